From an optimization exercise on the open Yosys and OpenROAD flow, aimed at small area; shortcuts taken in it are not production practice. RTL that was checked went through simulation tests only; none was proved equivalent to the original. Runs are listed by start time; runs that overlapped did not see each other's results, and the first one shown may already differ from the original design. Not every run is shown, and edits may drop behaviour that the tests do not exercise. The RTL of run 2 was laid out without a check of its function. Power figures rest on the tool's default switching activity, not on a simulated workload.

[flow/config.mk]
export PLATFORM = sky130hd
export DESIGN_NAME = mat_calc_top
export DESIGN_NICKNAME = mat_calc_top
export VERILOG_FILES = /design/flow/design.v
export SDC_FILE = /design/flow/constraint.sdc
export NUM_CORES = 4
export LEC_CHECK = 0
export CAP_MARGIN = 20
export CORE_MARGIN = 2
export CORE_UTILIZATION = 40
export SLEW_MARGIN = 20
[flow/constraint.sdc]
create_clock -name core_clock -period 10.0 [get_ports {clk}]
set_input_delay 2.0000 -clock core_clock [delete_from_list [all_inputs] [get_ports {clk}]]
set_output_delay 2.0000 -clock core_clock [all_outputs]
set_load 0.01 [all_outputs]
[flow/design.v]
package mat_pkg;
    localparam int MAX_DIM   = 5;    
    localparam int DIM_W     = 3;
    localparam int ELEM_W    = 8;
    localparam int SCALAR_W  = 4;    
    localparam int NUM_SLOTS = 2;
    typedef logic [0:0] slot_t;
    typedef enum logic [1:0] {
        OP_ADD       = 2'd0,
        OP_TRANSPOSE = 2'd1,
        OP_SCALAR    = 2'd2
    } op_e;
endpackage
package uart_pkg;
    localparam int CLKS_PER_BIT = 8;
    localparam int RES_DEPTH  = 32;    
    localparam int BYTE_DEPTH = 64;
    localparam logic [7:0] ASCII_ZERO  = 8'h30;
    localparam logic [7:0] ASCII_SPACE = 8'h20;
    localparam logic [7:0] ASCII_CR    = 8'h0D;
    localparam logic [7:0] ASCII_LF    = 8'h0A;
endpackage
module mat_calc_top (
    input  logic       clk,
    input  logic       sys_rst_n,
    input  logic       wr_en,
    input  logic       wr_slot,
    input  logic [2:0] wr_row,
    input  logic [2:0] wr_col,
    input  logic [7:0] wr_data,
    input  logic       start,
    input  logic [1:0] op,
    input  logic       slot_a,
    input  logic       slot_b,
    input  logic [2:0] rows,
    input  logic [2:0] cols,
    input  logic [3:0] scalar,
    output logic       busy,
    output logic       done,
    output logic       uart_tx,
    output logic       tx_busy
);
    logic [7:0] mem [2][5][5];
    always_ff @(posedge clk) begin
        if (wr_en) mem[wr_slot][wr_row][wr_col] <= wr_data;
    end
    localparam logic [2:0] S_IDLE = 3'd0, S_RD_A = 3'd1, S_RD_B = 3'd2,
                           S_WAIT = 3'd3, S_EMIT = 3'd4;
    logic [2:0] state;
    logic       is_add, is_trans;
    logic       sa_q, se_q;           
    logic [2:0] orows, ocols;         
    logic [3:0] mul_q;                
    logic [2:0] out_row, out_col;
    logic [7:0] opnd;
    logic       row_end, last_elem;
    logic       rd_slot;
    logic [2:0] rd_row, rd_col;
    logic [7:0] rd_data;
    logic [7:0] result;
    logic       emit;
    assign row_end   = (out_col == ocols - 3'd1);
    assign last_elem = row_end && (out_row == orows - 3'd1);
    assign busy      = (state != S_IDLE);
    assign emit      = (state == S_EMIT);
    assign done      = emit && last_elem;
    assign rd_slot = emit ? se_q : sa_q;
    assign rd_row  = is_trans ? out_col : out_row;
    assign rd_col  = is_trans ? out_row : out_col;
    assign rd_data = mem[rd_slot][rd_row][rd_col];
    assign result  = opnd + rd_data * mul_q;
    always_ff @(posedge clk or negedge sys_rst_n) begin
        if (!sys_rst_n) begin
            state   <= S_IDLE;
            out_row <= '0;
            out_col <= '0;
        end else begin
            case (state)
                S_IDLE: if (start) begin
                    out_row <= '0;
                    out_col <= '0;
                    state   <= S_RD_A;
                end
                S_RD_A: state <= is_add ? S_RD_B : S_WAIT;
                S_RD_B: state <= S_WAIT;
                S_WAIT: state <= S_EMIT;
                S_EMIT: begin
                    if (row_end) begin
                        out_col <= '0;
                        out_row <= out_row + 3'd1;
                    end else begin
                        out_col <= out_col + 3'd1;
                    end
                    state <= last_elem ? S_IDLE : S_RD_A;
                end
                default: state <= S_IDLE;
            endcase
        end
    end
    always_ff @(posedge clk) begin
        if (state == S_IDLE && start) begin
            is_add   <= (op == 2'd0);
            is_trans <= (op == 2'd1);
            sa_q     <= slot_a;
            se_q     <= (op == 2'd0) ? slot_b : slot_a;
            orows    <= (op == 2'd1) ? cols : rows;
            ocols    <= (op == 2'd1) ? rows : cols;
            mul_q    <= (op == 2'd2) ? scalar : 4'd1;
        end
        if (state == S_RD_A) opnd <= rd_data & {8{is_add}};
    end
    localparam logic [2:0] P_NEW = 3'd0, P_T = 3'd1, P_O = 3'd2,
                           P_SP = 3'd3, P_CR = 3'd4, P_LF = 3'd5;
    logic [8:0] ring [32];
    logic [4:0] tp, hp;               
    logic       ring_empty;
    logic [7:0] cur_val;
    logic       cur_re;
    logic       cur_valid;
    logic       fin_re;               
    logic [2:0] step;
    logic       byp1, byp2;
    logic       avail;
    logic       pop;
    logic       pop_free;             
    logic       direct;
    logic       ring_wr;
    logic       load;
    assign ring_empty = (tp == hp + 5'd1);
    assign avail      = (step >= P_SP) || (cur_valid && !byp1 && !byp2);
    assign pop_free   = pop && ((step == P_NEW && cur_val < 8'd10) || step == P_O);
    assign direct     = emit && (!cur_valid || pop_free) && ring_empty;
    assign ring_wr    = emit && !direct;
    assign load       = !cur_valid && !ring_empty && (hp == 5'd0);
    always_ff @(posedge clk) begin
        for (int p = 0; p < 32; p++) begin
            if (ring_wr && tp == 5'(p)) ring[p] <= {row_end, result};
            else                        ring[p] <= ring[(p + 31) % 32];
        end
        if (direct) begin
            cur_val <= result;
            cur_re  <= row_end;
        end else if (load) begin
            cur_val <= ring[0][7:0];
            cur_re  <= ring[0][8];
        end
    end
    always_ff @(posedge clk or negedge sys_rst_n) begin
        if (!sys_rst_n) begin
            tp        <= 5'd1;
            hp        <= 5'd0;
            cur_valid <= 1'b0;
            byp1      <= 1'b0;
            byp2      <= 1'b0;
        end else begin
            tp        <= tp + (ring_wr ? 5'd0 : 5'd1);
            hp        <= hp + (load ? 5'd0 : 5'd1);
            byp1      <= direct;
            byp2      <= byp1;
            if (direct || load) cur_valid <= 1'b1;
            else if (pop_free)  cur_valid <= 1'b0;
        end
    end
    logic [1:0] dig_h;
    logic [6:0] rem100;
    logic [3:0] dig_t, dig_o;
    always_comb begin
        dig_h  = (cur_val >= 8'd200) ? 2'd2 : (cur_val >= 8'd100) ? 2'd1 : 2'd0;
        rem100 = 7'(cur_val - 8'(dig_h) * 8'd100);
        dig_t  = 4'(rem100 / 7'd10);
        dig_o  = 4'(rem100 % 7'd10);
    end
    logic [6:0] tc;
    logic       tx_idle;
    logic [3:0] b_lo;                 
    logic       b_sp;                 
    logic [7:0] b_byte;
    logic [3:0] nx_lo;
    logic       nx_sp;
    assign tx_idle = (tc == 7'd72);
    assign pop     = tx_idle && avail;
    assign tx_busy = pop || !tx_idle;
    assign b_byte  = {2'b00, b_sp || (b_lo < 4'd10), !b_sp && (b_lo < 4'd10), b_lo};
    assign uart_tx = tc[6] ? !tc[5] : b_byte[tc[5:3]];
    always_comb begin
        nx_sp = 1'b0;
        case (step)
            P_NEW:   nx_lo = (cur_val >= 8'd100) ? {2'b00, dig_h} :
                             (cur_val >= 8'd10)  ? dig_t : dig_o;
            P_T:     nx_lo = dig_t;
            P_O:     nx_lo = dig_o;
            P_SP:    begin nx_lo = 4'h0; nx_sp = 1'b1; end
            P_CR:    nx_lo = 4'hD;
            default: nx_lo = 4'hA;
        endcase
    end
    always_ff @(posedge clk) begin
        if (pop) begin
            b_lo <= nx_lo;
            b_sp <= nx_sp;
        end
        if (pop_free) fin_re <= cur_re;
    end
    always_ff @(posedge clk or negedge sys_rst_n) begin
        if (!sys_rst_n) begin
            tc   <= 7'd72;
            step <= P_NEW;
        end else begin
            if (pop)           tc <= 7'd120;
            else if (!tx_idle) tc <= tc + 7'd1;
            if (pop) begin
                case (step)
                    P_NEW:   step <= (cur_val >= 8'd100) ? P_T :
                                     (cur_val >= 8'd10)  ? P_O : P_SP;
                    P_T:     step <= P_O;
                    P_O:     step <= P_SP;
                    P_SP:    step <= fin_re ? P_CR : P_NEW;
                    P_CR:    step <= P_LF;
                    default: step <= P_NEW;
                endcase
            end
        end
    end
endmodule
[flow/run.sh]
#!/bin/bash
# synth_recipe.tcl (not shown) runs the flow's synth.tcl, then flattens the netlist and writes it again
# the make line also repeats each setting of config.mk as NAME=value (left out here)
make -C /OpenROAD-flow-scripts/flow DESIGN_CONFIG=/design/flow/config.mk WORK_HOME=/design/flow/orfs CLKGATE_MAP_FILE= SYNTH_SCRIPT=/design/flow/synth_recipe.tcl finish
==> reports/qor.yml, run 1 <==
reg2reg_slack_ns: 0.94
cts_max_path_buffers: 3
dp_hpwl_um: 39070
grt_pass1_vias: 16820
cts_resized: 0
whs_path_depth: 0
pin_count: 37
drtIter0Drc: 1387
finClkSkew_ns: 0.02428
die_w_um: 277.4
wl_per_cell_um: 19.23
gp_congestion: 0.8130
ys_seq_area_frac: 0.6585
synth_edf_count: 437
yosysTopAreaCellShare: 0.4388
timing.final.crit_share: 0.9058
ys_warn_count: 2
synth_ff_type: "edfxtp_1"
ys_async_sr_fraction: 0.04227
worstSetupStartpointType: "flop"
die-area_mm2: 0.07696
max_freq_mhz: 110.4
post_cts_buffers: 0
synth_seq_cells: 757
postRouteWirelength_um: 60640
max_cap_viol_count: 0
status: "finished clean"
grt_max_degree: 61
cts.sinks: 757
r2r-start: "state[1]"
antenna_cells: 0
syn-num-nets: 2183
syn_inst: 2086
synth_common_cells: "edfxtp_1 (437), nand2_1 (301), dfxtp_1 (288)"
numCtsBuffers: 78
fillers: 6428
die_y_um: 277.4
num_rows: 100
io_buffers: 36
yosysMostFrequentCell: "edfxtp_1"
syn_area_per_cell_um2: 14.34
final-setup-viol-count: 0
min-delay-start: "byp1"
drive_gt1_frac: 0.2001
hold_viol: 0
cts_hold_buf: 0
vias: 16420
antenna_left: 0
path_clk_slew_ns: 0.06
root_buffer: "clkbuf_16"
grt_pass1_wl_um: 96210
grt_usage: 0.1593
rsz0062_at_grt: "false"
synth.cell_area_mm2: 0.02990
final_net_count: 2218
clkLatencyLatePin_ns: 0.62
tightest_slew_ns: 0.9978
synth_cell_type_count: 68
drv_slew: 0
syn2layout_area_growth_pct: 12.85
cts_tree: "done"
synthTopCellsByArea: "edfxtp_1 (44%), dfxtp_1 (19%), mux4_2 (8.7%), mux2_2 (4.4%), nand2_1 (3.8%)"
h-tree-depth: 3
maxSlewHeadroom: 0.3348
crit_arrival_ns: 9.56
r2r-end: "ring[15][7]"
min_period_ns: 9.058
drt_first_pass_iters: 5
reg2regPathDepth: 27
final.setup.tns_ns: 0
grt_overflow: 0
start_util: 0.4030
hold_end: "byp2"
hp-class: "reg2reg"
crit_fanout: 23
antenna_found_initial: 1
vias_per_cell: 5.207
synth_top_area_cell: "edfxtp_1"
cp-end-kind: "flop"
fp.coreArea_mm2: 0.07420
cp.required_ns: 10.50
drcViolationCount: 0
path_class: "reg2reg"
[area by class of cell]
class	count	area (µm²)	share of cell area
Sequential cell	757	19690	0.5836
Multi-Input combinational cell	1168	9593	0.2843
Clock buffer	102	2155	0.06385
Tap cell	969	1212	0.03593
Timing Repair Buffer	63	545.5	0.01617
Clock inverter	41	347.8	0.01031
Inverter	53	198.9	0.005895
[per-layer routing]
| metal | up-vias | track usage | share of wire |
|---|---|---|---|
| met1 | 8282 | 0.2119 | 0.44 |
| met2 | 342 | 0.2674 | 0.49 |
| met5 | - | 0 | 0 |
| li1 | 7704 | - | - |
| met4 | 0 | 0.04515 | 0.021 |
| met3 | 90 | 0.02872 | 0.048 |
[sequential cells by signal (all words and copies together) (netlist names), 3 cells and up]
signal and flops:
mem 400, step 3, orows 3, cur_val 8, ocols 3, state 3
tc 7, hp 5, out_row 3, b_lo 4, tp 5, mul_q 4
ring 288, opnd 8, out_col 3
[worst max-delay path: stages (launching register included)]
cell,delay (ns)
dfrtp_1,0.45
nor2_1,0.16
and2_1,0.35
mux2i_1,0.49
inv_1,0.09
ha_1,0.21
fa_1,0.50
ha_4,0.19
fa_2,1.07
mux4_2,0.38
mux2i_1,0.07
o21ai_0,0.66
nand2_1,0.17
fa_1,0.52
fa_1,0.52
fa_1,0.52
inv_1,0.04
ha_1,0.34
a21oi_1,0.17
nor2_1,0.05
nor2_1,0.21
o21bai_1,0.09
a21oi_1,0.17
xnor2_1,0.20
xnor2_2,0.12
xnor3_2,0.72
buf_4,0.35
o21ai_2,0.08
[cell families after synthesis]
group / share of synthesized area
DFF: 0.6585
xor gates and xnor gates: 0.01682
and+or+nand+nor: 0.07138
adders and majority gates: 0.03289
AOI/OAI and AO/OA: 0.05854
buffers and inverters: 0.02310
muxes: 0.1387
[per-stage QoR]
| step | std cells | setup slack, ns | instance area [µm²] | utilization | hold WS (ns) |
|---|---|---|---|---|---|
| global route | 3153 | 0.3262 | 33740 | 0.4548 | 0.4190 |
| floorplan | 2086 | 1.721 | 29900 | - | 0.3547 |
| global placement | 3010 | 1.086 | 31240 | 0.4211 | 0.4049 |
| finish | 3153 | 0.9418 | 33740 | 0.4548 | 0.4033 |
| detailed placement | 3010 | 0.8757 | 31240 | 0.4211 | 0.4025 |
| CTS | 3153 | 0.8564 | 33740 | 0.4548 | 0.4047 |
[worst max-delay path by stage]
stage                     startpoint           to  slack, ns  cells past startpoint
after floorplan             state[1]   cur_val[7]       1.72                     33
after detailed placement    state[1]  ring[15][7]       0.88                     27
after CTS                   state[1]  ring[15][7]       0.86                     27
after global placement      state[1]  ring[19][7]       1.09                     27
after global routing        state[1]  ring[16][7]       0.33                     27
final                       state[1]  ring[15][7]       0.94                     27
[layout by cell type (no fill, tap or decap), types with 7 or more instances in the layout]
| master | n |
|---|---|
| a21oi_1 | 15 |
| a31oi_1 | 8 |
| and2_1 | 17 |
| buf_4 | 26 |
| clkbuf_1 | 15 |
| clkbuf_16 | 80 |
| clkbuf_8 | 7 |
| clkdlybuf4s50_1 | 30 |
| clkinv_1 | 8 |
| clkinv_2 | 17 |
| dfrtp_1 | 29 |
| dfxtp_1 | 288 |
| edfxtp_1 | 437 |
| fa_1 | 22 |
| ha_1 | 39 |
| inv_1 | 53 |
| mux2_2 | 118 |
| mux2i_1 | 23 |
| mux4_2 | 115 |
| nand2_1 | 301 |
| nand3_1 | 24 |
| nor2_1 | 89 |
| nor2b_1 | 11 |
| nor3_1 | 12 |
| o211ai_1 | 9 |
| o21ai_0 | 199 |
| o21ai_2 | 29 |
| or3_1 | 8 |
| xnor2_1 | 31 |
| xor2_1 | 11 |
Power of run 1 is not shown: default switching activity piles up to over one toggle a cycle in this logic, so the estimate is an artifact.
==> run 2: changes to the inputs <==
--- a/flow/design.v
+++ b/flow/design.v
@@ -61,2 +61,3 @@
     logic       emit;
+    logic       win;                  
     assign row_end   = (out_col == ocols - 3'd1);
@@ -66,3 +67,4 @@
     assign done      = emit && last_elem;
-    assign rd_slot = emit ? se_q : sa_q;
+    assign win       = (state == S_WAIT) || emit || (state == (is_add ? S_RD_B : S_RD_A));
+    assign rd_slot = (state == S_RD_A) ? sa_q : se_q;
     assign rd_row  = is_trans ? out_col : out_row;
@@ -70,3 +72,6 @@
     assign rd_data = mem[rd_slot][rd_row][rd_col];
-    assign result  = opnd + rd_data * mul_q;
+    assign result  = (rd_data & {8{mul_q[0]}})
+                   + (((rd_data << 1) & {8{mul_q[1]}}) | (opnd & {8{is_add}}))
+                   + ((rd_data << 2) & {8{mul_q[2]}})
+                   + ((rd_data << 3) & {8{mul_q[3]}});
     always_ff @(posedge clk or negedge sys_rst_n) begin
@@ -109,3 +114,3 @@
         end
-        if (state == S_RD_A) opnd <= rd_data & {8{is_add}};
+        if (state == S_RD_A) opnd <= rd_data;
     end
@@ -128,2 +133,5 @@
     logic       load;
+    logic       wdone;                
+    logic       dcond;                
+    logic       tp_w;                 
     assign ring_empty = (tp == hp + 5'd1);
@@ -131,4 +139,6 @@
     assign pop_free   = pop && ((step == P_NEW && cur_val < 8'd10) || step == P_O);
-    assign direct     = emit && (!cur_valid || pop_free) && ring_empty;
-    assign ring_wr    = emit && !direct;
+    assign dcond      = (!cur_valid || pop_free) && ring_empty;
+    assign direct     = emit && dcond;
+    assign tp_w       = (tp % 5'd3 == 5'd0) && (tp != 5'd31);
+    assign ring_wr    = win && !wdone && !dcond && tp_w;
     assign load       = !cur_valid && !ring_empty && (hp == 5'd0);
@@ -136,3 +146,3 @@
         for (int p = 0; p < 32; p++) begin
-            if (ring_wr && tp == 5'(p)) ring[p] <= {row_end, result};
+            if (p % 3 == 0 && ring_wr && tp == 5'(p)) ring[p] <= {row_end, result};
             else                        ring[p] <= ring[(p + 31) % 32];
@@ -154,3 +164,6 @@
             byp2      <= 1'b0;
+            wdone     <= 1'b0;
         end else begin
+            if (emit)         wdone <= 1'b0;
+            else if (ring_wr) wdone <= 1'b1;
             tp        <= tp + (ring_wr ? 5'd0 : 5'd1);
--- a/flow/config.mk
+++ b/flow/config.mk
@@ -9,3 +9,6 @@
 export CORE_MARGIN = 2
-export CORE_UTILIZATION = 40
+export CORE_UTILIZATION = 60
+export CTS_BUF_LIST = sky130_fd_sc_hd__clkbuf_4 sky130_fd_sc_hd__clkbuf_8
+export CTS_CLUSTER_DIAMETER = 60
+export CTS_CLUSTER_SIZE = 20
 export SLEW_MARGIN = 20
==> reports/qor.yml, run 2 <==
status: "finished clean"
cp_num_buf_inv: 4  # +1
synth_edf_count: 437  # unchanged
numCtsBuffers: 50  # -36%
path_clk_slew_ns: 0.12  # +0.06 ns
vias_per_cell: 5.886  # +13%
worstSetupStartpointType: "flop"
die-area_mm2: 0.04902  # -36%
finClkSkew_ns: 0.02801  # +0.003728 ns
largestRegisters: "mem: 400 flops, ring: 288 flops"
syn_inst: 1706  # -18%
cp.required_ns: 10.46  # -0.04 ns
drtIter0Drc: 1171  # -16%
r2r-end: "cur_val[7]"
ys_async_sr_fraction: 0.04354  # +0.001263
cts.sinks: 758  # +0.13%
syn2layout_area_growth_pct: 6.604
regMostFlops: "mem"
final-setup-viol-count: 0  # unchanged
cp_top_family: "adder cells"
antenna_left: 0  # unchanged
maxSlewHeadroom: 0.3248  # -0.009981
synthTopCellsByArea: "edfxtp_1 (46%), dfxtp_1 (20%), mux4_2 (7.9%), mux2_2 (4.8%), dfrtp_1 (2.6%)"
wl_per_cell_um: 23.21  # +21%
postRouteWirelength_um: 55140  # -9.1%
r2r-start: "state[0]"
cts_hold_buf: 0  # unchanged
grt_usage: 0.2293  # +0.07004
cp-end-kind: "flop"
synth_cell_type_count: 80  # +18%
largest_reg_flops: 400  # unchanged
worst-path-stages: 27  # unchanged
ys_seq_area_frac: 0.6952  # +0.03667
final_cell_mix: "edfxtp_1 (437), dfxtp_1 (288), mux2_2 (122)"
grt_pass1_vias: 14010  # -17%
drv_slew: 0  # unchanged
grt_max_degree: 51  # -16%
synth_top_area_cell: "edfxtp_1"
reg2regPathDepth: 27  # unchanged
crit_arrival_ns: 8.86  # -0.70 ns
antenna_cells: 0  # unchanged
max_freq_mhz: 119.1  # +7.9%
drcViolationCount: 0  # unchanged
hold_viol: 0  # unchanged
path_class: "reg2reg"
tightest_slew_ns: 1.013  # +0.01497 ns
vias: 13990  # -15%
final.setup.tns_ns: 0  # unchanged
clkLatencyLatePin_ns: 0.70  # +0.08 ns
slowest_delay_ns: 0.79  # -0.28 ns
die_y_um: 221.4  # -20%
hold_ws_ns: 0.3152  # -0.08806 ns
layout_commonest_cell: "edfxtp_1"
synth.cell_area_mm2: 0.02836  # -5.2%
die_w_um: 221.4  # -20%
hp-class: "reg2reg"
grt_pass1_wl_um: 84960  # -12%
syn-num-nets: 1801  # -17%
synth_ff_type: "edfxtp_1"
cts_resized: 0  # unchanged
synth_common_cells: "edfxtp_1 (437), dfxtp_1 (288), mux2_2 (122)"
io_buffers: 36  # unchanged
final_net_count: 1839  # -17%
cts_max_path_buffers: 3  # unchanged
rsz0062_at_grt: "false"
crit_fanout: 12  # -48%
fp.coreArea_mm2: 0.04656  # -37%
dp_hpwl_um: 35940  # -8.0%
root_buffer: "clkbuf_8"
num_rows: 79  # -21%
ys_warn_count: 2  # unchanged
startpoint: "state[0]"
pin_count: 37  # unchanged
post_cts_buffers: 0  # unchanged
h-tree-depth: 2  # -1
drive_gt1_frac: 0.1973  # -0.002805
antenna_found_initial: 0  # -1
yosysMostFrequentCell: "edfxtp_1"
gp_congestion: 0.8293  # +2.0%
cts_tree: "done"
synth_seq_cells: 758  # +0.13%
crit_slowest_cell: "xor2_2"
timing.final.crit_share: 0.8397  # -0.06608
reg2reg_slack_ns: 1.60  # +0.66 ns
syn_area_per_cell_um2: 16.62  # +16%
max_cap_viol_count: 0  # unchanged
start_util: 0.6092  # +0.2062
yosysTopAreaCellShare: 0.4627  # +0.02385
final_util: 0.6494  # +0.1946
drt_first_pass_iters: 5  # unchanged
grt_overflow: 0  # unchanged
min_period_ns: 8.397  # -0.6608 ns
critical_path.endpoint: "cur_val[7]"
run 2: changes by cell type after synthesis, sizes merged, moves of 12 or more:
| cell | delta |
|---|---|
| nor2 | +13 |
| a22oi | +12 |
| clkbuf | -39 |
| a21oi | +19 |
| o21ai | -197 |
| nand2 | -225 |
run 2: through the flow:
| step | setup slack (ns) | instance area, µm² | cells |
|---|---|---|---|
| finish | 1.603 | 30240 | 2376 |
| global route | 0.8598 | 30240 | 2376 |
| global placement | 1.779 | 29290 | 2299 |
| detailed placement | 1.672 | 29290 | 2299 |
| CTS | 1.570 | 30240 | 2376 |
| floorplan | 1.762 | 28360 | 1706 |
run 2: final cells by class:
type | instances | area (µm²)
flip-flops and latches | 758 | 19720
fillers | 3289 | 16320
multi-input cells | 831 | 8143
well taps | 607 | 759.5
clock buffers | 55 | 725.7
repair buffers | 56 | 498.0
clock inverters | 22 | 215.2
inverters | 47 | 176.4
run 2: how the worst min path moves through the flow:
stage                start           to  depth (start not counted)
2_1_floorplan   ring[9][0]  ring[10][0]                          0
3_3_place_gp   ring[25][0]  ring[26][0]                          0
3_5_place_dp   ring[15][8]  ring[16][8]                          0
4_1_cts         ring[4][5]   ring[5][5]                          0
5_1_grt         ring[1][7]   ring[2][7]                          0
6_report        ring[1][7]   ring[2][7]                          0
run 2: routing by layer:
metal | up-vias | share of wire | track usage
li1 | 6490 | - | -
met1 | 7122 | 0.44 | 0.3265
met2 | 299 | 0.49 | 0.3754
met3 | 75 | 0.043 | 0.03280
met4 | 0 | 0.025 | 0.06366
met5 | - | 0 | 0
run 2: kinds of logic after synthesis:
kind of cell / share of synthesized area
compound gates: 0.03794
xor+xnor: 0.01623
fa+ha+maj: 0.03238
buf+inv: 0.01950
flops: 0.6952
mux: 0.1452
simple gates: 0.05351
run 2: worst reg2reg max path: cells and delay by family, from the launching register on:
family	cells	cell delay, ns
adders and majority gates	6	2.37
AOI/OAI and AO/OA	8	1.96
xor gates and xnor gates	4	1.50
muxes	4	1.29
buffers and inverters	4	0.46
DFF	1	0.45
and+or+nand+nor	1	0.18
Power of run 2 is not shown: the default activity estimate is doubtful for this run.
==> run 3: changes to the inputs <==
--- a/flow/design.v
+++ b/flow/design.v
@@ -71,3 +71,15 @@
     assign rd_col  = is_trans ? out_row : out_col;
-    assign rd_data = mem[rd_slot][rd_row][rd_col];
+    logic [9:0] rsel;
+    logic [4:0] csel;
+    logic [7:0] colv [5];
+    always_comb begin
+        for (int k = 0; k < 10; k++) rsel[k] = (rd_slot == 1'(k / 5)) && (rd_row == 3'(k % 5));
+        for (int i = 0; i < 5; i++)  csel[i] = (rd_col == 3'(i));
+        rd_data = '0;
+        for (int i = 0; i < 5; i++) begin
+            colv[i] = '0;
+            for (int k = 0; k < 10; k++) colv[i] |= mem[k / 5][k % 5][i] & {8{rsel[k]}};
+            rd_data |= colv[i] & {8{csel[i]}};
+        end
+    end
     assign result  = (rd_data & {8{mul_q[0]}})
@@ -125,18 +137,18 @@
     logic       fin_re;               
-    logic [2:0] step;
-    logic       byp1, byp2;
+    logic [2:0] step;                 
     logic       avail;
     logic       pop;
-    logic       pop_free;             
-    logic       direct;
+    logic       byte_end;             
+    logic       free;                 
     logic       ring_wr;
+    logic       force30;              
     logic       load;
     logic       wdone;                
-    logic       dcond;                
+    logic       dcond;
     logic       tp_w;                 
     assign ring_empty = (tp == hp + 5'd1);
-    assign avail      = (step >= P_SP) || (cur_valid && !byp1 && !byp2);
-    assign pop_free   = pop && ((step == P_NEW && cur_val < 8'd10) || step == P_O);
-    assign dcond      = (!cur_valid || pop_free) && ring_empty;
-    assign direct     = emit && dcond;
+    assign avail      = (step >= P_SP) || cur_valid;
+    assign free       = byte_end && ((step == P_NEW && cur_val < 8'd10) || step == P_O);
+    assign dcond      = (!cur_valid || free) && ring_empty;
+    assign force30    = (state == S_WAIT) && dcond && !wdone;
     assign tp_w       = (tp % 5'd3 == 5'd0) && (tp != 5'd31);
@@ -146,9 +158,8 @@
         for (int p = 0; p < 32; p++) begin
-            if (p % 3 == 0 && ring_wr && tp == 5'(p)) ring[p] <= {row_end, result};
-            else                        ring[p] <= ring[(p + 31) % 32];
-        end
-        if (direct) begin
-            cur_val <= result;
-            cur_re  <= row_end;
-        end else if (load) begin
+            if (p % 3 == 0 && ((ring_wr && tp == 5'(p)) || (p == 30 && force30)))
+                ring[p] <= {row_end, result};
+            else
+                ring[p] <= ring[(p + 31) % 32];
+        end
+        if (load) begin
             cur_val <= ring[0][7:0];
@@ -156,2 +167,3 @@
         end
+        if (free) fin_re <= cur_re;
     end
@@ -162,14 +174,15 @@
             cur_valid <= 1'b0;
-            byp1      <= 1'b0;
-            byp2      <= 1'b0;
             wdone     <= 1'b0;
         end else begin
-            if (emit)         wdone <= 1'b0;
-            else if (ring_wr) wdone <= 1'b1;
-            tp        <= tp + (ring_wr ? 5'd0 : 5'd1);
-            hp        <= hp + (load ? 5'd0 : 5'd1);
-            byp1      <= direct;
-            byp2      <= byp1;
-            if (direct || load) cur_valid <= 1'b1;
-            else if (pop_free)  cur_valid <= 1'b0;
+            if (emit)                   wdone <= 1'b0;
+            else if (ring_wr || force30) wdone <= 1'b1;
+            if (force30) begin
+                tp <= 5'd30;
+                hp <= 5'd30;
+            end else begin
+                tp <= tp + (ring_wr ? 5'd0 : 5'd1);
+                hp <= hp + (load ? 5'd0 : 5'd1);
+            end
+            if (load)      cur_valid <= 1'b1;
+            else if (free) cur_valid <= 1'b0;
         end
@@ -190,28 +203,20 @@
     logic [7:0] b_byte;
-    logic [3:0] nx_lo;
-    logic       nx_sp;
-    assign tx_idle = (tc == 7'd72);
-    assign pop     = tx_idle && avail;
-    assign tx_busy = pop || !tx_idle;
+    assign tx_idle  = (tc == 7'd72);
+    assign byte_end = (tc == 7'd71);
+    assign pop      = tx_idle && avail;
+    assign tx_busy  = pop || !tx_idle;
+    always_comb begin
+        b_sp = 1'b0;
+        case (step)
+            P_NEW:   b_lo = (cur_val >= 8'd100) ? {2'b00, dig_h} :
+                            (cur_val >= 8'd10)  ? dig_t : dig_o;
+            P_T:     b_lo = dig_t;
+            P_O:     b_lo = dig_o;
+            P_SP:    begin b_lo = 4'h0; b_sp = 1'b1; end
+            P_CR:    b_lo = 4'hD;
+            default: b_lo = 4'hA;
+        endcase
+    end
     assign b_byte  = {2'b00, b_sp || (b_lo < 4'd10), !b_sp && (b_lo < 4'd10), b_lo};
     assign uart_tx = tc[6] ? !tc[5] : b_byte[tc[5:3]];
-    always_comb begin
-        nx_sp = 1'b0;
-        case (step)
-            P_NEW:   nx_lo = (cur_val >= 8'd100) ? {2'b00, dig_h} :
-                             (cur_val >= 8'd10)  ? dig_t : dig_o;
-            P_T:     nx_lo = dig_t;
-            P_O:     nx_lo = dig_o;
-            P_SP:    begin nx_lo = 4'h0; nx_sp = 1'b1; end
-            P_CR:    nx_lo = 4'hD;
-            default: nx_lo = 4'hA;
-        endcase
-    end
-    always_ff @(posedge clk) begin
-        if (pop) begin
-            b_lo <= nx_lo;
-            b_sp <= nx_sp;
-        end
-        if (pop_free) fin_re <= cur_re;
-    end
     always_ff @(posedge clk or negedge sys_rst_n) begin
@@ -223,3 +228,3 @@
             else if (!tx_idle) tc <= tc + 7'd1;
-            if (pop) begin
+            if (byte_end) begin
                 case (step)
--- a/flow/config.mk
+++ b/flow/config.mk
@@ -9,6 +9,7 @@
 export CORE_MARGIN = 2
-export CORE_UTILIZATION = 60
-export CTS_BUF_LIST = sky130_fd_sc_hd__clkbuf_4 sky130_fd_sc_hd__clkbuf_8
+export CORE_UTILIZATION = 70
+export CTS_BUF_LIST = sky130_fd_sc_hd__clkbuf_16
 export CTS_CLUSTER_DIAMETER = 60
-export CTS_CLUSTER_SIZE = 20
+export CTS_CLUSTER_SIZE = 40
+export PLACE_DENSITY = 0.8
 export SLEW_MARGIN = 20
==> reports/qor.yml, run 3 <==
status: "finished clean"
fp.coreArea_mm2: 0.03964  # -15%
antenna_left: 0  # unchanged
worstSetupStartpointType: "flop"
layout_commonest_cell: "edfxtp_1"
crit_fanout: 10  # -2
cts_tree: "done"
yosysTopAreaCellShare: 0.4624  # about the same
syn_inst: 1978  # +16%
post_cts_buffers: 0  # unchanged
maxSlewHeadroom: 0.2500  # -0.07485
grt_max_degree: 51  # unchanged
antenna_cells: 0  # unchanged
cts_hold_buf: 0  # unchanged
die-area_mm2: 0.04170  # -15%
powerDensity_mw_per_mm2: 278.4
numCtsBuffers: 38  # -24%
num_rows: 73  # -7.6%
synth_cell_type_count: 94  # +18%
path_clk_slew_ns: 0.12  # about the same
final_cell_mix: "edfxtp_1 (432), dfxtp_1 (288), nand2_1 (142)"
grt_usage: 0.3182  # +0.08893
grt_pass1_wl_um: 98900  # +16%
path_class: "reg2out"
rsz0062_at_grt: "false"
drv_slew: 0  # unchanged
grt_overflow: 0  # unchanged
slowest_delay_ns: 0.53  # -0.26 ns
crit_chain: "o311ai_2 > mux2i_1 > ha_1 > fa_1 > nor2b_1 > nor2_1 > xnor3_1 > nand2_1 > o21ai_0 > a21oi_1 > ha_1 > inv_1 > a2111oi_2 > mux2i_1 > a221oi_1 > a211oi_1 > o21ai_1 > clkdlybuf4s50_1"
max_freq_mhz: 125.6  # +5.4%
final_net_count: 2072  # +13%
synth_seq_cells: 751  # -0.92%
ys_seq_area_frac: 0.6956  # about the same
cp.required_ns: 8.00  # -2.46 ns
final.setup.tns_ns: 0  # unchanged
crit_slowest_cell: "edfxtp_1"
drtIter0Drc: 2426  # +110%
vias: 16920  # +21%
gp_congestion: 0.9562  # +15%
min-delay-start: "ring[22][8]"
synth_ff_type: "edfxtp_1"
synth_common_cells: "edfxtp_1 (432), dfxtp_1 (288), nand2_1 (142)"
drive_gt1_frac: 0.1327  # -0.06455
cts_max_path_buffers: 3  # unchanged
die_w_um: 204.2  # -7.8%
syn_area_per_cell_um2: 14.18  # -15%
max_cap_viol_count: 0  # unchanged
dp_hpwl_um: 41710  # +16%
root_buffer: "clkbuf_16"
io_buffers: 36  # unchanged
hold_viol: 0  # unchanged
cp_top_family: "compound AO/OA/AOI/OAI gates"
start_util: 0.7078  # +0.09858
drcViolationCount: 0  # unchanged
postRouteWirelength_um: 65130  # +18%
syn-num-nets: 2061  # +14%
antenna_found_initial: 0  # unchanged
min_period_ns: 7.963  # -0.4340 ns
clkLatencyLatePin_ns: 0.62  # -0.08 ns
cts_resized: 0  # unchanged
yosysMostFrequentCell: "edfxtp_1"
ys_warn_count: 3  # +1
leakagePower_nw: 10.90
pin_count: 37  # unchanged
grt_pass1_vias: 16470  # +18%
ys_async_sr_fraction: 0.04128  # -0.002257
synth_top_area_cell: "edfxtp_1"
cp_num_buf_inv: 2  # -2
largestRegisters: "mem: 400 flops, ring: 288 flops"
largest_reg_flops: 400  # unchanged
synthTopCellsByArea: "edfxtp_1 (46%), dfxtp_1 (21%), mux2_2 (4.1%), dfrtp_1 (2.5%), nand2_1 (1.9%)"
vias_per_cell: 6.651  # +13%
r2r-start: "state[2]"
synth_edf_count: 432  # -1.1%
cp-end-kind: "output port"
h-tree-depth: 2  # unchanged
synth.cell_area_mm2: 0.02806  # -1.1%
crit_arrival_ns: 5.96  # -2.90 ns
ir_worst_vdd_mv: 0.2286
regMostFlops: "mem"
reg2reg_slack_ns: 2.61  # +1.01 ns
finClkSkew_ns: 0.05131  # +0.02330 ns
drt_first_pass_iters: 7  # +2
final_util: 0.7689  # +0.1195
final-setup-viol-count: 0  # unchanged
wl_per_cell_um: 25.60  # +10%
cts.sinks: 751  # -0.92%
syn2layout_area_growth_pct: 8.633
tightest_slew_ns: 1.121  # +0.1081 ns
die_y_um: 204.2  # -7.8%
startpoint: "cur_val[4]"
hp-class: "reg2reg"
timing.final.crit_share: 0.7963  # -0.04340
==> run 3: cell types whose count changed after synthesis, moves of 22 or more <==
cell / before / now
nand2_1: 76 / 142
a221oi_1: 3 / 36
nand3_1: 27 / 57
a31oi_1: 6 / 28
a21oi_1: 37 / 61
mux4_2: 100 / 6
a22oi_1: 12 / 54
a22o_1: 6 / 31
==> run 3: cell families after synthesis <==
| group | count (synthesis) | synth area share |
|---|---|---|
| fa+ha+maj | 51 | 0.02667 |
| xor+xnor | 45 | 0.01503 |
| simple gates | 463 | 0.08103 |
| mux | 157 | 0.06649 |
| buf+inv | 153 | 0.02279 |
| flops | 751 | 0.6956 |
| compound gates | 358 | 0.09236 |
==> run 3: routing by layer <==
| metal | global-route usage | share of wire | up-vias |
|---|---|---|---|
| li1 | - | - | 7382 |
| met1 | 0.4326 | 0.38 | 8214 |
| met2 | 0.5103 | 0.47 | 1126 |
| met3 | 0.06170 | 0.11 | 198 |
| met4 | 0.1310 | 0.047 | 0 |
| met5 | 0.001190 | 0 | - |
==> run 3: worst paths after layout <==
check	cells after the start	to
min in group asynchronous	2	out_row[0]
worst min register to register	0	ring[23][8]
worst max register to register	23	ring[0][7]
worst min-delay path	0	ring[23][8]
max in group asynchronous	2	tp[0]
worst max-delay path	18	uart_tx
==> run 3: worst register-to-register path, cell delays in order, from the launching register on <==
cell	delay (ns)
dfrtp_1	0.53
nor3b_2	0.82
o21a_1	0.69
nor3_2	0.20
buf_4	0.26
a22o_1	0.20
a221oi_1	0.22
nand4b_1	0.18
a22o_1	0.21
nor4_1	0.55
inv_1	0.17
a22oi_1	0.24
fa_1	0.43
inv_1	0.09
fa_1	0.44
ha_1	0.32
a21o_1	0.18
a21oi_1	0.22
o21bai_1	0.10
a21oi_1	0.20
xnor2_1	0.16
xnor2_1	0.15
xnor3_1	0.41
mux2_2	0.34
==> run 3: metrics by stage <==
step	instance area [µm²]	worst slack [ns]	hold WS (ns)	cells	power, mW
2_1_floorplan	28060	3.780	0.3096	1978	5.594
3_3_place_gp	28930	2.888	0.3098	2472	6.371
3_5_place_dp	28950	2.621	0.3121	2473	6.481
4_1_cts	30460	2.082	0.3167	2543	8.464
5_1_grt	30480	1.602	0.3118	2544	8.848
6_report	30480	2.037	0.3224	2544	8.486
==> run 3: area by class of cell <==
cell class | instances | area [µm²]
Clock inverter | 29 | 486.7
Sequential cell | 751 | 19520
Inverter | 55 | 206.4
Multi-Input combinational cell | 1074 | 7974
Clock buffer | 41 | 1026
Tap cell | 525 | 656.9
Timing Repair Buffer | 69 | 611.8
Fill cell | 2280 | 9161
==> run 3: where the power goes <==
group,internal [mW],switching (mW)
sequential,3.57,0.174
clock,0.878,1.13
combinational,0.928,1.81
total,5.37,3.12
==> run 4: changes to the inputs <==
==> flow/config.mk (replaced) <==
export PLATFORM = sky130hd
export DESIGN_NAME = mat_calc_top
export DESIGN_NICKNAME = mat_calc_top
export VERILOG_FILES = /design/flow/design.v
export SDC_FILE = /design/flow/constraint.sdc
export NUM_CORES = 4
export LEC_CHECK = 0
export ABC_AREA = 1
export CAP_MARGIN = 5
export CORE_MARGIN = 2
export CORE_UTILIZATION = 70
export CTS_BUF_LIST = sky130_fd_sc_hd__clkbuf_4 sky130_fd_sc_hd__clkbuf_8
export CTS_CLUSTER_DIAMETER = 50
export CTS_CLUSTER_SIZE = 16
export PLACE_DENSITY = 0.75
export SLEW_MARGIN = 5
==> reports/qor.yml, run 4 <==
status: "finished clean"
finClkSkew_ns: 0.04452  # -0.006787 ns
min-delay-start: "ring[3][7]"
clkLatencyLatePin_ns: 0.71  # +0.09 ns
synth.cell_area_mm2: 0.02716  # -3.2%
whs_path_depth: 0  # unchanged
start_util: 0.7062  # -0.001597
num_rows: 72  # -1.4%
grt_usage: 0.2989  # -0.01928
syn-num-nets: 2317  # +12%
syn2layout_area_growth_pct: 7.245
path_class: "reg2out"
wl_per_cell_um: 20.94  # -18%
grt_max_degree: 51  # unchanged
min_period_ns: 7.646  # -0.3171 ns
h-tree-depth: 2  # unchanged
synthTopCellsByArea: "edfxtp_1 (48%), dfxtp_1 (21%), nand2_1 (6.4%), inv_1 (2.7%), dfrtp_1 (2.6%)"
r2r-start: "is_trans"
layout_commonest_cell: "nand2_1"
swShare: 0.3842  # +0.01712
drtIter0Drc: 1771  # -27%
r2r-end: "ring[27][7]"
ir_worst_vdd_mv: 0.3822  # +67%
path_clk_slew_ns: 0.10  # -0.02 ns
tightest_slew_ns: 1.084  # -0.03668 ns
pwr-share-clk: 0.199  # -0.038
drive_gt1_frac: 0.07353  # -0.05921
cts.sinks: 751  # unchanged
drv_slew: 0  # unchanged
ys_async_sr_fraction: 0.04128  # unchanged
p_int_mw: 5.137  # -4.4%
synth_common_cells: "nand2_1 (463), edfxtp_1 (432), dfxtp_1 (288)"
critPathMostFrequentCell: "nand2_1"
crit_arrival_ns: 5.65  # -0.31 ns
synth_edf_count: 432  # unchanged
max_freq_mhz: 130.8  # +4.1%
maxSlewHeadroom: 0.2745  # +0.02454
worstSetupStartpointType: "flop"
die_y_um: 201.0  # -1.6%
max_cap_viol_count: 0  # unchanged
hold_viol: 0  # unchanged
antenna_left: 0  # unchanged
comb_power_share: 0.340  # +0.018
crit_slowest_cell: "clkdlybuf4s50_1"
drt_first_pass_iters: 6  # -1
largestRegisters: "mem: 400 flops, ring: 288 flops"
vias: 16660  # -1.5%
slowest_delay_ns: 0.53  # about the same
wl_met3_um: 4734  # -32%
yosysTopAreaCellShare: 0.4775  # +0.01518
die_w_um: 201.0  # -1.6%
leakagePower_nw: 11.02  # +1.2%
gp_congestion: 0.8969  # -6.2%
grt_pass1_vias: 16540  # +0.44%
hold_end: "ring[4][7]"
root_buffer: "clkbuf_8"
regMostFlops: "mem"
numCtsBuffers: 57  # +50%
final-setup-viol-count: 0  # unchanged
cts_tree: "done"
syn_area_per_cell_um2: 12.16  # -14%
final_cell_mix: "nand2_1 (463), edfxtp_1 (432), dfxtp_1 (288)"
wl_met1_um: 22650  # -7.6%
cp-end-kind: "output port"
postRouteWirelength_um: 59250  # -9.0%
pin_count: 37  # unchanged
io_buffers: 36  # unchanged
seq_power_share: 0.462  # +0.021
synth_cell_type_count: 55  # -41%
reg2regPathDepth: 33  # +43%
hp-class: "reg2reg"
synth_seq_cells: 751  # unchanged
antenna_cells: 0  # unchanged
cts_resized: 0  # unchanged
reg2reg_slack_ns: 3.06  # +0.45 ns
ys_seq_area_frac: 0.7185  # +0.02285
grt_overflow: 0  # unchanged
die-area_mm2: 0.04040  # -3.1%
post_cts_buffers: 0  # unchanged
highest_layer: "met4"
cp.required_ns: 8.00  # about the same
powerDensity_mw_per_mm2: 286.4  # +2.8%
largest_reg_flops: 400  # unchanged
syn_inst: 2234  # +13%
final.setup.worst_slack_ns: 2.354  # +0.3171 ns
drcViolationCount: 0  # unchanged
crit_fanout: 4  # -6
vias_per_cell: 5.886  # -11%
synth_ff_type: "edfxtp_1"
dp_hpwl_um: 37370  # -10%
dp_slack_ns: 3.149  # +0.5282 ns
cts_max_path_buffers: 3  # unchanged
yosysMostFrequentCell: "nand2_1"
switching_power_mw: 3.205  # +2.9%
cts_hold_buf: 0  # unchanged
timing.final.crit_share: 0.7646  # -0.03170
rsz0062_at_grt: "false"
final_net_count: 2362  # +14%
antenna_found_initial: 0  # unchanged
grt_pass1_wl_um: 92020  # -7.0%
fp.coreArea_mm2: 0.03847  # -3.0%
final.setup.tns_ns: 0  # unchanged
route.met2.wl_um: 29980  # -1.9%
ys_warn_count: 3  # unchanged
synth_top_area_cell: "edfxtp_1"
run 4: final cells by class:
class	instances	area, µm²
fill	2506	9334
timing repair buffer	55	488.0
inverter	210	788.3
clock buffer	74	918.4
sequential	751	19520
tap	518	648.1
clock inverter	18	232.7
multi-input combinational	1204	6540
run 4: worst max path at each step:
stage / startpoint / endpoint / cells past startpoint
2_1_floorplan: cur_val[4] / uart_tx / 37
3_3_place_gp: is_trans / ring[12][7] / 31
3_5_place_dp: cur_val[4] / uart_tx / 37
4_1_cts: cur_val[4] / uart_tx / 37
5_1_grt: cur_val[4] / uart_tx / 37
6_report: cur_val[4] / uart_tx / 37
run 4: worst max-delay path, delay by kind of cell, from the launching register on:
kind / cells / cell delay [ns]
AOI/OAI and AO/OA: 1 / 0.21
adders and majority gates: 3 / 0.83
buffers and inverters: 5 / 0.73
DFF: 1 / 0.45
and+or+nand+nor: 28 / 2.75
run 4: stage by stage:
stage               power (mW)    util  hold slack, ns  std cells  instance area [µm²]
CTS                      8.376  0.7574          0.2996       2830                29130
finish                   8.342  0.7574          0.3135       2830                29130
global route             8.816  0.7574          0.3145       2830                29130
global placement         6.673  0.7274          0.3100       2738                27980
detailed placement       6.737  0.7274          0.3121       2738                27980
floorplan                5.746       -          0.3096       2234                27160
run 4: layer usage:
| metal | track usage | vias up |
|---|---|---|
| met5 | 0 | - |
| met1 | 0.3816 | 8014 |
| met4 | 0.1063 | 0 |
| met2 | 0.5232 | 741 |
| met3 | 0.04708 | 137 |
| li1 | - | 7766 |
run 4: logic make-up after synthesis:
family	after synthesis	synth area share
mux	1	0.0004145
flops	751	0.7185
compound gates	311	0.07641
xor+xnor	31	0.01055
simple gates	811	0.1261
fa+ha+maj	50	0.02718
buf+inv	279	0.04090
run 4: power groups by stage:
stage                     Sequential [mW]  Clock, mW  Combinational [mW]
after floorplan                      3.84          0                1.91
after global placement               3.91          0                2.76
after detailed placement             3.92          0                2.82
after CTS                            3.85       1.68                2.84
after global routing                 3.89       1.79                3.13
final                                3.85       1.66                2.83
==> run 5: changes to the inputs <==
--- a/flow/design.v
+++ b/flow/design.v
@@ -73,3 +73,2 @@
     logic [4:0] csel;
-    logic [7:0] colv [5];
     always_comb begin
@@ -78,7 +77,5 @@
         rd_data = '0;
-        for (int i = 0; i < 5; i++) begin
-            colv[i] = '0;
-            for (int k = 0; k < 10; k++) colv[i] |= mem[k / 5][k % 5][i] & {8{rsel[k]}};
-            rd_data |= colv[i] & {8{csel[i]}};
-        end
+        for (int k = 0; k < 10; k++)
+            for (int i = 0; i < 5; i++)
+                rd_data |= mem[k / 5][k % 5][i] & {8{rsel[k] & csel[i]}};
     end
==> reports/qor.yml, run 5 <==
grt_overflow: 0  # unchanged
grt_max_degree: 51  # unchanged
start_util: 0.7134  # +0.007164
root_buffer: "clkbuf_8"
synth.cell_area_mm2: 0.02700  # -0.62%
syn_area_per_cell_um2: 12.33  # +1.4%
die_y_um: 200.4  # -0.31%
final.setup.tns_ns: 0  # unchanged
max_freq_mhz: 126.9  # -3.0%
syn2layout_area_growth_pct: 7.290  # about the same
synth_cell_type_count: 57  # +3.6%
antenna_cells: 0  # unchanged
crit_fanout: 5  # +1
grt_usage: 0.3292  # +0.03028
antenna_left: 0  # unchanged
drive_gt1_frac: 0.08486  # +0.01133
seq_power_share: 0.485  # +0.023
largestRegisters: "mem: 400 flops, ring: 288 flops"
slowest_delay_ns: 0.52  # about the same
hp-class: "reg2reg"
fp.coreArea_mm2: 0.03784  # -1.6%
pin_count: 37  # unchanged
vias_per_cell: 6.066  # +3.1%
path_class: "reg2out"
grtUsageMet3: 0.05809  # +0.01101
grt.busiest_layer: "met2"
swShare: 0.3705  # -0.01372
worstSetupStartpointType: "flop"
synth_top_area_cell: "edfxtp_1"
synth_edf_count: 432  # unchanged
post_cts_buffers: 0  # unchanged
layout.cells.non_filler: 2809  # -0.74%
cp.required_ns: 8.00  # about the same
layout_commonest_cell: "nand2_1"
synth_common_cells: "nand2_1 (511), edfxtp_1 (432), dfxtp_1 (288)"
drt_first_pass_iters: 6  # unchanged
final_net_count: 2352  # -0.42%
grtUsageMet2: 0.5439  # +0.02067
fillers: 2448  # -2.3%
synth_ff_type: "edfxtp_1"
final_util: 0.7654  # +0.008006
rsz0062_at_grt: "false"
dp_slack_ns: 2.864  # -0.2851 ns
regMostFlops: "mem"
cts_resized: 0  # unchanged
ys_warn_count: 2  # -1
dp_hpwl_um: 44110  # +18%
cts_tree: "done"
ys_seq_area_frac: 0.7230  # +0.004496
final.setup.worst_slack_ns: 2.118  # -0.2353 ns
drv_slew: 0  # unchanged
pwr-share-clk: 0.197  # -0.002
cp-end-kind: "output port"
comb_power_share: 0.318  # -0.022
yosysMostFrequentCell: "nand2_1"
vias: 17040  # +2.3%
cts.sinks: 751  # unchanged
final-setup-viol-count: 0  # unchanged
numCtsBuffers: 57  # unchanged
critPathMostFrequentCell: "nand2_1"
yosysTopAreaCellShare: 0.4805  # +0.002988
use_met1: 0.4101  # +0.02848
wl_per_cell_um: 23.11  # +10%
powerDensity_mw_per_mm2: 276.7  # -3.4%
hold_viol: 0  # unchanged
grt_pass1_vias: 17020  # +2.9%
dp.cells: 2722  # -0.58%
ir_worst_vdd_mv: 0.5425  # +42%
largest_reg_flops: 400  # unchanged
ys_async_sr_fraction: 0.04128  # unchanged
num_rows: 71  # -1.4%
switching_power_mw: 2.969  # -7.4%
crit_arrival_ns: 5.88  # +0.23 ns
clkLatencyLatePin_ns: 0.71  # about the same
p_total_mw: 8.014  # -3.9%
path_clk_slew_ns: 0.10  # about the same
leakagePower_nw: 10.81  # -1.9%
synth_seq_cells: 751  # unchanged
cts_hold_buf: 0  # unchanged
postRouteWirelength_um: 64910  # +9.6%
tightest_slew_ns: 1.297  # +0.2125 ns
crit_slowest_cell: "clkdlybuf4s50_1"
max_cap_viol_count: 0  # unchanged
antenna_found_initial: 0  # unchanged
final_cell_mix: "nand2_1 (511), edfxtp_1 (432), dfxtp_1 (288)"
gp_congestion: 0.9903  # +10%
p_int_mw: 5.045  # -1.8%
die_w_um: 200.4  # -0.31%
status: "finished clean"
min_period_ns: 7.882  # +0.2353 ns
h-tree-depth: 2  # unchanged
syn-num-nets: 2271  # -2.0%
grt_pass1_wl_um: 98840  # +7.4%
synthTopCellsByArea: "edfxtp_1 (48%), dfxtp_1 (21%), nand2_1 (7.1%), dfrtp_1 (2.6%), nor2_1 (2.3%)"
io_buffers: 36  # unchanged
syn_inst: 2189  # -2.0%
maxSlewHeadroom: 0.1323  # -0.1422
drcViolationCount: 0  # unchanged
drtIter0Drc: 1816  # +2.5%
die-area_mm2: 0.04015  # -0.61%
timing.final.crit_share: 0.7882  # +0.02353
cts_max_path_buffers: 3  # unchanged
finClkSkew_ns: 0.02275  # -0.02177 ns
[run 5: cell families (layout without fill, tap and decap cells)]
group / Yosys count / count (layout) / synth area share
flops: 751 / 751 / 0.7230
compound gates: 260 / 260 / 0.06669
buf+inv: 213 / 322 / 0.03152
xor+xnor: 32 / 32 / 0.01089
mux: 1 / 1 / 0.0004171
simple gates: 883 / 883 / 0.1406
fa+ha+maj: 49 / 49 / 0.02688
[run 5: power groups by stage]
stage               sequential, mW  combinational [mW]  clock [mW]
floorplan                     3.89                1.65           0
global placement              3.95                2.48           0
detailed placement            3.95                2.57           0
CTS                           3.89                2.57        1.59
global route                  3.93                2.81        1.70
finish                        3.89                2.55        1.58
[run 5: per-stage QoR]
| stage | hold WS (ns) | instance area [µm²] |
|---|---|---|
| 2_1_floorplan | 0.3096 | 27000 |
| 3_3_place_gp | 0.3096 | 27920 |
| 3_5_place_dp | 0.3121 | 27920 |
| 4_1_cts | 0.3178 | 28960 |
| 5_1_grt | 0.3165 | 28960 |
| 6_report | 0.3274 | 28960 |
[run 5: area by class of cell]
cell class | instances | area (µm²) | share of cell area
Clock buffer | 74 | 918.4 | 0.03171
Clock inverter | 13 | 128.9 | 0.004449
Inverter | 186 | 699.4 | 0.02415
Timing Repair Buffer | 49 | 417.9 | 0.01443
Tap cell | 511 | 639.4 | 0.02207
Sequential cell | 751 | 19520 | 0.6739
Multi-Input combinational cell | 1225 | 6643 | 0.2293
[run 5: worst max-delay path: cells and delay by family (launching register included)]
| family | cells | cell delay [ns] |
|---|---|---|
| adders and majority gates | 4 | 0.96 |
| buffers and inverters | 5 | 0.84 |
| DFF | 1 | 0.46 |
| and+or+nand+nor | 29 | 2.91 |
[run 5: routing by layer]
metal | wire (µm) | up-vias
met3 | 5698 | 230
met2 | 31400 | 903
met4 | 4337 | 0
li1 | - | 7724
met5 | 0 | -
met1 | 23480 | 8183
[run 5: final timing paths]
kind / start / depth (start not counted) / slack, ns / end
min: ring[24][0] / 0 / 0.33 / ring[25][0]
min reg2reg: ring[24][0] / 0 / 0.33 / ring[25][0]
max in group asynchronous: sys_rst_n / 2 / 7.97 / tc[6]
max: cur_val[4] / 38 / 2.12 / uart_tx
max reg2reg: is_trans / 32 / 2.84 / ring[6][7]
min in group asynchronous: sys_rst_n / 2 / 1.69 / tc[5]
==> run 6: changes to the inputs <==
==> flow/flow/run.sh (new file) <==
#!/bin/bash
# Standard layout (standard.sh), with two changes to ORFS's defaults:
# clock tree synthesis without dummy loads and with small clock buffers, and
# the smallest buffer for the port buffers.
set -euo pipefail
export CTS_ARGS="-sink_clustering_enable -repair_clock_nets -dont_use_dummy_load -buf_list {sky130_fd_sc_hd__clkbuf_4 sky130_fd_sc_hd__clkbuf_8} -sink_clustering_size 16 -sink_clustering_max_diameter 50"
export BUFFER_PORTS_ARGS="-buffer_cell sky130_fd_sc_hd__buf_1"
bash standard.sh synth > synth.log 2>&1
bash standard.sh finish > layout.log 2>&1
==> flow/standard.sh (new file) <==
#!/bin/bash
# synth_recipe.tcl (not shown) runs the flow's synth.tcl, then flattens the netlist and writes it again
# the make line also repeats each setting of config.mk as NAME=value (left out here)
make -C /OpenROAD-flow-scripts/flow DESIGN_CONFIG=/design/flow/config.mk WORK_HOME=/design/flow/orfs CLKGATE_MAP_FILE= SYNTH_SCRIPT=/design/flow/synth_recipe.tcl "${@:-finish}"
removed: flow/run.sh
==> reports/qor.yml, run 6 <==
status: "finished clean"
synth.cell_area_mm2: 0.02700  # unchanged
vias_per_cell: 6.093  # +0.44%
final_area_mm2: 0.02852  # -1.5%
final_net_count: 2353  # +0.043%
die-area_mm2: 0.04015  # unchanged
clkLatencyLatePin_ns: 0.70  # about the same
path_class: "reg2out"
antenna_found_initial: 1  # +1
final-setup-viol-count: 0  # unchanged
fillers: 2460  # +0.49%
min_period_ns: 7.560  # -0.3214 ns
synth_fa_ha_area_frac: 0.02688  # unchanged
fp.coreArea_mm2: 0.03784  # unchanged
post_cts_buffers: 0  # unchanged
drtIter0Drc: 1985  # +9.3%
seq_power_share: 0.502  # +0.017
max_cap_viol_count: 0  # unchanged
largestRegisters: "mem: 400 flops, ring: 288 flops"
gp_congestion: 1.062  # +7.3%
syn2layout_area_growth_pct: 5.655
vias: 16940  # -0.56%
cts_hold_buf: 0  # unchanged
synth_cell_type_count: 57  # unchanged
drcViolationCount: 0  # unchanged
cts_resized: 0  # unchanged
cts_max_path_buffers: 3  # unchanged
io_buffers: 36  # unchanged
leakagePower_nw: 10.60  # -2.0%
synth.area.mux_share: 0.0004171  # unchanged
dp_hpwl_um: 44870  # +1.7%
numCtsBuffers: 56  # -1.8%
p_total_mw: 7.765  # -3.1%
cts.sinks: 751  # unchanged
worstSetupStartpointType: "flop"
max_freq_mhz: 132.3  # +4.3%
drt_first_pass_iters: 8  # +2
pwr-share-clk: 0.178  # -0.019
syn-num-nets: 2271  # unchanged
synth_common_cells: "nand2_1 (511), edfxtp_1 (432), dfxtp_1 (288)"
multiInputGateArea_mm2: 0.006634  # -0.13%
register_area_mm2: 0.01952  # unchanged
powerDensity_mw_per_mm2: 272.2  # -1.6%
grt_pass1_vias: 16950  # -0.41%
syn_inst: 2189  # unchanged
ys_async_sr_fraction: 0.04128  # unchanged
crit_slowest_cell: "edfxtp_1"
post_dp_cell_area_mm2: 0.02775  # -0.60%
timing.final.crit_share: 0.7560  # -0.03214
synthTopCellsByArea: "edfxtp_1 (48%), dfxtp_1 (21%), nand2_1 (7.1%), dfrtp_1 (2.6%), nor2_1 (2.3%)"
dp_slack_ns: 2.903  # +0.03933 ns
synth_comb_area_leader: "simple AND/OR/NAND/NOR gates"
finClkSkew_ns: 0.07060  # +0.04785 ns
pin_count: 37  # unchanged
synth_edf_count: 432  # unchanged
rsz0062_at_grt: "false"
p_int_mw: 4.913  # -2.6%
grt_overflow: 0  # unchanged
synth-xor-area-share: 0.01089  # unchanged
maxSlewHeadroom: 0.1687  # +0.03643
reg2regPathDepth: 32  # unchanged
regMostFlops: "mem"
root_buffer: "clkbuf_8"
cp.required_ns: 8.00  # about the same
grt_usage: 0.3335  # +0.004234
grt_pass1_wl_um: 99730  # +0.90%
antenna_left: 0  # unchanged
layout.cells.non_filler: 2781  # -1.0%
hp-class: "reg2reg"
synth_ff_type: "edfxtp_1"
ys_seq_area_frac: 0.7230  # unchanged
drive_gt1_frac: 0.07360  # -0.01126
hold_viol: 0  # unchanged
synth-compound-area-share: 0.06669  # unchanged
ys_warn_count: 2  # unchanged
critPathMostFrequentCell: "nand2_1"
ir_worst_vdd_mv: 0.4775  # -12%
drv_slew: 0  # unchanged
num_rows: 71  # unchanged
swShare: 0.3673  # -0.003174
dp.cells: 2724  # +0.073%
whs_path_depth: 0  # unchanged
layout_commonest_cell: "nand2_1"
final_util: 0.7537  # -0.01167
syn_area_per_cell_um2: 12.33  # unchanged
switching_power_mw: 2.852  # -3.9%
comb_power_share: 0.321  # +0.003
h-tree-depth: 2  # unchanged
hold_ws_ns: 0.2935  # -0.03388 ns
path_clk_slew_ns: 0.09  # about the same
synth_seq_cells: 751  # unchanged
slowest_delay_ns: 0.45  # -0.07 ns
final.setup.worst_slack_ns: 2.440  # +0.3214 ns
yosysMostFrequentCell: "nand2_1"
synth_top_area_cell: "edfxtp_1"
cp-end-kind: "output port"
start_util: 0.7134  # unchanged
cts_tree: "done"
wl_per_cell_um: 23.63  # +2.3%
postRouteWirelength_um: 65710  # +1.2%
die_y_um: 200.4  # unchanged
final_cell_mix: "nand2_1 (511), edfxtp_1 (432), dfxtp_1 (288)"
final.setup.tns_ns: 0  # unchanged
grt_max_degree: 51  # unchanged
largest_reg_flops: 400  # unchanged
tightest_slew_ns: 1.247  # -0.04985 ns
crit_arrival_ns: 5.56  # -0.32 ns
die_w_um: 200.4  # unchanged
yosys.area_share.simple: 0.1406  # unchanged
yosysTopAreaCellShare: 0.4805  # unchanged
crit_fanout: 5  # unchanged
-- run 6: power by group through the flow --
stage	registers [mW]	clock network, mW	logic, mW
global placement	3.95	0	2.38
floorplan	3.89	0	1.65
finish	3.90	1.38	2.49
global route	3.93	1.49	2.74
CTS	3.90	1.39	2.48
detailed placement	3.96	0	2.46
-- run 6: path summary, 6_finish.rpt --
| kind | startpoint | to | slack [ns] |
|---|---|---|---|
| max | cur_val[4] | uart_tx | 2.44 |
| min | ring[10][5] | ring[11][5] | 0.29 |
| max reg2reg | is_trans | ring[21][7] | 2.81 |
| min reg2reg | ring[10][5] | ring[11][5] | 0.29 |
| max in group asynchronous | sys_rst_n | tp[3] | 8.08 |
| min in group asynchronous | sys_rst_n | tp[4] | 1.40 |
-- run 6: critical path: cells and delay by family (launching register included) --
kind | cells | cell delay (ns)
AND/OR/NAND/NOR | 29 | 2.96
adder cells (fa/ha/maj) | 4 | 0.98
buffers and inverters | 5 | 0.48
flip-flops | 1 | 0.45
-- run 6: final cells by class --
cell class | count | share of cell area
diodes | 1 | 0.00008773
multi-input cells | 1225 | 0.2326
flip-flops and latches | 751 | 0.6843
repair buffers | 51 | 0.009081
clock buffers | 56 | 0.02702
well taps | 511 | 0.02242
inverters | 186 | 0.02452
-- run 6: cells by family (layout without fill, tap and decap cells) --
logic type	count (synthesis)	after routing
and+or+nand+nor	883	883
DFF	751	751
AOI/OAI and AO/OA	260	260
buffers and inverters	213	293
adders and majority gates	49	49
xor gates and xnor gates	32	32
muxes	1	1
other	0	1
-- run 6: metal layers --
metal / wire, µm / up-vias / part of all wire / global-route usage
met5: 0 / - / 0 / 0
met4: 4099 / 0 / 0.062 / 0.1918
met3: 5287 / 219 / 0.080 / 0.05353
met2: 31610 / 850 / 0.48 / 0.5510
met1: 24720 / 8174 / 0.38 / 0.4240
li1: - / 7701 / - / -
==> run 7: changes to the inputs <==
--- a/flow/flow/run.sh
+++ b/flow/flow/run.sh
@@ -5,3 +5,3 @@
 set -euo pipefail
-export CTS_ARGS="-sink_clustering_enable -repair_clock_nets -dont_use_dummy_load -buf_list {sky130_fd_sc_hd__clkbuf_4 sky130_fd_sc_hd__clkbuf_8} -sink_clustering_size 16 -sink_clustering_max_diameter 50"
+export CTS_ARGS="-sink_clustering_enable -repair_clock_nets -dont_use_dummy_load -buf_list {sky130_fd_sc_hd__clkbuf_4} -sink_clustering_size 10 -sink_clustering_max_diameter 40"
 export BUFFER_PORTS_ARGS="-buffer_cell sky130_fd_sc_hd__buf_1"
==> reports/qor.yml, run 7 <==
status: "finished clean"
clkLatencyLatePin_ns: 0.82  # +0.12 ns
slowest_delay_ns: 0.43  # -0.02 ns
r2r-end: "ring[12][7]"
largestRegisters: "mem: 400 flops, ring: 288 flops"
cts_max_path_buffers: 3  # unchanged
drt_first_pass_iters: 8  # unchanged
cts_tree: "done"
die_y_um: 200.4  # unchanged
vias_per_cell: 6.104  # +0.19%
hold_ws_ns: 0.2953  # +0.001789 ns
h-tree-depth: 3  # +1
drcViolationCount: 0  # unchanged
switching_power_mw: 2.858  # +0.20%
synth_common_cells: "nand2_1 (511), edfxtp_1 (432), dfxtp_1 (288)"
layout_commonest_cell: "nand2_1"
grt_overflow: 0  # unchanged
drive_gt1_frac: 0.08886  # +0.01526
hp-class: "reg2reg"
final_cell_mix: "nand2_1 (511), edfxtp_1 (432), dfxtp_1 (288)"
antenna_found_initial: 2  # +1
timing.final.crit_share: 0.7671  # +0.01105
final_net_count: 2391  # +1.6%
gp_congestion: 1.062  # unchanged
whs_path_depth: 0  # unchanged
synth_ff_type: "edfxtp_1"
reg2reg_slack_ns: 2.77  # -0.04 ns
r2r-start: "is_trans"
grt_usage: 0.3344  # +0.0009830
post_cts_buffers: 0  # unchanged
die-area_mm2: 0.04015  # unchanged
seq_power_share: 0.505  # +0.003
final-setup-viol-count: 0  # unchanged
cts_hold_buf: 0  # unchanged
synth_seq_cells: 751  # unchanged
rsz0062_at_grt: "false"
critPathMostFrequentCell: "nand2_1"
leakagePower_nw: 10.63  # +0.28%
fp.coreArea_mm2: 0.03784  # unchanged
swShare: 0.3711  # +0.003757
synth_top_area_cell: "edfxtp_1"
syn_area_per_cell_um2: 12.33  # unchanged
pwr-share-clk: 0.172  # -0.006
synth.cell_area_mm2: 0.02700  # unchanged
die_w_um: 200.4  # unchanged
synth_cell_type_count: 57  # unchanged
min_period_ns: 7.671  # +0.1105 ns
antenna_left: 0  # unchanged
max_cap_viol_count: 0  # unchanged
reg2regPathDepth: 32  # unchanged
ys_seq_area_frac: 0.7230  # unchanged
crit_arrival_ns: 5.67  # +0.11 ns
fillers: 2512  # +2.1%
crit_slowest_cell: "edfxtp_1"
wl_per_cell_um: 23.30  # -1.4%
ir_worst_vdd_mv: 0.4708  # -1.4%
pin_count: 37  # unchanged
cts.sinks: 751  # unchanged
hold_end: "ring[5][7]"
powerDensity_mw_per_mm2: 270.6  # -0.59%
register_area_mm2: 0.01952  # unchanged
yosysTopAreaCellShare: 0.4805  # unchanged
max_freq_mhz: 130.4  # -1.4%
grt_pass1_wl_um: 99910  # +0.18%
p_int_mw: 4.844  # -1.4%
path_class: "reg2out"
finClkSkew_ns: 0.08377  # +0.01317 ns
yosysMostFrequentCell: "nand2_1"
start_util: 0.7134  # unchanged
path_clk_slew_ns: 0.09  # about the same
vias: 17210  # +1.6%
dp_hpwl_um: 44870  # unchanged
syn2layout_area_growth_pct: 5.413
final.setup.tns_ns: 0  # unchanged
grt_max_degree: 51  # unchanged
ys_async_sr_fraction: 0.04128  # unchanged
synthTopCellsByArea: "edfxtp_1 (48%), dfxtp_1 (21%), nand2_1 (7.1%), dfrtp_1 (2.6%), nor2_1 (2.3%)"
startpoint: "cur_val[3]"
crit_fanout: 5  # unchanged
root_buffer: "clkbuf_4"
synth_edf_count: 432  # unchanged
cp-end-kind: "output port"
cts_resized: 0  # unchanged
num_rows: 71  # unchanged
largest_reg_flops: 400  # unchanged
worstSetupStartpointType: "flop"
tightest_slew_ns: 1.227  # -0.01941 ns
syn-num-nets: 2271  # unchanged
io_buffers: 36  # unchanged
hold_viol: 0  # unchanged
multiInputGateArea_mm2: 0.006634  # unchanged
regMostFlops: "mem"
drtIter0Drc: 1815  # -8.6%
drv_slew: 0  # unchanged
cp.required_ns: 8.00  # about the same
syn_inst: 2189  # unchanged
grt_pass1_vias: 17100  # +0.86%
ys_warn_count: 2  # unchanged
postRouteWirelength_um: 65680  # about the same
comb_power_share: 0.322  # about the same
numCtsBuffers: 94  # +68%
maxSlewHeadroom: 0.1817  # +0.01294
min-delay-start: "ring[4][7]"
[run 7: cell types whose count changed in the layout (fill, tap and decap cells not counted), sizes merged]
cell and change:
clkbuf +38
[run 7: how the worst max path moves through the flow]
| stage | end | cells past startpoint | slack [ns] |
|---|---|---|---|
| after floorplan | uart_tx | 37 | 3.95 |
| after global placement | ring[9][7] | 32 | 3.13 |
| after detailed placement | ring[21][7] | 32 | 2.90 |
| after CTS | uart_tx | 38 | 2.28 |
| after global routing | uart_tx | 38 | 1.65 |
| final | uart_tx | 38 | 2.33 |
[run 7: layer usage]
metal,up-vias,part of all wire,track usage
li1,7803,-,-
met1,8265,0.37,0.4249
met2,919,0.48,0.5489
met3,221,0.088,0.05874
met4,0,0.063,0.1929
met5,-,0,0
[run 7: worst max-delay path, delay by kind of cell, from the launching register on]
kind / cells / cell delay [ns]
DFF: 1 / 0.43
buffers and inverters: 4 / 0.38
and+or+nand+nor: 30 / 3.07
adders and majority gates: 4 / 0.98
[run 7: layout make-up]
| cell class | count | area share |
|---|---|---|
| sequential | 751 | 0.6859 |
| tap | 511 | 0.02247 |
| timing repair buffer | 51 | 0.009101 |
| inverter | 186 | 0.02458 |
| multi-input combinational | 1225 | 0.2331 |
| clock buffer | 94 | 0.02480 |
| antenna | 1 | 0.00008794 |
[run 7: power by group through the flow]
stage	Clock (mW)	Combinational (mW)	Sequential, mW
floorplan	0	1.65	3.89
global placement	0	2.38	3.95
detailed placement	0	2.46	3.96
CTS	1.34	2.48	3.90
global route	1.46	2.74	3.93
finish	1.33	2.48	3.89
[run 7: cells by family after synthesis]
group | after synthesis | share of synthesized area
buffers and inverters | 213 | 0.03152
AOI/OAI and AO/OA | 260 | 0.06669
muxes | 1 | 0.0004171
and+or+nand+nor | 883 | 0.1406
xor gates and xnor gates | 32 | 0.01089
DFF | 751 | 0.7230
adders and majority gates | 49 | 0.02688
[run 7: stage by stage]
stage / util / total power [mW] / area (µm²) / cells / setup WS [ns]
finish: 0.7520 / 7.702 / 28460 / 2819 / 2.329
global route: 0.7520 / 8.132 / 28460 / 2819 / 1.646
CTS: 0.7519 / 7.716 / 28450 / 2818 / 2.284
detailed placement: 0.7333 / 6.423 / 27750 / 2724 / 2.903
global placement: 0.7333 / 6.331 / 27750 / 2724 / 3.132
floorplan: - / 5.540 / 27000 / 2189 / 3.948
==> run 8: changes to the inputs <==
--- a/flow/flow/run.sh
+++ b/flow/flow/run.sh
@@ -5,3 +5,3 @@
 set -euo pipefail
-export CTS_ARGS="-sink_clustering_enable -repair_clock_nets -dont_use_dummy_load -buf_list {sky130_fd_sc_hd__clkbuf_4} -sink_clustering_size 10 -sink_clustering_max_diameter 40"
+export CTS_ARGS="-sink_clustering_enable -repair_clock_nets -dont_use_dummy_load -buf_list {sky130_fd_sc_hd__clkbuf_4} -sink_clustering_size 9 -sink_clustering_max_diameter 35"
 export BUFFER_PORTS_ARGS="-buffer_cell sky130_fd_sc_hd__buf_1"
--- a/flow/config.mk
+++ b/flow/config.mk
@@ -10,7 +10,4 @@
 export CORE_MARGIN = 2
-export CORE_UTILIZATION = 70
-export CTS_BUF_LIST = sky130_fd_sc_hd__clkbuf_4 sky130_fd_sc_hd__clkbuf_8
-export CTS_CLUSTER_DIAMETER = 50
-export CTS_CLUSTER_SIZE = 16
-export PLACE_DENSITY = 0.75
+export CORE_UTILIZATION = 80
+export PLACE_DENSITY = 0.85
 export SLEW_MARGIN = 5
==> reports/qor.yml, run 8 <==
leakagePower_nw: 10.67  # +0.46%
status: "finished clean"
cts_resized: 0  # unchanged
crit_fanout: 12  # +7
cts.sinks: 751  # unchanged
numCtsBuffers: 102  # +8.5%
drt_first_pass_iters: 6  # -2
dp_slack_ns: 2.592  # -0.3113 ns
pin_count: 37  # unchanged
ys_async_sr_fraction: 0.04128  # unchanged
synth_seq_cells: 751  # unchanged
root_buffer: "clkbuf_4"
comb_power_share: 0.341  # +0.019
dp_hpwl_um: 47710  # +6.3%
finClkSkew_ns: 0.1251  # +0.04138 ns
yosysMostFrequentCell: "nand2_1"
final.setup.worst_slack_ns: 2.062  # -0.2673 ns
syn-num-nets: 2271  # unchanged
die_y_um: 187.7  # -6.3%
synth-compound-area-share: 0.06669  # unchanged
min-delay-start: "ring[7][7]"
whs_path_depth: 0  # unchanged
hold_viol: 0  # unchanged
final-setup-viol-count: 0  # unchanged
grt_overflow: 0  # unchanged
rsz0062_at_grt: "false"
cp_num_buf_inv: 4  # unchanged
switching_power_mw: 3.147  # +10%
seq_power_share: 0.486  # -0.019
pwr-share-clk: 0.173  # about the same
final_cell_mix: "nand2_1 (511), edfxtp_1 (432), dfxtp_1 (288)"
cts_max_path_buffers: 3  # unchanged
startpoint: "is_trans"
path_clk_slew_ns: 0.10  # about the same
synth_fa_ha_area_frac: 0.02688  # unchanged
cts_tree: "done"
antenna_left: 0  # unchanged
ys_warn_count: 2  # unchanged
vias_per_cell: 6.566  # +7.6%
hp-class: "reg2reg"
swShare: 0.3895  # +0.01841
reg2reg_slack_ns: 2.06  # -0.71 ns
gp_congestion: 1.088  # +2.4%
worstSetupStartpointType: "flop"
cp-end-kind: "flop"
tightest_slew_ns: 1.333  # +0.1056 ns
powerDensity_mw_per_mm2: 283.9  # +4.9%
slowest_delay_ns: 0.83  # +0.40 ns
grt_max_degree: 51  # unchanged
clkLatencyLatePin_ns: 0.89  # +0.07 ns
h-tree-depth: 3  # unchanged
crit_slowest_cell: "nor4_1"
grt_pass1_vias: 18610  # +8.8%
grt_usage: 0.4207  # +0.08622
critPathMostFrequentCell: "nand2_1"
fp.coreArea_mm2: 0.03336  # -12%
cp.required_ns: 10.74  # +2.74 ns
dp.cells: 2663  # -2.2%
drv_slew: 0  # unchanged
p_int_mw: 4.933  # +1.8%
synth.cell_area_mm2: 0.02700  # unchanged
ys_seq_area_frac: 0.7230  # unchanged
vias: 18170  # +5.6%
grt_pass1_wl_um: 108000  # +8.1%
r2r-start: "is_trans"
start_util: 0.8091  # +0.09577
regMostFlops: "mem"
worst-path-stages: 32  # -16%
post_cts_buffers: 0  # unchanged
syn_inst: 2189  # unchanged
num_rows: 67  # -5.6%
synth_cell_type_count: 57  # unchanged
reg2regPathDepth: 32  # unchanged
syn2layout_area_growth_pct: 5.418  # about the same
synth.area.mux_share: 0.0004171  # unchanged
synth_comb_area_leader: "simple AND/OR/NAND/NOR gates"
postRouteWirelength_um: 72240  # +10%
final.setup.tns_ns: 0  # unchanged
final_net_count: 2401  # +0.42%
die-area_mm2: 0.03523  # -12%
drive_gt1_frac: 0.09279  # +0.003932
drtIter0Drc: 2507  # +38%
wl_per_cell_um: 26.10  # +12%
timing.final.crit_share: 0.7938  # +0.02673
syn_area_per_cell_um2: 12.33  # unchanged
yosys.area_share.simple: 0.1406  # unchanged
synth-xor-area-share: 0.01089  # unchanged
synth_ff_type: "edfxtp_1"
io_buffers: 36  # unchanged
cts_hold_buf: 0  # unchanged
cp_top_family: "simple AND/OR/NAND/NOR gates"
layout_commonest_cell: "nand2_1"
synth_edf_count: 432  # unchanged
ir_worst_vdd_mv: 0.4391  # -6.7%
synth_top_area_cell: "edfxtp_1"
largestRegisters: "mem: 400 flops, ring: 288 flops"
synthTopCellsByArea: "edfxtp_1 (48%), dfxtp_1 (21%), nand2_1 (7.1%), dfrtp_1 (2.6%), nor2_1 (2.3%)"
die_w_um: 187.7  # -6.3%
largest_reg_flops: 400  # unchanged
drcViolationCount: 0  # unchanged
max_cap_viol_count: 0  # unchanged
antenna_found_initial: 3  # +1
maxSlewHeadroom: 0.1080  # -0.07370
synth_common_cells: "nand2_1 (511), edfxtp_1 (432), dfxtp_1 (288)"
path_class: "reg2reg"
crit_arrival_ns: 8.68  # +3.01 ns
max_freq_mhz: 126.0  # -3.4%
min_period_ns: 7.938  # +0.2673 ns
yosysTopAreaCellShare: 0.4805  # unchanged
layout.cells.non_filler: 2768  # -1.8%
-- run 8: layout make-up --
| type | instances | area (µm²) |
|---|---|---|
| Antenna cell | 3 | 7.507 |
| Multi-Input combinational cell | 1225 | 6634 |
| Fill cell | 1629 | 4906 |
| Clock buffer | 102 | 765.7 |
| Inverter | 186 | 699.4 |
| Sequential cell | 751 | 19520 |
| Tap cell | 448 | 560.5 |
| Timing Repair Buffer | 53 | 274.0 |
-- run 8: power groups by stage --
stage / Clock [mW] / Sequential [mW] / Combinational [mW]
6_report: 1.39 / 3.93 / 2.76
5_1_grt: 1.50 / 3.95 / 2.93
4_1_cts: 1.38 / 3.92 / 2.68
3_5_place_dp: 0 / 3.97 / 2.58
3_3_place_gp: 0 / 3.95 / 2.40
2_1_floorplan: 0 / 3.89 / 1.65
-- run 8: through the flow --
step / hold WS [ns] / total power [mW] / instance area (µm²) / utilization
global route: 0.2889 / 8.380 / 28460 / 0.8529
finish: 0.2792 / 8.079 / 28460 / 0.8530
floorplan: 0.3096 / 5.540 / 27000 / -
detailed placement: 0.3121 / 6.556 / 27690 / 0.8298
global placement: 0.3095 / 6.348 / 27690 / 0.8298
CTS: 0.2821 / 7.981 / 28450 / 0.8527
-- run 8: worst paths after layout --
check,end
min reg2reg,ring[8][7]
max in group asynchronous,tp[2]
max reg2reg,ring[3][7]
max,ring[3][7]
min,ring[8][7]
min in group asynchronous,state[2]
-- run 8: logic make-up (layout without fill, tap and decap cells) --
group / Yosys count / after routing
XOR/XNOR: 32 / 32
AO/OA/AOI/OAI: 260 / 260
flip-flops: 751 / 751
buffers and inverters: 213 / 341
multiplexers: 1 / 1
other: 0 / 3
AND/OR/NAND/NOR: 883 / 883
adder cells (fa/ha/maj): 49 / 49
-- run 8: per-layer routing --
layer	track usage	vias to the layer above	wire length (µm)
met3	0.09452	389	7639
met4	0.2959	0	5991
met2	0.6990	1381	35010
met1	0.4901	8566	23600
li1	-	7838	-
met5	0	-	0
==> run 9: changes to the inputs <==
--- a/flow/design.v
+++ b/flow/design.v
@@ -54,3 +54,3 @@
     logic [2:0] out_row, out_col;
-    logic [7:0] opnd;
+    logic [7:0] opnd;                 
     logic       row_end, last_elem;
@@ -68,3 +68,3 @@
     assign win       = (state == S_WAIT) || emit || (state == (is_add ? S_RD_B : S_RD_A));
-    assign rd_slot = (state == S_RD_A) ? sa_q : se_q;
+    assign rd_slot = (state == S_RD_A || state == S_WAIT) ? sa_q : se_q;
     assign rd_row  = is_trans ? out_col : out_row;
@@ -123,3 +123,3 @@
         end
-        if (state == S_RD_A) opnd <= rd_data;
+        opnd <= rd_data;
     end
--- a/flow/flow/run.sh
+++ b/flow/flow/run.sh
@@ -5,3 +5,3 @@
 set -euo pipefail
-export CTS_ARGS="-sink_clustering_enable -repair_clock_nets -dont_use_dummy_load -buf_list {sky130_fd_sc_hd__clkbuf_4} -sink_clustering_size 9 -sink_clustering_max_diameter 35"
+export CTS_ARGS="-sink_clustering_enable -repair_clock_nets -dont_use_dummy_load -buf_list {sky130_fd_sc_hd__clkbuf_4} -sink_clustering_size 10 -sink_clustering_max_diameter 40"
 export BUFFER_PORTS_ARGS="-buffer_cell sky130_fd_sc_hd__buf_1"
--- a/flow/config.mk
+++ b/flow/config.mk
@@ -10,4 +10,4 @@
 export CORE_MARGIN = 2
-export CORE_UTILIZATION = 80
-export PLACE_DENSITY = 0.85
+export CORE_UTILIZATION = 70
+export PLACE_DENSITY = 0.75
 export SLEW_MARGIN = 5
==> reports/qor.yml, run 9 <==
ys_async_sr_fraction: 0.04128  # unchanged
final.setup.tns_ns: 0  # unchanged
hp-class: "reg2reg"
drv_slew: 0  # unchanged
synth_common_cells: "nand2_1 (503), edfxtp_1 (424), dfxtp_1 (296)"
final.setup.worst_slack_ns: 2.122  # +0.06007 ns
path_clk_slew_ns: 0.10  # about the same
synth_edf_count: 424  # -1.9%
cp-end-kind: "output port"
final_net_count: 2393  # -0.33%
grt_usage: 0.3308  # -0.08983
synthTopCellsByArea: "edfxtp_1 (47%), dfxtp_1 (22%), nand2_1 (7.0%), dfrtp_1 (2.6%), a22o_1 (2.4%)"
status: "finished clean"
numCtsBuffers: 94  # -7.8%
gp_congestion: 0.9762  # -10%
final_util: 0.7516  # -0.1013
timing.final.crit_share: 0.7878  # -0.006007
vias: 17130  # -5.7%
hold_viol: 0  # unchanged
final_area_mm2: 0.02838  # -0.29%
cts_tree: "done"
dp_hpwl_um: 43480  # -8.9%
synth_ff_type: "edfxtp_1"
pwr-share-clk: 0.173  # about the same
pin_count: 37  # unchanged
fillers: 2530  # +55%
die_w_um: 200.1  # +6.6%
antenna_left: 0  # unchanged
seq_power_share: 0.496  # +0.010
switching_power_mw: 2.878  # -8.5%
post_dp_cell_area_mm2: 0.02766  # about the same
largestRegisters: "mem: 400 flops, ring: 288 flops"
crit_slowest_cell: "edfxtp_1"
min_period_ns: 7.878  # -0.06007 ns
drcViolationCount: 0  # unchanged
dp_slack_ns: 3.011  # +0.4192 ns
crit_arrival_ns: 5.88  # -2.80 ns
max_cap_viol_count: 0  # unchanged
syn_inst: 2199  # +0.46%
grt_pass1_vias: 17030  # -8.5%
tightest_slew_ns: 1.365  # +0.03166 ns
cts_hold_buf: 0  # unchanged
comb_power_share: 0.331  # -0.010
max_freq_mhz: 126.9  # +0.76%
cts_max_path_buffers: 3  # unchanged
crit_fanout: 5  # -7
die-area_mm2: 0.04005  # +14%
leakagePower_nw: 10.68  # about the same
antenna_found_initial: 4  # +1
layout_commonest_cell: "nand2_1"
hold_ws_ns: 0.2459  # -0.03328 ns
grt_max_degree: 51  # unchanged
clkLatencyLatePin_ns: 0.89  # about the same
largest_reg_flops: 400  # unchanged
slowest_delay_ns: 0.47  # -0.36 ns
final_cell_mix: "nand2_1 (503), edfxtp_1 (424), dfxtp_1 (296)"
fp.coreArea_mm2: 0.03776  # +13%
finClkSkew_ns: 0.1231  # -0.002080 ns
start_util: 0.7132  # -0.09595
path_class: "reg2out"
maxSlewHeadroom: 0.08786  # -0.02012
io_buffers: 36  # unchanged
swShare: 0.3726  # -0.01683
grt_pass1_wl_um: 99420  # -7.9%
rsz0062_at_grt: "false"
post_cts_buffers: 0  # unchanged
p_int_mw: 4.845  # -1.8%
wl_per_cell_um: 22.90  # -12%
drt_first_pass_iters: 6  # unchanged
ys_warn_count: 2  # unchanged
powerDensity_mw_per_mm2: 272.1  # -4.1%
cts.sinks: 751  # unchanged
yosysTopAreaCellShare: 0.4729  # -0.007671
syn-num-nets: 2281  # +0.44%
synth.cell_area_mm2: 0.02693  # -0.26%
syn2layout_area_growth_pct: 5.390  # about the same
num_rows: 71  # +6.0%
worstSetupStartpointType: "flop"
root_buffer: "clkbuf_4"
grt_overflow: 0  # unchanged
syn_area_per_cell_um2: 12.24  # -0.71%
ys_seq_area_frac: 0.7219  # -0.001093
yosysMostFrequentCell: "nand2_1"
critPathMostFrequentCell: "nand2_1"
die_y_um: 200.1  # +6.6%
synth_top_area_cell: "edfxtp_1"
synth_cell_type_count: 55  # -3.5%
vias_per_cell: 6.064  # -7.6%
cts_resized: 0  # unchanged
drtIter0Drc: 1979  # -21%
cp.required_ns: 8.00  # -2.74 ns
regMostFlops: "mem"
drive_gt1_frac: 0.08272  # -0.01007
ir_worst_vdd_mv: 0.3141  # -28%
synth_seq_cells: 751  # unchanged
final-setup-viol-count: 0  # unchanged
postRouteWirelength_um: 64680  # -10%
h-tree-depth: 3  # unchanged
run 9: path summary, 6_finish.rpt:
check | startpoint | end | slack, ns | depth (start not counted)
max | cur_val[4] | uart_tx | 2.12 | 40
max reg2reg | is_trans | ring[6][7] | 3.12 | 32
min | ring[13][8] | ring[14][8] | 0.25 | 0
min reg2reg | ring[13][8] | ring[14][8] | 0.25 | 0
max in group asynchronous | sys_rst_n | out_row[0] | 8.18 | 1
min in group asynchronous | sys_rst_n | out_col[2] | 1.25 | 1
run 9: stage by stage:
| stage | power [mW] | instances |
|---|---|---|
| finish | 7.723 | 2825 |
| CTS | 7.716 | 2820 |
| detailed placement | 6.424 | 2726 |
| floorplan | 5.468 | 2199 |
| global route | 8.151 | 2825 |
| global placement | 6.360 | 2726 |
run 9: per-layer routing:
metal | track usage | vias up | wire length (µm)
met1 | 0.4197 | 8181 | 24190
li1 | - | 7835 | -
met5 | 0 | - | 13
met3 | 0.06769 | 199 | 6053
met4 | 0.1618 | 2 | 3222
met2 | 0.5496 | 915 | 31210
run 9: critical path: cells and delay by family, from the launching register on:
family / cells / cell delay (ns)
compound gates: 1 / 0.21
fa+ha+maj: 4 / 0.96
buf+inv: 5 / 0.46
flops: 1 / 0.47
simple gates: 30 / 2.94
run 9: power by group through the flow:
stage / clock (mW) / combinational, mW / sequential, mW
floorplan: 0 / 1.64 / 3.82
global placement: 0 / 2.47 / 3.89
detailed placement: 0 / 2.53 / 3.90
CTS: 1.35 / 2.53 / 3.83
global route: 1.48 / 2.80 / 3.87
finish: 1.34 / 2.55 / 3.83
run 9: area by class of cell:
type                            instances  area [µm²]  area share
Antenna cell                            5       12.51   0.0004409
Timing Repair Buffer                   48       236.5    0.008333
Sequential cell                       751       19440      0.6850
Multi-Input combinational cell       1219        6606      0.2328
Inverter                              197       739.5     0.02606
Tap cell                              511       639.4     0.02253
Clock buffer                           94       705.7     0.02487
run 9: cell families (layout without fill, tap and decap cells):
kind of cell,Yosys count,after routing,share of synthesized area
buffers and inverters,229,339,0.03299
other,0,5,0
muxes,1,1,0.0004182
xor gates and xnor gates,30,30,0.009758
and+or+nand+nor,855,855,0.1366
DFF,751,751,0.7219
adders and majority gates,49,49,0.02695
AOI/OAI and AO/OA,284,284,0.07138
==> run 10: changes to the inputs <==
--- a/flow/flow/run.sh
+++ b/flow/flow/run.sh
@@ -5,3 +5,3 @@
 set -euo pipefail
-export CTS_ARGS="-sink_clustering_enable -repair_clock_nets -dont_use_dummy_load -buf_list {sky130_fd_sc_hd__clkbuf_4} -sink_clustering_size 10 -sink_clustering_max_diameter 40"
+export CTS_ARGS="-sink_clustering_enable -repair_clock_nets -dont_use_dummy_load -buf_list {sky130_fd_sc_hd__clkbuf_4} -sink_clustering_size 11 -sink_clustering_max_diameter 40"
 export BUFFER_PORTS_ARGS="-buffer_cell sky130_fd_sc_hd__buf_1"
==> reports/qor.yml, run 10 <==
leakagePower_nw: 10.66  # -0.22%
tightest_slew_ns: 1.271  # -0.09380 ns
largest_reg_flops: 400  # unchanged
yosysMostFrequentCell: "nand2_1"
drcViolationCount: 0  # unchanged
yosysTopAreaCellShare: 0.4729  # unchanged
wl_per_cell_um: 23.00  # +0.44%
grt_usage: 0.3307  # about the same
hold_ws_ns: 0.2664  # +0.02050 ns
min_period_ns: 7.845  # -0.03290 ns
r2r-end: "ring[0][7]"
path_clk_slew_ns: 0.10  # about the same
final.setup.tns_ns: 0  # unchanged
syn-num-nets: 2281  # unchanged
synthTopCellsByArea: "edfxtp_1 (47%), dfxtp_1 (22%), nand2_1 (7.0%), dfrtp_1 (2.6%), a22o_1 (2.4%)"
final_util: 0.7504  # -0.001260
max_freq_mhz: 127.5  # +0.42%
drive_gt1_frac: 0.08073  # -0.001991
max_cap_viol_count: 0  # unchanged
ys_seq_area_frac: 0.7219  # unchanged
dp_hpwl_um: 43480  # unchanged
rsz0062_at_grt: "false"
syn2layout_area_growth_pct: 5.214
syn_area_per_cell_um2: 12.24  # unchanged
antenna_found_initial: 3  # -1
ir_worst_vdd_mv: 0.3052  # -2.9%
crit_fanout: 5  # unchanged
powerDensity_mw_per_mm2: 271.4  # -0.27%
synth_seq_cells: 751  # unchanged
fillers: 2519  # -0.43%
synth_edf_count: 424  # unchanged
layout_commonest_cell: "nand2_1"
antenna_left: 0  # unchanged
reg2reg_slack_ns: 3.01  # -0.11 ns
clkLatencyLatePin_ns: 0.86  # -0.03 ns
vias: 17190  # +0.33%
reg2regPathDepth: 32  # unchanged
drt_first_pass_iters: 8  # +2
io_buffers: 36  # unchanged
largestRegisters: "mem: 400 flops, ring: 288 flops"
h-tree-depth: 3  # unchanged
syn_inst: 2199  # unchanged
synth.cell_area_mm2: 0.02693  # unchanged
drtIter0Drc: 1933  # -2.3%
gp_congestion: 0.9762  # unchanged
critPathMostFrequentCell: "nand2_1"
status: "finished clean"
worstSetupStartpointType: "flop"
maxSlewHeadroom: 0.1505  # +0.06269
die_w_um: 200.1  # unchanged
cts_hold_buf: 0  # unchanged
timing.final.crit_share: 0.7845  # -0.003290
ys_warn_count: 2  # unchanged
num_rows: 71  # unchanged
die-area_mm2: 0.04005  # unchanged
cts_max_path_buffers: 3  # unchanged
critical_path.endpoint: "uart_tx"
hp-class: "reg2reg"
synth_top_area_cell: "edfxtp_1"
pin_count: 37  # unchanged
cts.sinks: 751  # unchanged
start_util: 0.7132  # unchanged
cp.required_ns: 8.00  # about the same
synth_cell_type_count: 55  # unchanged
drv_slew: 0  # unchanged
grt_pass1_wl_um: 99440  # about the same
synth_ff_type: "edfxtp_1"
cts_resized: 0  # unchanged
path_class: "reg2out"
finClkSkew_ns: 0.1136  # -0.009444 ns
startpoint: "cur_val[4]"
grt_overflow: 0  # unchanged
grt_pass1_vias: 17010  # -0.11%
root_buffer: "clkbuf_4"
regMostFlops: "mem"
r2r-start: "is_trans"
postRouteWirelength_um: 64760  # +0.12%
crit_slowest_cell: "edfxtp_1"
vias_per_cell: 6.104  # +0.65%
slowest_delay_ns: 0.47  # about the same
grt_max_degree: 51  # unchanged
numCtsBuffers: 89  # -5.3%
post_cts_buffers: 0  # unchanged
final-setup-viol-count: 0  # unchanged
crit_arrival_ns: 5.85  # -0.03 ns
final_cell_mix: "nand2_1 (503), edfxtp_1 (424), dfxtp_1 (296)"
die_y_um: 200.1  # unchanged
cp-end-kind: "output port"
cts_tree: "done"
ys_async_sr_fraction: 0.04128  # unchanged
final_net_count: 2388  # -0.21%
fp.coreArea_mm2: 0.03776  # unchanged
hold_viol: 0  # unchanged
synth_common_cells: "nand2_1 (503), edfxtp_1 (424), dfxtp_1 (296)"
run 10: final cells by class:
cell class / count / area [µm²] / share of cell area
diodes: 1 / 2.502 / 0.00008833
clock buffers: 89 / 668.1 / 0.02358
inverters: 197 / 739.5 / 0.02610
multi-input cells: 1219 / 6606 / 0.2332
flip-flops and latches: 751 / 19440 / 0.6861
well taps: 511 / 639.4 / 0.02257
repair buffers: 48 / 236.5 / 0.008347
run 10: metrics by stage:
| stage | area (µm²) | worst slack (ns) | power, mW | cells |
|---|---|---|---|---|
| 6_report | 28330 | 2.155 | 7.689 | 2816 |
| 5_1_grt | 28330 | 1.427 | 8.134 | 2816 |
| 4_1_cts | 28330 | 2.119 | 7.697 | 2815 |
| 3_5_place_dp | 27660 | 3.011 | 6.424 | 2726 |
| 3_3_place_gp | 27660 | 3.157 | 6.360 | 2726 |
| 2_1_floorplan | 26930 | 3.891 | 5.468 | 2199 |
run 10: layer usage:
metal | wire [µm] | global-route usage | vias to the layer above
met2 | 31300 | 0.5486 | 914
met1 | 24440 | 0.4209 | 8256
met3 | 5792 | 0.06378 | 202
li1 | - | - | 7817
met4 | 3231 | 0.1666 | 0
met5 | 0 | 0 | -
run 10: cell families (layout without fill, tap and decap cells):
kind of cell | count (synthesis) | count (layout) | share of synthesized area
flops | 751 | 751 | 0.7219
fa+ha+maj | 49 | 49 | 0.02695
buf+inv | 229 | 334 | 0.03299
mux | 1 | 1 | 0.0004182
other cells | 0 | 1 | 0
xor+xnor | 30 | 30 | 0.009758
simple gates | 855 | 855 | 0.1366
compound gates | 284 | 284 | 0.07138
run 10: how the worst min path moves through the flow:
stage | slack (ns) | cells after the start | startpoint | to
floorplan | 0.31 | 0 | ring[9][0] | ring[10][0]
global placement | 0.31 | 0 | ring[15][1] | ring[16][1]
detailed placement | 0.31 | 0 | ring[10][4] | ring[11][4]
CTS | 0.26 | 0 | ring[6][8] | ring[7][8]
global route | 0.26 | 0 | ring[6][8] | ring[7][8]
finish | 0.27 | 0 | ring[6][8] | ring[7][8]
run 10: power breakdown:
part / leakage [nW] / switching (mW) / internal [mW]
logic: 3.65 / 1.82 / 0.735
clock network: 0.409 / 0.897 / 0.409
registers: 6.60 / 0.154 / 3.68
run 10: worst max-delay path: cells and delay by family, from the launching register on:
| kind | cells | cell delay, ns |
|---|---|---|
| DFF | 1 | 0.47 |
| buffers and inverters | 5 | 0.46 |
| AOI/OAI and AO/OA | 1 | 0.22 |
| and+or+nand+nor | 30 | 2.97 |
| adders and majority gates | 4 | 0.95 |
==> run 11: changes to the inputs <==
--- a/flow/flow/run.sh
+++ b/flow/flow/run.sh
@@ -5,3 +5,3 @@
 set -euo pipefail
-export CTS_ARGS="-sink_clustering_enable -repair_clock_nets -dont_use_dummy_load -buf_list {sky130_fd_sc_hd__clkbuf_4} -sink_clustering_size 11 -sink_clustering_max_diameter 40"
+export CTS_ARGS="-sink_clustering_enable -repair_clock_nets -dont_use_dummy_load -buf_list {sky130_fd_sc_hd__clkbuf_4} -sink_clustering_size 10 -sink_clustering_max_diameter 45"
 export BUFFER_PORTS_ARGS="-buffer_cell sky130_fd_sc_hd__buf_1"
==> reports/qor.yml, run 11 <==
fp.coreArea_mm2: 0.03776  # unchanged
layout_commonest_cell: "nand2_1"
synth_ff_type: "edfxtp_1"
start_util: 0.7132  # unchanged
finClkSkew_ns: 0.1002  # -0.01346 ns
drt_first_pass_iters: 7  # -1
slowest_delay_ns: 0.46  # about the same
io_buffers: 36  # unchanged
syn2layout_area_growth_pct: 5.195  # about the same
final_net_count: 2386  # -0.084%
vias_per_cell: 6.088  # -0.26%
grt.busiest_layer: "met2"
ys_seq_area_frac: 0.7219  # unchanged
post_dp_cell_area_mm2: 0.02766  # unchanged
hold_viol: 0  # unchanged
cts_max_path_buffers: 3  # unchanged
dp.cells: 2726  # unchanged
drcViolationCount: 0  # unchanged
status: "finished clean"
final-setup-viol-count: 0  # unchanged
grt_pass1_wl_um: 99160  # -0.28%
synth-xor-area-share: 0.009758  # unchanged
post_cts_buffers: 0  # unchanged
synth_cell_type_count: 55  # unchanged
syn-num-nets: 2281  # unchanged
grt_max_degree: 51  # unchanged
final_area_mm2: 0.02832  # about the same
syn_inst: 2199  # unchanged
ys_warn_count: 2  # unchanged
timing.final.crit_share: 0.7817  # -0.002840
h-tree-depth: 3  # unchanged
die_w_um: 200.1  # unchanged
vias: 17160  # -0.19%
final.setup.tns_ns: 0  # unchanged
ys_async_sr_fraction: 0.04128  # unchanged
use_met1: 0.4248  # +0.003983
synth_comb_area_leader: "simple AND/OR/NAND/NOR gates"
yosys.area_share.simple: 0.1366  # unchanged
hp-class: "reg2reg"
synth.area.mux_share: 0.0004182  # unchanged
num_rows: 71  # unchanged
grtUsageMet3: 0.05971  # -0.004068
min_period_ns: 7.817  # -0.02840 ns
die-area_mm2: 0.04005  # unchanged
p_total_mw: 7.676  # -0.17%
worstSetupStartpointType: "flop"
leakagePower_nw: 10.65  # about the same
final_cell_mix: "nand2_1 (503), edfxtp_1 (424), dfxtp_1 (296)"
synth.cell_area_mm2: 0.02693  # unchanged
synth_top_area_cell: "edfxtp_1"
powerDensity_mw_per_mm2: 271.0  # -0.16%
ir_worst_vdd_mv: 0.2979  # -2.4%
cp-end-kind: "output port"
regMostFlops: "mem"
antenna_left: 0  # unchanged
dp_hpwl_um: 43480  # unchanged
max_cap_viol_count: 0  # unchanged
crit_fanout: 5  # unchanged
grt_pass1_vias: 16940  # -0.44%
drtIter0Drc: 2052  # +6.2%
die_y_um: 200.1  # unchanged
drive_gt1_frac: 0.07993  # -0.0007987
max_freq_mhz: 127.9  # +0.36%
grt_usage: 0.3300  # -0.0007048
gp_congestion: 0.9762  # unchanged
synthTopCellsByArea: "edfxtp_1 (47%), dfxtp_1 (22%), nand2_1 (7.0%), dfrtp_1 (2.6%), a22o_1 (2.4%)"
synth-compound-area-share: 0.07138  # unchanged
path_class: "reg2out"
clkLatencyLatePin_ns: 0.87  # about the same
wl_per_cell_um: 22.92  # -0.36%
grtUsageMet2: 0.5506  # +0.001984
pin_count: 37  # unchanged
postRouteWirelength_um: 64580  # -0.29%
crit_slowest_cell: "edfxtp_1"
synth_fa_ha_area_frac: 0.02695  # unchanged
cp.required_ns: 8.00  # about the same
layout.cells.non_filler: 2818  # +0.071%
root_buffer: "clkbuf_4"
synth_common_cells: "nand2_1 (503), edfxtp_1 (424), dfxtp_1 (296)"
numCtsBuffers: 87  # -2.2%
synth_seq_cells: 751  # unchanged
grt_overflow: 0  # unchanged
critPathMostFrequentCell: "nand2_1"
syn_area_per_cell_um2: 12.24  # unchanged
largest_reg_flops: 400  # unchanged
yosysTopAreaCellShare: 0.4729  # unchanged
maxSlewHeadroom: 0.1105  # -0.04006
largestRegisters: "mem: 400 flops, ring: 288 flops"
cts_hold_buf: 0  # unchanged
crit_arrival_ns: 5.82  # -0.03 ns
synth_edf_count: 424  # unchanged
tightest_slew_ns: 1.331  # +0.05994 ns
cts.sinks: 751  # unchanged
yosysMostFrequentCell: "nand2_1"
cts_tree: "done"
cts_resized: 0  # unchanged
path_clk_slew_ns: 0.10  # about the same
rsz0062_at_grt: "false"
drv_slew: 0  # unchanged
antenna_found_initial: 3  # unchanged
-- run 11: cell counts after synthesis --
Identical to the previous run, type by type.
-- run 11: metrics by stage --
| step | worst slack [ns] | util | hold slack, ns |
|---|---|---|---|
| global placement | 3.157 | 0.7326 | 0.3097 |
| global route | 1.403 | 0.7502 | 0.2597 |
| finish | 2.183 | 0.7502 | 0.2623 |
| floorplan | 3.891 | - | 0.3096 |
| CTS | 2.123 | 0.7499 | 0.2641 |
| detailed placement | 3.011 | 0.7326 | 0.3121 |
-- run 11: cell type report --
cell class | count | area (µm²)
inverter | 197 | 739.5
antenna | 5 | 12.51
sequential | 751 | 19440
multi-input combinational | 1219 | 6606
fill | 2545 | 9430
clock buffer | 87 | 653.1
timing repair buffer | 48 | 236.5
tap | 511 | 639.4
-- run 11: path summary, 6_finish.rpt --
check	start	endpoint	slack, ns	cells past startpoint
setup / recovery	cur_val[4]	uart_tx	2.18	40
hold / removal	ring[13][8]	ring[14][8]	0.26	0
setup reg to reg	is_trans	ring[24][7]	2.99	32
hold reg to reg	ring[13][8]	ring[14][8]	0.26	0
max in group asynchronous	sys_rst_n	step[2]	8.20	1
min in group asynchronous	sys_rst_n	wdone	1.26	1
-- run 11: per-layer routing --
metal	up-vias	share of wire
met1	8171	0.37
met3	205	0.095
li1	7819	-
met2	962	0.48
met5	-	0
met4	0	0.051
-- run 11: worst max-delay path, delay by kind of cell, from the launching register on --
| kind | cells | cell delay (ns) |
|---|---|---|
| and+or+nand+nor | 30 | 2.93 |
| AOI/OAI and AO/OA | 1 | 0.21 |
| adders and majority gates | 4 | 0.96 |
| buffers and inverters | 5 | 0.46 |
| DFF | 1 | 0.46 |
-- run 11: logic make-up (layout without fill, tap and decap cells) --
group,after synthesis,in the layout
AOI/OAI and AO/OA,284,284
xor gates and xnor gates,30,30
adders and majority gates,49,49
buffers and inverters,229,332
DFF,751,751
muxes,1,1
other,0,5
and+or+nand+nor,855,855
-- run 11: where the power goes --
part           internal, mW  switching, mW  total [mW]
logic                 0.735           1.81        2.54
clock network         0.401          0.900        1.30
registers              3.68          0.152        3.83
total                  4.81           2.86        7.68

[afterwards: timing with drivers on the ports]
In the flow no input, the clock included, has a driving cell. The finished layouts below were timed again as built, in two steps. Step 1 (the two cells are an assumption about what drives the block):
set clk [get_ports {clk}]
set_driving_cell -lib_cell sky130_fd_sc_hd__clkbuf_16 $clk
set_driving_cell -lib_cell sky130_fd_sc_hd__buf_2 [delete_from_list [all_inputs] $clk]
Step 2 also shifts input and output timing later by t, the mid clock arrival at the registers, as if the neighbouring blocks saw the same clock. a / b / c = ideal ports / drivers / drivers and shift; a / b = the first two.
| run | shift t [ns] | setup WS [ns] | slew at the worst register clock pin (ns) |
|---|---|---|---|
| run 1 | 0.669 | 0.942 / 0.942 / 0.942 | 0.06 / 0.06 |
| run 2 | 0.734 | 1.603 / 1.603 / 1.603 | 0.12 / 0.12 |
| run 3 | 0.643 | 2.037 / 1.982 / 2.608 | 0.12 / 0.12 |
| run 4 | 0.742 | 2.354 / 2.298 / 3.040 | 0.10 / 0.10 |
| run 5 | 0.754 | 2.118 / 2.063 / 2.817 | 0.10 / 0.10 |
| run 6 | 0.724 | 2.440 / 2.385 / 2.810 | 0.11 / 0.11 |
| run 7 | 0.839 | 2.329 / 2.276 / 2.768 | 0.11 / 0.11 |
| run 8 | 0.878 | 2.062 / 2.062 / 2.062 | 0.12 / 0.12 |
| run 9 | 0.885 | 2.122 / 2.067 / 2.952 | 0.11 / 0.11 |
| run 10 | 0.858 | 2.155 / 2.099 / 2.957 | 0.12 / 0.12 |
| run 11 | 0.880 | 2.183 / 2.130 / 2.985 | 0.12 / 0.12 |
After both steps every run listed still meets setup and hold.
